This design comes from an exercise in tuning for small area and a short achievable clock period on the open sky130 flow, not from production work.
Function was checked by simulation only, so behaviour that the tests miss may differ from the original.
Order is by start time. A run may have started before the one above it ended, and the first run may already hold edits.
Not every run is shown, and edits may drop behaviour that the tests do not exercise.
Power is estimated from default activity; no workload was simulated.

==> flow/design.v <==
package TypesPkg;
    typedef enum logic [3:0] {
        ADD, SUB, SLL, SLT, XOR, SRL, SRA, OR, AND, ADDI, EQL
    } ALU_func_t;
    localparam logic [6:0] OP_REG    = 7'b0110011;
    localparam logic [6:0] OP_IMM    = 7'b0010011;
    localparam logic [6:0] OP_BRANCH = 7'b1100011;
    localparam logic [6:0] F7_BASE = 7'b0000000;
    localparam logic [6:0] F7_ALT  = 7'b0100000;
    typedef struct packed {
        ALU_func_t   ALU_func;
        logic [4:0]  rd;
        logic        rd_we;
        logic [31:0] imm;
        logic        illegal;
        logic        use_rs1;
        logic        use_rs2;
    } decoded_t;
endpackage
module regfile_2r1w (
    input  logic        clk_i,
    input  logic        rst_n_i,
    input  logic [4:0]  ra1_i,
    output logic [31:0] rd1_o,
    input  logic [4:0]  ra2_i,
    output logic [31:0] rd2_o,
    input  logic        we_i,
    input  logic [4:0]  wa_i,
    input  logic [31:0] wd_i
);
    logic [31:0] mem_q [32];
    always_ff @(posedge clk_i or negedge rst_n_i) begin
        if (!rst_n_i) begin
            for (int i = 0; i < 32; i++) begin
                mem_q[i] <= '0;
            end
        end else if (we_i && (wa_i != 5'd0)) begin
            mem_q[wa_i] <= wd_i;
        end
    end
    always_comb begin
        rd1_o = (ra1_i == 5'd0) ? 32'd0 : mem_q[ra1_i];
        rd2_o = (ra2_i == 5'd0) ? 32'd0 : mem_q[ra2_i];
    end
endmodule
module decode_stage (
    input  logic               clk,
    input  logic               rst_n,
    input  logic               in_valid,
    output logic               in_ready,
    input  logic [31:0]        in_instr,
    input  logic               wb_en,
    input  logic [4:0]         wb_rd,
    input  logic [31:0]        wb_data,
    output logic               out_valid,
    input  logic               out_ready,
    output logic [31:0]        r1,
    output logic [31:0]        r2,
    output logic signed [31:0] imm,
    output TypesPkg::ALU_func_t ALU_func,
    output logic [4:0]         rd,
    output logic               rd_we,
    output logic               illegal
);
    logic [6:0]  opcode;
    logic [2:0]  funct3;
    logic [6:0]  funct7;
    logic [4:0]  rs1;
    logic [4:0]  rs2;
    logic        legal;
    TypesPkg::decoded_t    dec;
    logic [31:0] rf_r1;
    logic [31:0] rf_r2;
    logic [31:0] busy_q, busy_d, busy_eff;
    logic        hazard;
    logic        accept;
    logic        out_valid_q, out_valid_d;
    logic [31:0] r1_q, r1_d, r2_q, r2_d, imm_q, imm_d;
    TypesPkg::ALU_func_t   func_q, func_d;
    logic [4:0]  rd_q, rd_d;
    logic        rd_we_q, rd_we_d;
    logic        illegal_q, illegal_d;
    assign opcode = in_instr[6:0];
    assign funct3 = in_instr[14:12];
    assign funct7 = in_instr[31:25];
    assign rs1    = in_instr[19:15];
    assign rs2    = in_instr[24:20];
    always_comb begin
        dec          = '0;
        dec.ALU_func = TypesPkg::ADD;
        legal        = 1'b0;
        case (opcode)
            TypesPkg::OP_REG: begin
                legal       = 1'b1;
                dec.rd      = in_instr[11:7];
                dec.rd_we   = 1'b1;
                dec.use_rs1 = 1'b1;
                dec.use_rs2 = 1'b1;
                case (funct3)
                    3'b000: begin
                        if (funct7 == TypesPkg::F7_BASE)     dec.ALU_func = TypesPkg::ADD;
                        else if (funct7 == TypesPkg::F7_ALT) dec.ALU_func = TypesPkg::SUB;
                        else                       legal = 1'b0;
                    end
                    3'b101: begin
                        if (funct7 == TypesPkg::F7_BASE)     dec.ALU_func = TypesPkg::SRL;
                        else if (funct7 == TypesPkg::F7_ALT) dec.ALU_func = TypesPkg::SRA;
                        else                       legal = 1'b0;
                    end
                    3'b001: begin dec.ALU_func = TypesPkg::SLL; legal = (funct7 == TypesPkg::F7_BASE); end
                    3'b010: begin dec.ALU_func = TypesPkg::SLT; legal = (funct7 == TypesPkg::F7_BASE); end
                    3'b100: begin dec.ALU_func = TypesPkg::XOR; legal = (funct7 == TypesPkg::F7_BASE); end
                    3'b110: begin dec.ALU_func = TypesPkg::OR;  legal = (funct7 == TypesPkg::F7_BASE); end
                    3'b111: begin dec.ALU_func = TypesPkg::AND; legal = (funct7 == TypesPkg::F7_BASE); end
                    default: legal = 1'b0;
                endcase
            end
            TypesPkg::OP_IMM: begin
                legal        = (funct3 == 3'b000);
                dec.ALU_func = TypesPkg::ADDI;
                dec.rd       = in_instr[11:7];
                dec.rd_we    = 1'b1;
                dec.use_rs1  = 1'b1;
                dec.imm      = {{20{in_instr[31]}}, in_instr[31:20]};
            end
            TypesPkg::OP_BRANCH: begin
                legal        = (funct3 == 3'b000);
                dec.ALU_func = TypesPkg::EQL;
                dec.use_rs1  = 1'b1;
                dec.use_rs2  = 1'b1;
                dec.imm      = {{19{in_instr[31]}}, in_instr[31], in_instr[7],
                                in_instr[30:25], in_instr[11:8], 1'b0};
            end
            default: legal = 1'b0;
        endcase
        if (!legal) begin
            dec          = '0;
            dec.ALU_func = TypesPkg::ADD;
            dec.illegal  = 1'b1;
        end
    end
    regfile_2r1w u_rf (
        .clk_i   (clk),
        .rst_n_i (rst_n),
        .ra1_i   (rs1),
        .rd1_o   (rf_r1),
        .ra2_i   (rs2),
        .rd2_o   (rf_r2),
        .we_i    (wb_en),
        .wa_i    (wb_rd),
        .wd_i    (wb_data)
    );
    assign busy_eff = busy_q;
    assign hazard = in_valid &&
                    ((dec.use_rs1 && (rs1 != 5'd0) && busy_eff[rs1]) ||
                     (dec.use_rs2 && (rs2 != 5'd0) && busy_eff[rs2]) ||
                     (dec.rd_we && (dec.rd != 5'd0) && busy_eff[dec.rd]));
    assign in_ready = (!out_valid_q || out_ready) && !hazard;
    assign accept   = in_valid && in_ready;
    always_comb begin
        busy_d = busy_q;
        if (wb_en) busy_d[wb_rd] = 1'b0;
        if (accept && dec.rd_we && (dec.rd != 5'd0)) busy_d[dec.rd] = 1'b1;
        busy_d[0] = 1'b0;
    end
    always_comb begin
        out_valid_d = out_valid_q;
        r1_d        = r1_q;
        r2_d        = r2_q;
        imm_d       = imm_q;
        func_d      = func_q;
        rd_d        = rd_q;
        rd_we_d     = rd_we_q;
        illegal_d   = illegal_q;
        if (accept) begin
            out_valid_d = 1'b1;
            r1_d        = dec.use_rs1 ? rf_r1 : 32'd0;
            r2_d        = dec.use_rs2 ? rf_r2 : 32'd0;
            imm_d       = dec.imm;
            func_d      = dec.ALU_func;
            rd_d        = dec.rd;
            rd_we_d     = dec.rd_we;
            illegal_d   = dec.illegal;
        end else if (out_ready) begin
            out_valid_d = 1'b0;
        end
    end
    always_ff @(posedge clk or negedge rst_n) begin
        if (!rst_n) begin
            busy_q      <= '0;
            out_valid_q <= 1'b0;
            r1_q        <= '0;
            r2_q        <= '0;
            imm_q       <= '0;
            func_q      <= TypesPkg::ADD;
            rd_q        <= '0;
            rd_we_q     <= 1'b0;
            illegal_q   <= 1'b0;
        end else begin
            busy_q      <= busy_d;
            out_valid_q <= out_valid_d;
            r1_q        <= r1_d;
            r2_q        <= r2_d;
            imm_q       <= imm_d;
            func_q      <= func_d;
            rd_q        <= rd_d;
            rd_we_q     <= rd_we_d;
            illegal_q   <= illegal_d;
        end
    end
    assign out_valid = out_valid_q;
    assign r1        = r1_q;
    assign r2        = r2_q;
    assign imm       = $signed(imm_q);
    assign ALU_func  = func_q;
    assign rd        = rd_q;
    assign rd_we     = rd_we_q;
    assign illegal   = illegal_q;
endmodule
==> flow/run.sh <==
#!/bin/bash
# synth_recipe.tcl (not shown) runs the flow's synth.tcl, then flattens the netlist and writes it again
# the make line also repeats each setting of config.mk as NAME=value (left out here)
make -C /OpenROAD-flow-scripts/flow DESIGN_CONFIG=/design/flow/config.mk WORK_HOME=/design/flow/orfs CLKGATE_MAP_FILE= SYNTH_SCRIPT=/design/flow/synth_recipe.tcl finish
==> flow/config.mk <==
export PLATFORM = sky130hd
export DESIGN_NAME = decode_stage
export DESIGN_NICKNAME = decode_stage
export VERILOG_FILES = /design/flow/design.v
export SDC_FILE = /design/flow/constraint.sdc
export NUM_CORES = 4
export LEC_CHECK = 0
export CAP_MARGIN = 20
export CORE_MARGIN = 2
export CORE_UTILIZATION = 30
export SLEW_MARGIN = 20
==> flow/constraint.sdc <==
create_clock -name core_clock -period 4.5 [get_ports {clk}]
set_input_delay 0.9000 -clock core_clock [delete_from_list [all_inputs] [get_ports {clk}]]
set_output_delay 0.9000 -clock core_clock [all_outputs]
set_load 0.01 [all_outputs]
==> flow_summary_export.csv, run 1 <==
group,metric,value,unit
synthesis,synth_edf_count,0,
timing,setup_viol,0,
cts,cts_max_path_buffers,3,
die,die_area,0.188,mm^2
timing,timing.fmax,228,MHz
job,cap_violations,0,
worst_setup_path,worst_ep_required_time,3600,ps
cells_and_area,final_core_util,36.5,%
die,fp.coreArea,0.183,mm^2
detailed_routing,via_per_inst,6.62,
timing,fin_crit_sh,97.4,%
pwr,pwr_density_cell,406,mW/mm^2
global_route,grt_util_met1,36.0,%
global_route,grt_pass1_vias,47802,
place,port_buffers,182,
worst_setup_path,cp_max_fo,3,
die,ioPinCount,183,
place,gp_congestion,0.964,
worst_setup_path,worst_setup_path_start_kind,"primary input",
timing,slew_headroom,21.3,%
die,num_rows,157,
timing,min_period,4380,ps
worst_setup_path,crit_path_end_kind,"output port",
synthesis,netlist_instances,4688,
place,dp_hpwl,164,mm
timing,finalHoldViolations,0,
detailed_routing,drt_iter0_markers,10017,
global_route,grt_pass1_wl,382,mm
cells_and_area,area_growth,20.9,%
worst_hold_path,holdCritPathClass,"primary input to async pin",
cts,clk_latency,800,ps
synthesis,ys.flop_type,"dfrtp_1",
global_route,grt_max_degree,124,
pwr,p_leak,29.4,nW
synthesis,ys_types,67,
timing,timing.final.ws_setup,116,ps
pwr,vdd.ir_drop.worst,0.000319,V
cells_and_area,regArea,0.0278,mm^2
worst_setup_path,critPathKind,"primary input to output port",
global_route,grt_overflow,0,
cts,cts_num_sinks,1112,
synthesis,synth_area_leaders,"dfrtp_1, mux2_2, a22oi_1, clkbuf_1, and3_1",
cells_and_area,nets,5001,
timing,rsz0062_at_grt,"false",
cts,clockRootBuffer,"clkbuf_16",
global_route,track_usage,28.7,%
detailed_routing,wl,277,mm
synthesis,synth-seq-cells,1112,
detailed_routing,drtPass1Iterations,9,
synthesis,syn_area_per_cell,11.8,um^2
global_route,antenna_found_initial,27,
place,dp.cells,7258,
detailed_routing,antenna_left,0,
cts,cts-buffers-inserted,115,
timing,slew_viol_final,0,
die,start_util,30.2,%
die,die_y,434,um
global_route,grtUsageMet2,40.4,%
die,fp.dieW,434,um
global_route,grt_busiest_layer,"met2",
detailed_routing,num_vias,49618,
synthesis,ys_async_sr_fraction,100,%
cts,postCtsHoldBufs,0,
cells_and_area,drive_gt1_share,36.6,%
synthesis,syn-cell-area,0.0554,mm^2
synthesis,yosysWarnings,3,
cells_and_area,fillerInstances,17780,
cts,path_clk_slew,70,ps
timing,finClkSkew,25.4,ps
worst_setup_path,cp.arrival,3480,ps
detailed_routing,avgRoutedWirePerCell,36.9,um
global_route,grtUsageMet3,12.4,%
place,place_ws,-655,ps
detailed_routing,remaining_drc_errors,0,
cells_and_area,multi_input_area,0.0262,mm^2
outcome,outcome,"finished clean",
cells_and_area,fin_cells,7491,
synthesis,synth_top_area_share,50.2,%
synthesis,ys_seq_area_share,50.2,%
cts,h-tree-depth,3,
cts,cts_tree,"done",
timing,worst_pin_slew,1180,ps
synthesis,yosysTopAreaCell,"dfrtp_1",
-- registers in the layout, indices dropped and copies added, names as in the netlist --
name	cells
busy_q	31
func_q	4
illegal_q	1
imm_q	13
out_valid_q	1
r1_q	32
r2_q	32
rd_q	5
rd_we_q	1
u_rf.mem_q	992
-- critical path: stages --
cell and delay [ps]:
dlygate4sd2_1 240, or4_4 560, nor3_4 150, a31o_2 230, and3_4 210, inv_2 50
ha_2 170, o21a_1 130, ha_4 190, nor2_4 70, nand4_1 130, o221ai_4 100
or2_4 170, a2bb2oi_2 50, buf_2 140
-- power breakdown --
part / internal, W / switching (W) / leakage [nW]
registers: 0.0118 / 0.00164 / 14.4
logic: 0.00178 / 0.00166 / 13.0
clock network: 0.00589 / 0.00446 / 1.96
-- layout make-up --
| cell class | count | share of cell area (%) |
|---|---|---|
| clock inverters | 50 | 1.02 |
| diodes | 14 | 0.0523 |
| well taps | 2464 | 4.60 |
| inverters | 9 | 0.0504 |
| clock buffers | 163 | 4.94 |
| flip-flops and latches | 1112 | 41.5 |
| multi-input cells | 3081 | 39.1 |
| repair buffers | 598 | 8.72 |
-- worst paths after layout --
kind	startpoint	endpoint	slack (ps)	cells after the start
setup / recovery	in_instr[28]	in_ready	120	15
hold / removal	rst_n	r1_q[30]	130	1
setup reg to reg	busy_q[15]	r2_q[2]	640	11
hold reg to reg	rd_q[2]	rd_q[2]	500	2
max in group asynchronous	rst_n	r2_q[0]	3140	2
min in group core_clock	rd_q[2]	rd_q[2]	500	2
-- per-stage QoR --
stage	power, W	hold WS [ps]	instance area (um^2)	setup TNS (ps)
2_1_floorplan	0.0150	493	55400	0
3_3_place_gp	0.0166	487	62900	-32390
3_5_place_dp	0.0168	492	62900	-32180
4_1_cts	0.0270	131	66900	0
5_1_grt	0.0279	147	67000	0
6_report	0.0272	126	67000	0
-- placed cells by master, fill, tap and decap left out, drive strengths merged, types with 5 or more instances in the layout --
| master | instances |
|---|---|
| a2111oi | 53 |
| a21oi | 83 |
| a221oi | 7 |
| a222oi | 42 |
| a22o | 6 |
| a22oi | 763 |
| and2 | 24 |
| and3 | 147 |
| and3b | 5 |
| buf | 425 |
| bufinv | 13 |
| clkbuf | 163 |
| clkdlybuf4s50 | 166 |
| clkinv | 25 |
| clkinvlp | 5 |
| dfrtp | 1112 |
| diode | 14 |
| ha | 10 |
| inv | 16 |
| mux2 | 1070 |
| mux2i | 8 |
| mux4 | 20 |
| nand2 | 158 |
| nand2b | 9 |
| nand3 | 119 |
| nand3b | 7 |
| nand4 | 118 |
| nor2 | 122 |
| nor2b | 14 |
| nor3 | 79 |
| nor3b | 8 |
| nor4 | 34 |
| o21ai | 79 |
| o31ai | 46 |
| or2 | 5 |
| xnor2 | 5 |
-- layer usage --
layer | wire length (um) | share of wire [%] | vias to the layer above
li1 | - | - | 18441
met2 | 112000 | 40 | 4874
met3 | 44000 | 16 | 1477
met5 | 288 | 0.10 | -
met1 | 99100 | 36 | 24802
met4 | 21900 | 7.9 | 24
-- Yosys cell counts, types with 10 or more instances --
cell type	number
a2111oi_0	52
a21oi_1	83
a222oi_1	42
a22oi_1	763
and2_1	20
and3_1	147
buf_1	77
buf_2	11
buf_4	19
clkbuf_1	368
dfrtp_1	1112
ha_1	10
mux2_2	1031
mux2_4	39
mux4_2	20
nand2_1	158
nand3_1	119
nand4_1	118
nor2_1	122
nor2b_1	14
nor3_1	77
nor4_1	34
o21ai_0	77
o31ai_1	46
-- cell families after synthesis --
kind of cell,count (synthesis),synth area share (%)
compound gates,1102,14.6
xor+xnor,9,0.142
fa+ha+maj,10,0.226
buf+inv,495,3.63
flops,1112,50.2
mux,1098,23.0
simple gates,862,8.17
-- what timing repair did --
item | in CTS | in global routing
setup buffers | 3 | 3
pin swaps | 8 | 8
gates resized for setup | 15 | 6
setup endpoints to repair | 1 | 1
==> run 2: changes to the inputs <==
==> flow/design.v (replaced) <==
package TypesPkg;
    typedef enum logic [3:0] {
        ADD, SUB, SLL, SLT, XOR, SRL, SRA, OR, AND, ADDI, EQL
    } ALU_func_t;
    localparam logic [6:0] OP_REG    = 7'b0110011;
    localparam logic [6:0] OP_IMM    = 7'b0010011;
    localparam logic [6:0] OP_BRANCH = 7'b1100011;
    localparam logic [6:0] F7_BASE = 7'b0000000;
    localparam logic [6:0] F7_ALT  = 7'b0100000;
    typedef struct packed {
        ALU_func_t   ALU_func;
        logic [4:0]  rd;
        logic        rd_we;
        logic [31:0] imm;
        logic        illegal;
        logic        use_rs1;
        logic        use_rs2;
    } decoded_t;
endpackage
module regfile_2r1w (
    input  logic        clk_i,
    input  logic        rst_n_i,
    input  logic [4:0]  ra1_i,
    output logic [31:0] rd1_o,
    input  logic [4:0]  ra2_i,
    output logic [31:0] rd2_o,
    input  logic        we_i,
    input  logic [4:0]  wa_i,
    input  logic [31:0] wd_i
);
    logic [31:0] mem_q [1:31];
    logic [31:1] vld_q;
    for (genvar i = 1; i < 32; i++) begin : g_ent
        always_ff @(posedge clk_i) begin
            if (we_i && (wa_i == i)) mem_q[i] <= wd_i;
        end
        always_ff @(posedge clk_i or negedge rst_n_i) begin
            if (!rst_n_i)                   vld_q[i] <= 1'b0;
            else if (we_i && (wa_i == i))   vld_q[i] <= 1'b1;
        end
    end
    always_comb begin
        rd1_o = '0;
        rd2_o = '0;
        for (int i = 1; i < 32; i++) begin
            rd1_o = rd1_o | ({32{(ra1_i == i) && vld_q[i]}} & mem_q[i]);
            rd2_o = rd2_o | ({32{(ra2_i == i) && vld_q[i]}} & mem_q[i]);
        end
    end
endmodule
module decode_stage (
    input  logic               clk,
    input  logic               rst_n,
    input  logic               in_valid,
    output logic               in_ready,
    input  logic [31:0]        in_instr,
    input  logic               wb_en,
    input  logic [4:0]         wb_rd,
    input  logic [31:0]        wb_data,
    output logic               out_valid,
    input  logic               out_ready,
    output logic [31:0]        r1,
    output logic [31:0]        r2,
    output logic signed [31:0] imm,
    output TypesPkg::ALU_func_t ALU_func,
    output logic [4:0]         rd,
    output logic               rd_we,
    output logic               illegal
);
    logic [6:0]  opcode;
    logic [2:0]  funct3;
    logic [6:0]  funct7;
    logic [4:0]  rs1, rs2, rdx;
    logic        is_r, is_i, is_b;
    logic        f7_base, f7_alt, f3_zero;
    logic        r_legal, i_legal, b_legal, legal;
    logic        use_rs2, wr_rd;
    TypesPkg::ALU_func_t func_dec;
    logic [31:0] imm_dec;
    logic [31:0] rf_r1, rf_r2;
    logic [31:0] busy_q;
    logic        hazard, accept, hold, ld1, ld2;
    logic        out_valid_q;
    logic [31:0] r1_q, r2_q, imm_q;
    TypesPkg::ALU_func_t func_q;
    logic [4:0]  rd_q;
    logic        rd_we_q, illegal_q;
    assign opcode = in_instr[6:0];
    assign funct3 = in_instr[14:12];
    assign funct7 = in_instr[31:25];
    assign rs1    = in_instr[19:15];
    assign rs2    = in_instr[24:20];
    assign rdx    = in_instr[11:7];
    assign is_r    = (opcode == TypesPkg::OP_REG);
    assign is_i    = (opcode == TypesPkg::OP_IMM);
    assign is_b    = (opcode == TypesPkg::OP_BRANCH);
    assign f7_base = (funct7 == TypesPkg::F7_BASE);
    assign f7_alt  = (funct7 == TypesPkg::F7_ALT);
    assign f3_zero = (funct3 == 3'b000);
    assign r_legal = is_r && ((f7_base && funct3 != 3'b011) || (f7_alt && (funct3 == 3'b000 || funct3 == 3'b101)));
    assign i_legal = is_i && f3_zero;
    assign b_legal = is_b && f3_zero;
    assign legal   = r_legal || i_legal || b_legal;
    assign use_rs2 = legal && opcode[5];
    assign wr_rd   = legal && opcode[4];
    always_comb begin
        func_dec = TypesPkg::ADD;
        if (r_legal) begin
            case (funct3)
                3'b000: func_dec = f7_alt ? TypesPkg::SUB : TypesPkg::ADD;
                3'b001: func_dec = TypesPkg::SLL;
                3'b010: func_dec = TypesPkg::SLT;
                3'b100: func_dec = TypesPkg::XOR;
                3'b101: func_dec = f7_alt ? TypesPkg::SRA : TypesPkg::SRL;
                3'b110: func_dec = TypesPkg::OR;
                default: func_dec = TypesPkg::AND;
            endcase
        end else if (i_legal) begin
            func_dec = TypesPkg::ADDI;
        end else if (b_legal) begin
            func_dec = TypesPkg::EQL;
        end
    end
    assign imm_dec[31:12] = {20{(i_legal || b_legal) && in_instr[31]}};
    assign imm_dec[11]    = (i_legal && in_instr[31]) || (b_legal && in_instr[7]);
    assign imm_dec[10:5]  = {6{i_legal || b_legal}} & in_instr[30:25];
    assign imm_dec[4:1]   = ({4{i_legal}} & in_instr[24:21]) | ({4{b_legal}} & in_instr[11:8]);
    assign imm_dec[0]     = i_legal && in_instr[20];
    regfile_2r1w u_rf (
        .clk_i   (clk),
        .rst_n_i (rst_n),
        .ra1_i   (rs1),
        .rd1_o   (rf_r1),
        .ra2_i   (rs2),
        .rd2_o   (rf_r2),
        .we_i    (wb_en),
        .wa_i    (wb_rd),
        .wd_i    (wb_data)
    );
    assign hazard = in_valid && legal &&
                    (busy_q[rs1] || (opcode[5] && busy_q[rs2]) || (opcode[4] && busy_q[rdx]));
    assign in_ready = (!out_valid_q || out_ready) && !hazard;
    assign accept   = in_valid && in_ready;
    assign hold     = !accept;
    assign ld1      = accept && legal;
    assign ld2      = accept && use_rs2;
    always_ff @(posedge clk or negedge rst_n) begin
        if (!rst_n) begin
            busy_q <= '0;
        end else begin
            for (int i = 1; i < 32; i++) begin
                if (accept && wr_rd && (rdx == i))  busy_q[i] <= 1'b1;
                else if (wb_en && (wb_rd == i))     busy_q[i] <= 1'b0;
            end
        end
    end
    always_ff @(posedge clk or negedge rst_n) begin
        if (!rst_n) begin
            out_valid_q <= 1'b0;
            r1_q        <= '0;
            r2_q        <= '0;
            imm_q       <= '0;
            func_q      <= TypesPkg::ADD;
            rd_q        <= '0;
            rd_we_q     <= 1'b0;
            illegal_q   <= 1'b0;
        end else begin
            out_valid_q <= accept || (out_valid_q && !out_ready);
            r1_q        <= ({32{ld1}} & rf_r1) | ({32{hold}} & r1_q);
            r2_q        <= ({32{ld2}} & rf_r2) | ({32{hold}} & r2_q);
            if (accept) begin
                imm_q     <= imm_dec;
                func_q    <= func_dec;
                rd_q      <= wr_rd ? rdx : 5'd0;
                rd_we_q   <= wr_rd;
                illegal_q <= !legal;
            end
        end
    end
    assign out_valid = out_valid_q;
    assign r1        = r1_q;
    assign r2        = r2_q;
    assign imm       = $signed(imm_q);
    assign ALU_func  = func_q;
    assign rd        = rd_q;
    assign rd_we     = rd_we_q;
    assign illegal   = illegal_q;
endmodule
==> run 2 against run 1 <==
Net effect:
- still clean on timing, DRC and antenna
- synthesized cell count shrank 32%
- total power shrank 15%
- via count shrank 21%
- setup slack gained 11 ps
- clock-buffer cell count shrank 19
- routed wire length shrank 17%
- fmax grew 0.25%
- clock power is essentially flat
- clock skew grew 15 ps
- flip-flop and latch count grew 31
- highest routed layer unchanged
==> flow_summary_export.csv, run 2 <==
group,metric,value,unit
pwr,pwr_density_cell,401,mW/mm^2
synthesis,netlist_instances,3194,
cts,cts_tree,"done",
synthesis,ys_async_sr_fraction,13.2,%
die,fp.coreArea,0.158,mm^2
cts,cts-buffers-inserted,112,
cts,cts_num_sinks,1143,
timing,timing.fmax,229,MHz
detailed_routing,avgRoutedWirePerCell,41.1,um
cells_and_area,largest_register_ffs,992,
detailed_routing,wl,231,mm
global_route,grt_pass1_wl,309,mm
timing,finalHoldViolations,0,
cts,clk_latency,760,ps
synthesis,synth_edf_count,992,
cells_and_area,drive_gt1_share,16.4,%
die,start_util,30.2,%
worst_setup_path,worst_path_largest_cell_delay,520,ps
cells_and_area,nets,3505,
timing,setup_viol,0,
synthesis,synthAdderAreaFrac,0,%
worst_setup_path,cp_max_fo,5,
global_route,grt_overflow,0,
cts,clockRootBuffer,"clkbuf_16",
timing,fin_crit_sh,97.2,%
job,cap_violations,0,
synthesis,yosysWarnings,3,
worst_setup_path,crit_family,"compound AO/OA/AOI/OAI gates",
place,port_buffers,182,
synthesis,synth-xor-area-share,0,%
worst_setup_path,cp_slowest_cell,"mux4_2",
synthesis,syn_area_per_cell,14.9,um^2
timing,rsz0062_at_grt,"false",
synthesis,synth-seq-cells,1143,
worst_setup_path,worst_setup_path_start_kind,"primary input",
detailed_routing,num_vias,39036,
synthesis,synth_commonest_cells,"edfxtp_1, a22oi_1, clkbuf_1, a22o_1, nand3_1",
worst_setup_path,crit_path_end_kind,"output port",
cts,cts_max_path_buffers,3,
timing,worst_pin_slew,1190,ps
synthesis,synthSimpleGateAreaFrac,6.70,%
cts,path_clk_slew,60,ps
timing,slew_headroom,20.5,%
detailed_routing,drt_iter0_markers,9363,
timing,min_period,4370,ps
global_route,antenna_found_initial,17,
worst_setup_path,critPathKind,"primary input to output port",
synthesis,ys_types,54,
global_route,track_usage,27.4,%
worst_setup_path,r2r_setup_slack,1280,ps
timing,finClkSkew,40.1,ps
detailed_routing,antenna_left,0,
timing,finalSetupTns,0,ps
worst_hold_path,holdCritPathClass,"primary input to async pin",
cts,postCtsHoldBufs,0,
cells_and_area,fin_cells,5610,
global_route,grt_pass1_vias,36612,
cells_and_area,reg_top3,"u_rf.mem_q (992), r1_q (32), r2_q (32)",
pwr,p_leak,19.5,nW
die,die_area,0.162,mm^2
pwr,vdd.ir_drop.worst,0.000321,V
synthesis,yosysTopAreaCell,"edfxtp_1",
outcome,outcome,"finished clean",
detailed_routing,drtPass1Iterations,11,
synthesis,ys_seq_area_share,70.3,%
detailed_routing,via_per_inst,6.96,
synthesis,syn-cell-area,0.0477,mm^2
cells_and_area,largest_register,"u_rf.mem_q",
cts,h-tree-depth,3,
die,ioPinCount,183,
global_route,grt_max_degree,78,
synthesis,synth_top_area_share,62.4,%
place,dp.cells,5389,
worst_setup_path,cp.arrival,3470,ps
die,fp.dieW,403,um
cells_and_area,final_common_cell,"edfxtp_1",
synthesis,ys.flop_type,"edfxtp_1",
die,num_rows,146,
place,dp_hpwl,131,mm
detailed_routing,remaining_drc_errors,0,
worst_setup_path,crit_chain,"clkdlybuf4s50_1 -> buf_4 -> mux4_2 -> a22o_1 -> a211o_1 -> a311o_1 -> o21a_1 -> nor2_1 -> clkbuf_2",
synthesis,synth_area_leaders,"edfxtp_1, a22oi_1, dfrtp_1, a22o_1, a221oi_1",
synthesis,synth_mux_area_share,1.35,%
synthesis,synth.most_common_cell,"edfxtp_1",
cells_and_area,final_cell_mix,"edfxtp_1, a22oi_1, a22o_1, nand3_1, buf_4",
worst_setup_path,cp_num_buf_inv,3,
die,die_y,403,um
place,gp_congestion,0.961,
worst_setup_path,worst_ep_required_time,3600,ps
cells_and_area,final_core_util,36.4,%
synthesis,synth_comb_area_leader,"compound AO/OA/AOI/OAI gates",
cells_and_area,area_growth,20.7,%
timing,slew_viol_final,0,
synthesis,synth_compound_area_share,18.8,%
-- run 2: worst paths after layout --
kind,startpoint,to,cells after the start
min in group core_clock,func_q[2],func_q[2],1
hold / removal,rst_n,busy_q[16],1
setup reg to reg,busy_q[21],r2_q[7],9
setup / recovery,in_instr[20],in_ready,9
hold reg to reg,func_q[2],func_q[2],1
max in group asynchronous,rst_n,r2_q[3],2
-- run 2: cell families after synthesis --
group	count (synthesis)
flip-flops	1143
AO/OA/AOI/OAI	1122
AND/OR/NAND/NOR	564
buffers and inverters	326
multiplexers	39
-- run 2: per-stage QoR --
step	power, W	setup slack (ps)	instance area (um^2)	hold slack (ps)
after floorplan	0.0125	672	47700	440
after global placement	0.0132	-294	53700	458
after detailed placement	0.0132	-254	53700	465
after CTS	0.0230	0.393	57600	220
after global routing	0.0235	27.3	57600	241
final	0.0231	127	57600	181
-- run 2: where the power goes --
part	switching [W]	leakage, nW	total, W	internal (W)
sequential	0.000114	11.0	0.0118	0.0117
combinational	0.000864	6.64	0.00125	0.000384
clock	0.00428	1.90	0.0100	0.00574
-- run 2: area by class of cell --
type | count | area [um^2]
timing repair buffer | 428 | 4410
clock inverter | 66 | 774
tap | 2072 | 2590
multi-input combinational | 1725 | 13000
inverter | 21 | 78.8
clock buffer | 144 | 3110
sequential | 1143 | 33600
antenna | 11 | 27.5
fill | 14832 | 101000
-- run 2: per-layer routing --
layer | up-vias | track usage, % | wire [um] | share of wire [%]
met1 | 19009 | 34.0 | 76500 | 33
met3 | 1254 | 12.7 | 42200 | 18
met5 | - | 0.357 | 180 | 0.078
met2 | 4692 | 39.2 | 94000 | 41
met4 | 18 | 15.4 | 17900 | 7.7
li1 | 14063 | - | - | -
-- run 2: worst reg2reg max path, cell delays in order, from the launching register on --
cell and delay (ps):
dfrtp_1 450, mux4_2 490, a22o_1 250, a211o_1 280
a311o_1 410, buf_4 170, o21ai_1 230, nand3_4 120
buf_4 290, a22o_1 410
-- run 2: timing repair --
action / CTS / global route
setup endpoints to repair: 1 / 1
resized for setup: 1 / 2
pin swaps: 0 / 0
setup buffers: 0 / 0
==> run 3: changes to the inputs <==
--- a/flow/design.v
+++ b/flow/design.v
@@ -19,32 +19,123 @@
 endpackage
-module regfile_2r1w (
-    input  logic        clk_i,
-    input  logic        rst_n_i,
-    input  logic [4:0]  ra1_i,
-    output logic [31:0] rd1_o,
-    input  logic [4:0]  ra2_i,
-    output logic [31:0] rd2_o,
-    input  logic        we_i,
-    input  logic [4:0]  wa_i,
-    input  logic [31:0] wd_i
-);
-    logic [31:0] mem_q [1:31];
-    logic [31:1] vld_q;
-    for (genvar i = 1; i < 32; i++) begin : g_ent
-        always_ff @(posedge clk_i) begin
-            if (we_i && (wa_i == i)) mem_q[i] <= wd_i;
-        end
-        always_ff @(posedge clk_i or negedge rst_n_i) begin
-            if (!rst_n_i)                   vld_q[i] <= 1'b0;
-            else if (we_i && (wa_i == i))   vld_q[i] <= 1'b1;
-        end
-    end
-    always_comb begin
-        rd1_o = '0;
-        rd2_o = '0;
-        for (int i = 1; i < 32; i++) begin
-            rd1_o = rd1_o | ({32{(ra1_i == i) && vld_q[i]}} & mem_q[i]);
-            rd2_o = rd2_o | ({32{(ra2_i == i) && vld_q[i]}} & mem_q[i]);
-        end
-    end
+module ds_pre2 (
+    input  logic [1:0] a,
+    output logic [3:0] y
+);
+    assign y = 4'b0001 << a;
+endmodule
+module ds_pre3 (
+    input  logic [2:0] a,
+    input  logic       en,
+    output logic [7:0] y
+);
+    assign y = en ? (8'b0000_0001 << a) : 8'b0;
+endmodule
+module ds_sel4 (
+    input  logic [3:0] d,
+    input  logic [3:0] s,
+    output logic       y
+);
+    assign y = |(d & s);
+endmodule
+module ds_sel8 (
+    input  logic [7:0] d,
+    input  logic [7:0] s,
+    output logic       y
+);
+    assign y = |(d & s);
+endmodule
+module ds_lookup (
+    input  logic [4:0]  r,
+    input  logic        en,
+    input  logic [31:0] busy_q,
+    output logic        hit
+);
+    logic [3:0] lo;
+    logic [7:0] hi;
+    logic [7:0] grp;
+    ds_pre2 u_lo (.a(r[1:0]), .y(lo));
+    ds_pre3 u_hi (.a(r[4:2]), .en(en), .y(hi));
+    for (genvar j = 0; j < 8; j++) begin : g_grp
+        ds_sel4 u_grp (.d(busy_q[4*j+3 -: 4]), .s(lo), .y(grp[j]));
+    end
+    ds_sel8 u_sel (.d(grp), .s(hi), .y(hit));
+endmodule
+module rf_aoi3 (
+    input  logic [2:0] d,
+    input  logic [2:0] s,
+    output logic       yn
+);
+    assign yn = !(|(d & s));
+endmodule
+module rf_nand11 (
+    input  logic [10:0] a,
+    output logic        y
+);
+    assign y = !(&a);
+endmodule
+module rf_col (
+    input  logic [31:1] d,
+    input  logic [31:1] s,
+    output logic        y
+);
+    logic [10:0] yn;
+    for (genvar k = 0; k < 10; k++) begin : g_aoi
+        rf_aoi3 u_aoi (.d(d[3*k+3 -: 3]), .s(s[3*k+3 -: 3]), .yn(yn[k]));
+    end
+    assign yn[10] = !(d[31] && s[31]);
+    rf_nand11 u_nand (.a(yn), .y(y));
+endmodule
+module ds_legal (
+    input  logic [31:0] in_instr,
+    output logic        legal
+);
+    logic [6:0] opcode;
+    logic [2:0] funct3;
+    logic [6:0] funct7;
+    assign opcode = in_instr[6:0];
+    assign funct3 = in_instr[14:12];
+    assign funct7 = in_instr[31:25];
+    assign legal = ((opcode == TypesPkg::OP_REG) &&
+                    (((funct7 == TypesPkg::F7_BASE) && (funct3 != 3'b011)) ||
+                     ((funct7 == TypesPkg::F7_ALT) && (funct3 == 3'b000 || funct3 == 3'b101)))) ||
+                   (((opcode == TypesPkg::OP_IMM) || (opcode == TypesPkg::OP_BRANCH)) &&
+                    (funct3 == 3'b000));
+endmodule
+module ds_ready (
+    input  logic in_valid,
+    input  logic out_ok,
+    input  logic legal,
+    input  logic hit1,
+    input  logic hit2,
+    input  logic hit3,
+    output logic in_ready,
+    output logic accept
+);
+    assign in_ready = out_ok && !(legal && (hit1 || hit2 || hit3));
+    assign accept   = in_valid && in_ready;
+endmodule
+module ds_issue (
+    input  logic        in_valid,
+    input  logic [31:0] in_instr,
+    input  logic        out_valid_q,
+    input  logic        out_ready,
+    input  logic [31:0] busy_q,       
+    output logic        in_ready,
+    output logic        accept
+);
+    logic legal, hit1, hit2, hit3;
+    ds_legal u_legal (.in_instr(in_instr), .legal(legal));
+    ds_lookup u_l1 (.r(in_instr[19:15]), .en(in_valid),                 .busy_q(busy_q), .hit(hit1));
+    ds_lookup u_l2 (.r(in_instr[24:20]), .en(in_valid && in_instr[5]), .busy_q(busy_q), .hit(hit2));
+    ds_lookup u_l3 (.r(in_instr[11:7]),  .en(in_valid && in_instr[4]), .busy_q(busy_q), .hit(hit3));
+    ds_ready u_ready (
+        .in_valid (in_valid),
+        .out_ok   (!out_valid_q || out_ready),
+        .legal    (legal),
+        .hit1     (hit1),
+        .hit2     (hit2),
+        .hit3     (hit3),
+        .in_ready (in_ready),
+        .accept   (accept)
+    );
 endmodule
@@ -73,6 +164,5 @@
     logic [4:0]  rs1, rs2, rdx;
-    logic        is_r, is_i, is_b;
-    logic        f7_base, f7_alt, f3_zero;
+    logic        f7_alt;
     logic        r_legal, i_legal, b_legal, legal;
-    logic        use_rs2, wr_rd;
+    logic        wr_rd;
     TypesPkg::ALU_func_t func_dec;
@@ -80,4 +170,6 @@
     logic [31:0] rf_r1, rf_r2;
-    logic [31:0] busy_q;
-    logic        hazard, accept, hold, ld1, ld2;
+    logic        accept, hold, ld1, ld2;
+    logic [991:0] mem_q;              
+    logic [31:1]  vld_q;
+    logic [31:0]  busy_q;
     logic        out_valid_q;
@@ -93,13 +185,9 @@
     assign rdx    = in_instr[11:7];
-    assign is_r    = (opcode == TypesPkg::OP_REG);
-    assign is_i    = (opcode == TypesPkg::OP_IMM);
-    assign is_b    = (opcode == TypesPkg::OP_BRANCH);
-    assign f7_base = (funct7 == TypesPkg::F7_BASE);
-    assign f7_alt  = (funct7 == TypesPkg::F7_ALT);
-    assign f3_zero = (funct3 == 3'b000);
-    assign r_legal = is_r && ((f7_base && funct3 != 3'b011) || (f7_alt && (funct3 == 3'b000 || funct3 == 3'b101)));
-    assign i_legal = is_i && f3_zero;
-    assign b_legal = is_b && f3_zero;
+    assign f7_alt = (funct7 == TypesPkg::F7_ALT);
+    assign r_legal = (opcode == TypesPkg::OP_REG) &&
+                     (((funct7 == TypesPkg::F7_BASE) && (funct3 != 3'b011)) ||
+                      (f7_alt && (funct3 == 3'b000 || funct3 == 3'b101)));
+    assign i_legal = (opcode == TypesPkg::OP_IMM)    && (funct3 == 3'b000);
+    assign b_legal = (opcode == TypesPkg::OP_BRANCH) && (funct3 == 3'b000);
     assign legal   = r_legal || i_legal || b_legal;
-    assign use_rs2 = legal && opcode[5];
     assign wr_rd   = legal && opcode[4];
@@ -128,20 +216,43 @@
     assign imm_dec[0]     = i_legal && in_instr[20];
-    regfile_2r1w u_rf (
-        .clk_i   (clk),
-        .rst_n_i (rst_n),
-        .ra1_i   (rs1),
-        .rd1_o   (rf_r1),
-        .ra2_i   (rs2),
-        .rd2_o   (rf_r2),
-        .we_i    (wb_en),
-        .wa_i    (wb_rd),
-        .wd_i    (wb_data)
+    ds_issue u_issue (
+        .in_valid    (in_valid),
+        .in_instr    (in_instr),
+        .out_valid_q (out_valid_q),
+        .out_ready   (out_ready),
+        .busy_q      (busy_q),
+        .in_ready    (in_ready),
+        .accept      (accept)
     );
-    assign hazard = in_valid && legal &&
-                    (busy_q[rs1] || (opcode[5] && busy_q[rs2]) || (opcode[4] && busy_q[rdx]));
-    assign in_ready = (!out_valid_q || out_ready) && !hazard;
-    assign accept   = in_valid && in_ready;
-    assign hold     = !accept;
-    assign ld1      = accept && legal;
-    assign ld2      = accept && use_rs2;
+    for (genvar i = 1; i < 32; i++) begin : g_ent
+        always_ff @(posedge clk) begin
+            if (wb_en && (wb_rd == i)) mem_q[32*i-1 -: 32] <= wb_data;
+        end
+    end
+    always_ff @(posedge clk or negedge rst_n) begin
+        if (!rst_n) begin
+            vld_q <= '0;
+        end else begin
+            for (int i = 1; i < 32; i++) begin
+                if (wb_en && (wb_rd == i)) vld_q[i] <= 1'b1;
+            end
+        end
+    end
+    logic [31:1] sel1, sel2;
+    always_comb begin
+        for (int i = 1; i < 32; i++) begin
+            sel1[i] = (rs1 == i) && vld_q[i];
+            sel2[i] = (rs2 == i) && vld_q[i];
+        end
+    end
+    for (genvar b = 0; b < 32; b++) begin : g_col
+        logic [31:1] col;
+        for (genvar i = 1; i < 32; i++) begin : g_bit
+            assign col[i] = mem_q[32*(i-1)+b];
+        end
+        rf_col u_c1 (.d(col), .s(sel1), .y(rf_r1[b]));
+        rf_col u_c2 (.d(col), .s(sel2), .y(rf_r2[b]));
+    end
+    assign hold = !accept;
+    assign ld1  = accept && legal;
+    assign ld2  = accept && legal && opcode[5];
     always_ff @(posedge clk or negedge rst_n) begin
--- a/flow/config.mk
+++ b/flow/config.mk
@@ -9,3 +9,7 @@
 export CORE_MARGIN = 2
-export CORE_UTILIZATION = 30
+export CORE_UTILIZATION = 50
+export CTS_CLUSTER_DIAMETER = 100
+export CTS_CLUSTER_SIZE = 20
+export SETUP_SLACK_MARGIN = 1.5
 export SLEW_MARGIN = 20
+export SYNTH_HIERARCHICAL = 1
==> run 3 against run 2 <==
Net effect:
- still clean
- synthesized cell count shrank 10%
- area after synthesis fell by 3.6%
- first-iteration DRC count down 11%
- die area down 42%
- clock-buffer cell count fell by 42
- critical path type is now primary input to flip-flop
- largest power group unchanged
==> flow_summary_export.csv, run 3 <==
group,metric,value,unit
worst_setup_path,worst_setup_path_start_kind,"primary input",
synthesis,ys.flop_type,"edfxtp_1",
detailed_routing,wl_met2,76.8,mm
cts,cts_max_path_buffers,3,
global_route,grt_max_degree,81,
timing,rsz0062_at_grt,"true",
cells_and_area,largest_register_ffs,992,
cells_and_area,reg_top3,"mem_q (992), r1_q (32), r2_q (32)",
cts,cts_tree,"done",
place,place_ws,29.5,ps
cts,clk_latency,650,ps
cells_and_area,nets,3337,
worst_hold_path,holdCritPathClass,"primary input to async pin",
detailed_routing,top_layer,"met4",
detailed_routing,wl_met1,60.4,mm
global_route,grt_overflow,0,
cts,cts_num_sinks,1143,
job,cap_violations,0,
detailed_routing,num_vias,34754,
synthesis,synth_top_area_share,64.7,%
cells_and_area,area_growth,18.5,%
detailed_routing,drtPass1Iterations,13,
die,num_rows,111,
die,die_area,0.0945,mm^2
synthesis,syn-cell-area,0.0460,mm^2
cts,clockRootBuffer,"clkbuf_16",
die,die_y,307,um
global_route,antenna_found_initial,4,
timing,slew_headroom,18.6,%
detailed_routing,via_per_inst,7.74,
synthesis,syn_area_per_cell,16.1,um^2
cts,cts-buffers-inserted,67,
worst_setup_path,worst_ep_required_time,4980,ps
cells_and_area,fillerInstances,6835,
detailed_routing,antenna_left,0,
cells_and_area,final_common_cell,"edfxtp_1",
cts,postCtsHoldBufs,0,
timing,setup_viol,0,
synthesis,synth_edf_count,992,
global_route,grt_pass1_wl,239,mm
worst_setup_path,worst_path_largest_cell_delay,470,ps
timing,timing.fmax,285,MHz
synthesis,ys_seq_area_share,73.0,%
cells_and_area,final_cell_mix,"edfxtp_1, a222oi_1, dfrtp_1, nand2_1, nand4_1",
worst_setup_path,crit_chain,"buf_8 -> nor4_4 -> and3_1 -> nand4_1 -> a2111oi_4 -> o31ai_2 -> buf_4 -> buf_6 -> buf_6 -> buf_6 -> buf_6 -> buf_6 -> buf_6 -> buf_6 -> buf_6 -> and3_4 -> buf_6 -> buf_12 -> buf_16 -> nand2_2 -> o22ai_1",
timing,fin_crit_sh,78.0,%
synthesis,synth-seq-cells,1143,
timing,timing.final.ws_setup,989,ps
synthesis,netlist_instances,2863,
timing,finalSetupTns,0,ps
synthesis,yosysTopAreaCell,"edfxtp_1",
synthesis,ys_async_sr_fraction,13.2,%
synthesis,synth.most_common_cell,"edfxtp_1",
detailed_routing,wl_met3,23.6,mm
worst_setup_path,crit_path_end_kind,"flip-flop",
cells_and_area,largest_register,"mem_q",
die,fp.dieW,307,um
worst_setup_path,cp_slowest_cell,"a2111oi_4",
timing,worst_pin_slew,1220,ps
global_route,grt_pass1_vias,33783,
place,port_buffers,182,
timing,min_period,3510,ps
worst_setup_path,cp_max_fo,8,
cts,path_clk_slew,90,ps
place,dp_hpwl,97.4,mm
die,ioPinCount,183,
place,gp_congestion,0.951,
cells_and_area,final_core_util,59.6,%
outcome,outcome,"finished clean",
timing,slew_viol_final,0,
cells_and_area,drive_gt1_share,17.6,%
die,fp.coreArea,0.0914,mm^2
global_route,track_usage,35.3,%
detailed_routing,wl,173,mm
worst_setup_path,cp.arrival,3990,ps
detailed_routing,remaining_drc_errors,0,
pwr,p_leak,18.2,nW
timing,finClkSkew,33.2,ps
worst_setup_path,critPathKind,"primary input to flip-flop",
cts,h-tree-depth,3,
synthesis,ys_types,58,
die,start_util,50.3,%
detailed_routing,drt_iter0_markers,8360,
synthesis,synth_area_leaders,"edfxtp_1, a222oi_1, dfrtp_1, nand4_1, nand2_1",
detailed_routing,avgRoutedWirePerCell,38.4,um
pwr,vdd.ir_drop.worst,0.000277,V
place,dp.cells,4321,
synthesis,synth_commonest_cells,"edfxtp_1, a222oi_1, nand2_1, dfrtp_1, nand4_1",
worst_setup_path,cpMostUsedCell,"buf_6",
timing,finalHoldViolations,0,
synthesis,yosysWarnings,7,
pwr,pwr_density_cell,360,mW/mm^2
cells_and_area,fin_cells,4490,
-- run 3: cell count changes after synthesis, sizes merged, moves of 27 or more --
cell,before,now
a221oi,161,0
a222oi,64,640
a22o,239,0
a22oi,578,60
clkbuf,258,36
inv,21,101
nand2,34,177
nand3,239,100
nand4,38,134
o21ai,50,77
o22ai,2,56
or3,0,67
or4,65,0
-- run 3: cell type report --
| cell class | instances | area [um^2] | share of cell area [%] |
|---|---|---|---|
| Timing Repair Buffer | 389 | 4220 | 7.74 |
| Tap cell | 1186 | 1480 | 2.72 |
| Multi-Input combinational cell | 1561 | 12900 | 23.6 |
| Antenna cell | 2 | 5.00 | 0.00918 |
| Clock inverter | 6 | 110 | 0.202 |
| Clock buffer | 102 | 1850 | 3.40 |
| Inverter | 101 | 387 | 0.709 |
| Sequential cell | 1143 | 33600 | 61.6 |
-- run 3: per-layer routing --
metal,vias to the layer above,GRT usage (%)
met5,-,0
met4,0,21.1
met3,499,8.65
met2,3062,53.5
met1,17345,46.5
li1,13848,-
-- run 3: repair_timing --
item,in CTS,in global routing
endpoints found under the setup margin,121,146
cloned,9,8
resized for setup,303,123
setup buffers,24,17
pin swaps,78,28
-- run 3: worst paths after layout --
check | from | end | slack, ps | cells past startpoint
max in group asynchronous | rst_n | imm_q[5] | 3280 | 2
hold reg to reg | vld_q[30] | vld_q[30] | 480 | 1
setup reg to reg | busy_q[3] | busy_q[5] | 1080 | 21
hold / removal | rst_n | busy_q[24] | 290 | 1
setup / recovery | in_instr[29] | r2_q[5] | 990 | 21
min in group core_clock | vld_q[30] | vld_q[30] | 480 | 1
-- run 3: per-module statistics from Yosys, one instance, submodules excluded, excerpt --
module	cell area, um^2	cells
ds_legal	90.1	15
ds_pre2	26.3	4
ds_ready	21.3	3
ds_sel4	18.8	3
ds_sel8	36.3	5
rf_aoi3	10.0	1
rf_col	3.75	1
rf_nand11	23.8	4
-- run 3: through the flow --
stage | area, um^2 | total power [W] | hold slack [ps]
after floorplan | 46000 | 0.0125 | 440
after global placement | 50800 | 0.0132 | 458
after detailed placement | 50800 | 0.0132 | 462
after CTS | 53800 | 0.0195 | 318
after global routing | 54500 | 0.0201 | 336
final | 54500 | 0.0196 | 295
-- run 3: worst max-delay path, delay by kind of cell --
| family | cells | cell delay [ps] |
|---|---|---|
| AOI/OAI and AO/OA | 3 | 670 |
| buffers and inverters | 13 | 1520 |
| and+or+nand+nor | 5 | 850 |
-- run 3: logic make-up after synthesis --
logic type,after synthesis,synth area share [%]
mux,1,0.0245
xor+xnor,1,0.0190
compound gates,853,16.9
simple gates,702,8.53
buf+inv,162,1.53
other cells,1,0.00815
flops,1143,73.0
-- run 3: power by group --
part           switching (W)  total [W]  internal, W
Sequential         0.0000963     0.0118       0.0117
Clock                0.00343    0.00637      0.00294
Combinational        0.00101    0.00148     0.000472
==> run 4: changes to the inputs <==
--- a/flow/design.v
+++ b/flow/design.v
@@ -107,2 +107,3 @@
     input  logic legal,
+    input  logic use_rs2,       
     input  logic hit1,
@@ -111,6 +112,14 @@
     output logic in_ready,
-    output logic accept
+    output logic accept,
+    output logic hold,          
+    output logic ld1,           
+    output logic ld2            
 );
-    assign in_ready = out_ok && !(legal && (hit1 || hit2 || hit3));
+    logic hit;
+    assign hit      = hit1 || hit2 || hit3;
+    assign in_ready = out_ok && !(legal && hit);
     assign accept   = in_valid && in_ready;
+    assign hold     = !(in_valid && out_ok && !(legal && hit));
+    assign ld1      = in_valid && out_ok && legal && !hit;
+    assign ld2      = in_valid && out_ok && use_rs2 && !hit;
 endmodule
@@ -123,3 +132,6 @@
     output logic        in_ready,
-    output logic        accept
+    output logic        accept,
+    output logic        hold,
+    output logic        ld1,
+    output logic        ld2
 );
@@ -134,2 +146,3 @@
         .legal    (legal),
+        .use_rs2  (legal && in_instr[5]),
         .hit1     (hit1),
@@ -138,3 +151,6 @@
         .in_ready (in_ready),
-        .accept   (accept)
+        .accept   (accept),
+        .hold     (hold),
+        .ld1      (ld1),
+        .ld2      (ld2)
     );
@@ -223,3 +239,6 @@
         .in_ready    (in_ready),
-        .accept      (accept)
+        .accept      (accept),
+        .hold        (hold),
+        .ld1         (ld1),
+        .ld2         (ld2)
     );
@@ -254,5 +273,2 @@
     end
-    assign hold = !accept;
-    assign ld1  = accept && legal;
-    assign ld2  = accept && legal && opcode[5];
     always_ff @(posedge clk or negedge rst_n) begin
--- a/flow/config.mk
+++ b/flow/config.mk
@@ -9,5 +9,6 @@
 export CORE_MARGIN = 2
-export CORE_UTILIZATION = 50
+export CORE_UTILIZATION = 40
 export CTS_CLUSTER_DIAMETER = 100
 export CTS_CLUSTER_SIZE = 20
+export PLACE_DENSITY = 0.5
 export SETUP_SLACK_MARGIN = 1.5
==> run 4 against run 3 <==
Net effect:
- critical path depth decreased by 12
- setup slack improved by 97 ps
- global-route usage shrank 5.7 points
- non-clock buffer count decreased by 22
- synthesized cell count decreased by 4.0%
- clock power barely moved
- die area grew 24%
- area after synthesis fell by 0.37%
- sequential share of layout area rose by 0.75 points
- flip-flop and latch count is the same
- largest power group unchanged
==> flow_summary_export.csv, run 4 <==
group,metric,value,unit
outcome,outcome,"finished clean",
synthesis,synth_commonest_cells,"edfxtp_1, a222oi_1, dfrtp_1, nand2_1, nand4_1",
cts,clockRootBuffer,"clkbuf_16",
worst_setup_path,r2r-start,"busy_q[12]",
cells_and_area,nets,3210,
cells_and_area,largest_register,"mem_q",
synthesis,ys_seq_area_share,73.2,%
global_route,grt_overflow,0,
global_route,grt_pass1_wl,247,mm
timing,slew_headroom,37.4,%
cells_and_area,fillerInstances,9761,
timing,rsz0062_at_grt,"true",
detailed_routing,wl,178,mm
detailed_routing,num_vias,33149,
pwr,pwr_density_cell,363,mW/mm^2
timing,finalSetupTns,0,ps
die,fp.dieW,343,um
cts,cts_max_path_buffers,3,
pwr,vdd.ir_drop.worst,0.000266,V
timing,min_period,3410,ps
synthesis,synth_edf_count,992,
timing,fin_crit_sh,75.9,%
worst_setup_path,worst_ep_required_time,3600,ps
detailed_routing,wl_met2,82.7,mm
synthesis,netlist_instances,2749,
cells_and_area,final_core_util,47.2,%
place,place_ws,127,ps
worst_setup_path,worst_setup_path_start_kind,"primary input",
detailed_routing,avgRoutedWirePerCell,37.9,um
synthesis,ys.flop_type,"edfxtp_1",
synthesis,synth.most_common_cell,"edfxtp_1",
cells_and_area,drive_gt1_share,15.6,%
cells_and_area,largest_register_ffs,992,
worst_setup_path,worstSetupStartpoint,"in_instr[31]",
die,die_area,0.117,mm^2
place,dp_hpwl,107,mm
timing,setup_viol,0,
timing,finClkSkew,25.6,ps
detailed_routing,via_per_inst,7.06,
timing,finalHoldViolations,0,
synthesis,synth-seq-cells,1143,
cells_and_area,regArea,0.0336,mm^2
place,port_buffers,182,
cts,path_clk_slew,80,ps
detailed_routing,antenna_left,0,
worst_setup_path,cp.arrival,2510,ps
detailed_routing,drt_iter0_markers,7287,
cells_and_area,reg_top3,"mem_q (992), r1_q (32), r2_q (32)",
synthesis,yosysTopAreaCell,"edfxtp_1",
worst_setup_path,crit_path_end_kind,"output port",
worst_setup_path,critPathKind,"primary input to output port",
pwr,total_power,0.0195,W
job,cap_violations,0,
cts,cts_tree,"done",
detailed_routing,wl_met1,66.3,mm
die,ioPinCount,183,
cts,h-tree-depth,3,
cells_and_area,area_growth,17.5,%
cells_and_area,final_cell_mix,"edfxtp_1, a222oi_1, nand2_1, dfrtp_1, nand4_1",
timing,slew_viol_final,0,
cells_and_area,final_common_cell,"edfxtp_1",
synthesis,yosysWarnings,7,
detailed_routing,wl_met3,18.9,mm
cells_and_area,multi_input_area,0.0124,mm^2
synthesis,syn-cell-area,0.0458,mm^2
global_route,antenna_found_initial,1,
detailed_routing,top_layer,"met4",
synthesis,synth_top_area_share,65.0,%
cts,cts-buffers-inserted,67,
detailed_routing,remaining_drc_errors,0,
synthesis,syn_area_per_cell,16.7,um^2
cts,cts_num_sinks,1143,
timing,timing.final.ws_setup,1090,ps
worst_hold_path,holdCritPathClass,"primary input to async pin",
synthesis,ys_async_sr_fraction,13.2,%
global_route,track_usage,29.6,%
place,gp_congestion,0.958,
die,num_rows,124,
pwr,p_leak,17.8,nW
die,fp.coreArea,0.114,mm^2
timing,timing.fmax,293,MHz
cts,clk_latency,670,ps
timing,fin_hold_ws,261,ps
worst_setup_path,cp_max_fo,4,
cts,postCtsHoldBufs,0,
global_route,grt_max_degree,67,
global_route,grt_pass1_vias,32963,
detailed_routing,drtPass1Iterations,13,
synthesis,synth_area_leaders,"edfxtp_1, a222oi_1, dfrtp_1, nand4_1, a22o_1",
synthesis,ys_types,54,
die,die_y,343,um
timing,worst_pin_slew,934,ps
die,start_util,40.2,%
[run 4: changes by cell type after synthesis, sizes merged, moves of 5 or more]
cell | previous run | this run
nand3b | 5 | 0
a22oi | 60 | 65
o31ai | 2 | 16
nor2b | 16 | 32
o21ai | 77 | 41
clkbuf | 36 | 26
and2 | 11 | 23
nand3 | 100 | 81
inv | 101 | 34
o22ai | 56 | 13
a21oi | 2 | 7
nand2 | 177 | 141
a22o | 0 | 64
[run 4: final timing paths]
kind                         endpoint  slack, ps  depth (start not counted)
hold reg to reg             vld_q[12]        480                          1
setup reg to reg           busy_q[10]       1570                         13
setup / recovery             in_ready       1090                          9
hold / removal               r1_q[18]        260                          1
min in group core_clock     vld_q[12]        480                          1
max in group asynchronous     r1_q[2]       3220                          2
[run 4: layout make-up]
class	count	share of cell area [%]
Antenna cell	9	0.0418
Clock buffer	105	3.54
Clock inverter	4	0.0604
Inverter	35	0.244
Multi-Input combinational cell	1522	23.1
Sequential cell	1143	62.4
Tap cell	1512	3.51
Timing Repair Buffer	367	7.13
[run 4: cells by family (layout without fill, tap and decap cells)]
logic type             count (synthesis)  in the layout  synth area share [%]
AOI/OAI and AO/OA                    854            854                  17.6
and+or+nand+nor                      665            665                  8.31
DFF                                 1143           1143                  73.2
other                                  1             12               0.00818
buffers and inverters                 86            511                 0.893
[run 4: metal layers]
metal	GRT usage, %	vias up
met5	0	-
met4	14.6	0
li1	-	13551
met1	39.1	16914
met2	47.7	2336
met3	4.88	348
[run 4: timing repair]
action                     CTS  global route
cloned                       1             1
setup endpoints to repair  121           119
setup buffers                8             2
gates resized for setup    162            88
hold endpoints to repair     0             0
pin swaps                   39            46
[run 4: per-module statistics from Yosys, one instance, submodules excluded, a selection]
| module | cells inside | flip-flops and latches | cell area [um^2] | copies in the design |
|---|---|---|---|---|
| decode_stage | 1640 | 1143 | 36600 | 1 |
| ds_pre3 | 8 | 0 | 95.1 | 3 |
| ds_sel8 | 5 | 0 | 36.3 | 3 |
| ds_pre2 | 4 | 0 | 26.3 | 3 |
| ds_issue | 4 | 0 | 25.0 | 1 |
| rf_nand11 | 4 | 0 | 23.8 | 64 |
| ds_sel4 | 3 | 0 | 18.8 | 24 |
| rf_col | 1 | 0 | 3.75 | 64 |
[run 4: power breakdown]
part	internal, W	switching (W)	total, W	leakage (nW)
logic	0.000421	0.000921	0.00134	5.96
registers	0.0117	0.000100	0.0118	10.9
clock network	0.00294	0.00346	0.00640	0.931
[run 4: through the flow]
step	cell area (um^2)	cells
after floorplan	45900	2751
after global placement	51500	4567
after detailed placement	51500	4567
after CTS	53600	4685
after global routing	53800	4688
final	53900	4697
[run 4: critical path, stage by stage]
cell       delay [ps]
buf_8             110
nor4_4            290
and3_1            190
nand4_1           140
a2111oi_4         310
buf_4             210
o31ai_4            80
and2_4            170
buf_6             110
==> run 5: changes to the inputs <==
--- a/flow/design.v
+++ b/flow/design.v
@@ -87,2 +87,51 @@
 endmodule
+module ds_eq4 #(parameter logic [3:0] V = 4'd0) (
+    input  logic [3:0] a,
+    output logic       y
+);
+    assign y = (a == V);
+endmodule
+module ds_eq3 #(parameter logic [2:0] V = 3'd0) (
+    input  logic [2:0] a,
+    output logic       y
+);
+    assign y = (a == V);
+endmodule
+module ds_nor4 (
+    input  logic [3:0] a,
+    output logic       y
+);
+    assign y = !(|a);
+endmodule
+module ds_nor2 (
+    input  logic [1:0] a,
+    output logic       y
+);
+    assign y = !(|a);
+endmodule
+module ds_ib_hi (
+    input  logic [2:0] a,
+    output logic       y
+);
+    assign y = (a == 3'b001) || (a == 3'b110);
+endmodule
+module ds_r_f3 (
+    input  logic       f7b5,
+    input  logic [2:0] f3,
+    output logic       y
+);
+    assign y = f7b5 ? (f3 == 3'b000 || f3 == 3'b101) : (f3 != 3'b011);
+endmodule
+module ds_legal_and (
+    input  logic op_lo,
+    input  logic r_hi,
+    input  logic f7_hi0,
+    input  logic f7_lo0,
+    input  logic r_f3,
+    input  logic ib_hi,
+    input  logic f3_zero,
+    output logic legal
+);
+    assign legal = op_lo && ((r_hi && f7_hi0 && f7_lo0 && r_f3) || (ib_hi && f3_zero));
+endmodule
 module ds_legal (
@@ -91,13 +140,14 @@
 );
-    logic [6:0] opcode;
-    logic [2:0] funct3;
-    logic [6:0] funct7;
-    assign opcode = in_instr[6:0];
-    assign funct3 = in_instr[14:12];
-    assign funct7 = in_instr[31:25];
-    assign legal = ((opcode == TypesPkg::OP_REG) &&
-                    (((funct7 == TypesPkg::F7_BASE) && (funct3 != 3'b011)) ||
-                     ((funct7 == TypesPkg::F7_ALT) && (funct3 == 3'b000 || funct3 == 3'b101)))) ||
-                   (((opcode == TypesPkg::OP_IMM) || (opcode == TypesPkg::OP_BRANCH)) &&
-                    (funct3 == 3'b000));
+    logic op_lo, r_hi, ib_hi, f7_hi0, f7_lo0, r_f3, f3_zero;
+    ds_eq4 #(.V(4'b0011)) u_op_lo (.a(in_instr[3:0]), .y(op_lo));
+    ds_eq3 #(.V(3'b011))  u_r_hi  (.a(in_instr[6:4]), .y(r_hi));
+    ds_ib_hi              u_ib_hi (.a(in_instr[6:4]), .y(ib_hi));
+    ds_nor4               u_f7_hi (.a({in_instr[31], in_instr[29:27]}), .y(f7_hi0));
+    ds_nor2               u_f7_lo (.a(in_instr[26:25]), .y(f7_lo0));
+    ds_r_f3               u_r_f3  (.f7b5(in_instr[30]), .f3(in_instr[14:12]), .y(r_f3));
+    ds_eq3 #(.V(3'b000))  u_f3_z  (.a(in_instr[14:12]), .y(f3_zero));
+    ds_legal_and u_and (
+        .op_lo(op_lo), .r_hi(r_hi), .f7_hi0(f7_hi0), .f7_lo0(f7_lo0), .r_f3(r_f3),
+        .ib_hi(ib_hi), .f3_zero(f3_zero), .legal(legal)
+    );
 endmodule
@@ -117,9 +167,41 @@
 );
+    ds_in_ready u_rdy (
+        .out_ok(out_ok), .legal(legal), .hit1(hit1), .hit2(hit2), .hit3(hit3),
+        .in_ready(in_ready)
+    );
+    ds_ctl u_ctl (
+        .in_valid(in_valid), .out_ok(out_ok), .legal(legal), .use_rs2(use_rs2),
+        .hit1(hit1), .hit2(hit2), .hit3(hit3),
+        .accept(accept), .hold(hold), .ld1(ld1), .ld2(ld2)
+    );
+endmodule
+module ds_in_ready (
+    input  logic out_ok,
+    input  logic legal,
+    input  logic hit1,
+    input  logic hit2,
+    input  logic hit3,
+    output logic in_ready
+);
+    assign in_ready = out_ok && !(legal && (hit1 || hit2 || hit3));
+endmodule
+module ds_ctl (
+    input  logic in_valid,
+    input  logic out_ok,
+    input  logic legal,
+    input  logic use_rs2,
+    input  logic hit1,
+    input  logic hit2,
+    input  logic hit3,
+    output logic accept,
+    output logic hold,
+    output logic ld1,
+    output logic ld2
+);
     logic hit;
-    assign hit      = hit1 || hit2 || hit3;
-    assign in_ready = out_ok && !(legal && hit);
-    assign accept   = in_valid && in_ready;
-    assign hold     = !(in_valid && out_ok && !(legal && hit));
-    assign ld1      = in_valid && out_ok && legal && !hit;
-    assign ld2      = in_valid && out_ok && use_rs2 && !hit;
+    assign hit    = hit1 || hit2 || hit3;
+    assign accept = in_valid && out_ok && !(legal && hit);
+    assign hold   = !accept;
+    assign ld1    = in_valid && out_ok && legal && !hit;
+    assign ld2    = in_valid && out_ok && use_rs2 && !hit;
 endmodule
==> run 5 against run 4 <==
Net effect:
- clock skew about the same
- core utilization up 0.44 points
- still clean on timing, DRC and antenna
- first-iteration DRC count down 5.2%
==> flow_summary_export.csv, run 5 <==
group,metric,value,unit
cells_and_area,largest_register_ffs,992,
die,ioPinCount,183,
synthesis,synth_top_area_share,64.9,%
die,start_util,40.2,%
detailed_routing,num_vias,33377,
worst_setup_path,r2r_setup_slack,1680,ps
synthesis,synth-seq-cells,1143,
timing,worst_pin_slew,1110,ps
worst_setup_path,worst_setup_path_start_kind,"primary input",
die,die_y,343,um
worst_setup_path,cp_num_buf_inv,2,
detailed_routing,drtPass1Iterations,14,
die,num_rows,124,
global_route,track_usage,30.4,%
worst_setup_path,crit_chain,"buf_6 -> and2_4 -> a22oi_1 -> nand2_1 -> a22oi_2 -> nand4_1 -> o31ai_2 -> and2_1 -> buf_2",
worst_setup_path,cp_slowest_cell,"o31ai_2",
worst_setup_path,worst_path_largest_cell_delay,290,ps
global_route,grt_pass1_wl,252,mm
cells_and_area,fillerInstances,9746,
die,fp.dieW,343,um
detailed_routing,antenna_left,0,
cells_and_area,final_cell_mix,"edfxtp_1, a222oi_1, nand2_1, nand4_1, clkdlybuf4s50_1",
detailed_routing,avgRoutedWirePerCell,38.5,um
worst_setup_path,cp_max_fo,8,
timing,timing.fmax,301,MHz
synthesis,yosysWarnings,7,
synthesis,syn_area_per_cell,16.7,um^2
timing,fin_crit_sh,73.8,%
timing,min_period,3320,ps
global_route,grt_pass1_vias,32719,
cells_and_area,final_common_cell,"edfxtp_1",
detailed_routing,drt_iter0_markers,6905,
synthesis,ys_async_sr_fraction,13.2,%
cells_and_area,drive_gt1_share,16.3,%
worst_setup_path,r2r-start,"busy_q[12]",
job,cap_violations,0,
worst_setup_path,crit_family,"simple AND/OR/NAND/NOR gates",
worst_hold_path,holdCritPathClass,"primary input to async pin",
pwr,vdd.ir_drop.worst,0.000314,V
worst_setup_path,worst-r2r-cell-count,11,
worst_setup_path,regToRegEndpoint,"busy_q[11]",
cts,cts_max_path_buffers,3,
cts,clk_latency,680,ps
worst_setup_path,critPathKind,"primary input to output port",
timing,slew_headroom,25.4,%
pwr,pwr_density_cell,364,mW/mm^2
cells_and_area,reg_top3,"mem_q (992), r1_q (32), r2_q (32)",
outcome,outcome,"finished clean",
global_route,antenna_found_initial,2,
synthesis,syn-cell-area,0.0459,mm^2
place,gp_congestion,0.915,
global_route,grt_max_degree,70,
synthesis,synth_edf_count,992,
synthesis,ys_types,57,
synthesis,ys_seq_area_share,73.2,%
cells_and_area,multi_input_area,0.0124,mm^2
cts,h-tree-depth,3,
timing,finalSetupTns,0,ps
place,place_ws,82.2,ps
timing,finClkSkew,25.9,ps
worst_setup_path,worst_ep_required_time,3600,ps
timing,setup_viol,0,
detailed_routing,via_per_inst,7.07,
timing,rsz0062_at_grt,"true",
timing,timing.final.ws_setup,1180,ps
detailed_routing,wl,182,mm
worst_setup_path,crit_path_end_kind,"output port",
detailed_routing,remaining_drc_errors,0,
timing,finalHoldViolations,0,
synthesis,synth.most_common_cell,"edfxtp_1",
place,dp_hpwl,110,mm
cts,cts_num_sinks,1143,
place,port_buffers,182,
worst_setup_path,cp.arrival,2420,ps
cts,path_clk_slew,80,ps
cts,cts-buffers-inserted,69,
die,die_area,0.117,mm^2
synthesis,synth_area_leaders,"edfxtp_1, a222oi_1, dfrtp_1, nand4_1, a22o_1",
synthesis,synth_commonest_cells,"edfxtp_1, a222oi_1, dfrtp_1, nand2_1, nand4_1",
synthesis,yosysTopAreaCell,"edfxtp_1",
timing,slew_viol_final,0,
cts,cts_tree,"done",
cells_and_area,nets,3226,
global_route,grt_overflow,0,
cts,clockRootBuffer,"clkbuf_16",
synthesis,ys.flop_type,"edfxtp_1",
cells_and_area,regArea,0.0336,mm^2
cells_and_area,area_growth,18.5,%
die,fp.coreArea,0.114,mm^2
pwr,p_leak,18.0,nW
synthesis,netlist_instances,2753,
cells_and_area,largest_register,"mem_q",
run 5: changes by cell type in the layout (fill, tap and decap cells not counted), moves of 8 or more:
cell,previous run,this run
clkinv_1,11,1
and3_4,8,19
inv_2,4,13
buf_4,117,106
a22oi_2,31,20
dfrtp_1,137,129
dfrtp_2,14,22
and3_1,47,35
a22oi_1,34,45
buf_12,60,74
clkbuf_1,34,45
run 5: final cells by class:
type / instances / share of cell area (%)
multi-input combinational: 1523 / 22.8
antenna: 3 / 0.0138
tap: 1512 / 3.48
clock buffer: 115 / 3.53
clock inverter: 11 / 0.230
inverter: 38 / 0.262
timing repair buffer: 377 / 7.85
sequential: 1143 / 61.8
run 5: metrics by stage:
step | total power (W) | cells | util [%] | instance area (um^2) | hold WS [ps]
after floorplan | 0.0125 | 2755 | - | 45900 | 440
after global placement | 0.0133 | 4572 | 45.3 | 51700 | 460
after detailed placement | 0.0133 | 4572 | 45.3 | 51700 | 462
after CTS | 0.0199 | 4717 | 47.7 | 54400 | 193
after global routing | 0.0203 | 4719 | 47.7 | 54400 | 215
final | 0.0198 | 4722 | 47.7 | 54400 | 203
run 5: worst max path at each step:
stage	startpoint	end	slack, ps	depth (start not counted)
floorplan	wb_rd[0]	mem_q[960]	1330	3
global placement	in_instr[16]	in_ready	40	9
detailed placement	in_instr[16]	in_ready	80	9
CTS	busy_q[8]	in_ready	1150	7
global route	in_instr[21]	in_ready	1070	9
finish	in_instr[15]	in_ready	1180	9
run 5: routing by layer:
| layer | vias up | global-route usage, % | wire (um) |
|---|---|---|---|
| li1 | 13629 | - | - |
| met1 | 16993 | 40.7 | 69100 |
| met2 | 2405 | 48.6 | 84600 |
| met3 | 350 | 5.52 | 19100 |
| met4 | 0 | 13.6 | 9100 |
| met5 | - | 0 | 0 |
run 5: cell families (layout without fill, tap and decap cells):
group,count (synthesis),count (layout),share of synthesized area (%)
flops,1143,1143,73.2
compound gates,856,856,17.6
simple gates,664,664,8.32
buf+inv,89,541,0.917
other cells,1,6,0.00818
run 5: timing repair:
action	in CTS	in global routing
endpoints found under the setup margin	121	64
hold buffers	0	0
gates resized for setup	196	31
hold endpoints to repair	0	0
pin swaps	85	31
setup buffers	10	1
cloned	9	0
run 5: power breakdown:
group	switching (W)	total [W]	internal (W)
clock	0.00362	0.00661	0.00299
combinational	0.000913	0.00135	0.000438
sequential	0.000102	0.0118	0.0117
total	0.00464	0.0198	0.0151
run 5: per-module statistics from Yosys (local to each module, per instance), a selection:
module        copies in the design  cell area (um^2)  flip-flops and latches
ds_r_f3                          1              26.3                       0
rf_col                          64              3.75                       0
rf_nand11                       64              23.8                       0
rf_aoi3                        640              10.0                       0
ds_in_ready                      1              13.8                       0
ds_sel4                         24              18.8                       0
ds_sel8                          3              36.3                       0
ds_ib_hi                         1              22.5                       0
ds_legal_and                     1              17.5                       0
ds_pre2                          3              26.3                       0
decode_stage                     1             36600                    1143
ds_nor4                          1              12.5                       0
ds_pre3                          3              95.1                       0
run 5: worst register-to-register path, cell delays in order, from the launching register on:
cell     delay, ps
dfrtp_2        500
a22oi_1        220
nand2_1         90
a22oi_2        200
nand4_1        160
or3_4          470
a21oi_4        150
and3_4         220
and3_4         200
a21oi_4         60
buf_6          190
o31ai_1        280
==> run 6: changes to the inputs <==
--- a/flow/config.mk
+++ b/flow/config.mk
@@ -7,3 +7,3 @@
 export LEC_CHECK = 0
-export CAP_MARGIN = 20
+export CAP_MARGIN = 10
 export CORE_MARGIN = 2
@@ -11,6 +11,6 @@
 export CTS_CLUSTER_DIAMETER = 100
-export CTS_CLUSTER_SIZE = 20
+export CTS_CLUSTER_SIZE = 24
 export PLACE_DENSITY = 0.5
 export SETUP_SLACK_MARGIN = 1.5
-export SLEW_MARGIN = 20
+export SLEW_MARGIN = 10
 export SYNTH_HIERARCHICAL = 1
==> run 6 against run 5 <==
Net effect:
- non-clock buffer count down 8
- first-iteration DRC count up 1.2%
- hold slack lost 48 ps
- critical path type unchanged
- clock-buffer cell count is 20 lower
- area after synthesis stayed put
- highest routed layer unchanged
- clock skew rose by 8.1 ps
- largest cell class unchanged
- cell count down 0.57%
- clock power down 11%
- critical endpoint unchanged
==> flow_summary_export.csv, run 6 <==
group,metric,value,unit
detailed_routing,avgRoutedWirePerCell,38.9,um
worst_hold_path,holdCritPathClass,"primary input to async pin",
outcome,outcome,"finished clean",
detailed_routing,num_vias,33471,
die,num_rows,124,
cells_and_area,largest_register_ffs,992,
timing,setup_viol,0,
job,cap_violations,0,
detailed_routing,antenna_left,0,
die,die_y,343,um
worst_setup_path,crit_path_end_kind,"output port",
place,gp_congestion,0.915,
cells_and_area,final_cell_mix,"edfxtp_1, a222oi_1, clkdlybuf4s50_1, nand2_1, nand4_1",
timing,timing.fmax,294,MHz
cells_and_area,area_growth,17.6,%
timing,finalSetupTns,0,ps
pwr,p_int,0.0146,W
synthesis,syn-cell-area,0.0459,mm^2
timing,fin_hold_ws,155,ps
synthesis,synth_commonest_cells,"edfxtp_1, a222oi_1, dfrtp_1, nand2_1, nand4_1",
die,fp.dieW,343,um
worst_setup_path,cp_num_buf_inv,3,
worst_setup_path,regToRegEndpoint,"busy_q[12]",
cts,cts_tree,"done",
worst_setup_path,cp_slowest_cell,"clkdlybuf4s50_1",
synthesis,netlist_instances,2753,
global_route,grt_max_degree,70,
global_route,grt_pass1_vias,32539,
worst_setup_path,worst_ep_required_time,3600,ps
pwr,p_seq_share,61.9,%
worst_setup_path,crit_family,"buffers and inverters",
pwr,pwr_density_cell,353,mW/mm^2
pwr,p_switching,0.00452,W
synthesis,syn_area_per_cell,16.7,um^2
cells_and_area,fillerInstances,9810,
detailed_routing,wl,183,mm
timing,finClkSkew,34.0,ps
timing,rsz0062_at_grt,"true",
global_route,grt_overflow,0,
timing,worst_pin_slew,1350,ps
cells_and_area,multi_input_area,0.0124,mm^2
timing,min_period,3400,ps
cells_and_area,reg_top3,"mem_q (992), r1_q (32), r2_q (32)",
die,fp.coreArea,0.114,mm^2
cts,cts_max_path_buffers,3,
worst_setup_path,worst-r2r-cell-count,11,
place,port_buffers,182,
timing,finalHoldViolations,0,
synthesis,ys_async_sr_fraction,13.2,%
cts,postCtsHoldBufs,0,
synthesis,synth.most_common_cell,"edfxtp_1",
worst_setup_path,worst_path_largest_cell_delay,470,ps
timing,fin_crit_sh,75.5,%
place,dp_hpwl,110,mm
worst_setup_path,r2r_setup_slack,1560,ps
synthesis,synth_edf_count,992,
worst_setup_path,r2r-start,"busy_q[29]",
synthesis,synth_top_area_share,64.9,%
worst_setup_path,cp.arrival,2500,ps
cts,h-tree-depth,2,
synthesis,ys.flop_type,"edfxtp_1",
synthesis,synth_area_leaders,"edfxtp_1, a222oi_1, dfrtp_1, nand4_1, a22o_1",
timing,slew_headroom,9.55,%
synthesis,synth-seq-cells,1143,
pwr,swShare,23.7,%
detailed_routing,remaining_drc_errors,0,
worst_setup_path,crit_chain,"clkdlybuf4s50_1 -> a21oi_2 -> o32a_1 -> nand4_1 -> a21boi_2 -> buf_6 -> o31ai_2 -> and2_1 -> buf_2",
pwr,total_power,0.0191,W
synthesis,ys_types,57,
cells_and_area,largest_register,"mem_q",
cts,cts-buffers-inserted,56,
pwr,vdd.ir_drop.worst,0.000293,V
global_route,grt_pass1_wl,252,mm
cts,path_clk_slew,90,ps
synthesis,ys_seq_area_share,73.2,%
cts,clk_latency,710,ps
worst_setup_path,cp.depth,9,
cells_and_area,regArea,0.0336,mm^2
cells_and_area,final_common_cell,"edfxtp_1",
cts,cts_num_sinks,1143,
synthesis,yosysWarnings,7,
cells_and_area,nets,3207,
synthesis,yosysTopAreaCell,"edfxtp_1",
worst_setup_path,worst_setup_path_start_kind,"primary input",
die,start_util,40.2,%
cts,clockRootBuffer,"clkbuf_16",
timing,slew_viol_final,0,
pwr,p_comb_share,7.1,%
pwr,p_leak,17.8,nW
worst_setup_path,critPathKind,"primary input to output port",
global_route,track_usage,30.3,%
global_route,antenna_found_initial,2,
worst_setup_path,cp_max_fo,4,
detailed_routing,drtPass1Iterations,12,
die,die_area,0.117,mm^2
detailed_routing,via_per_inst,7.13,
cells_and_area,drive_gt1_share,15.4,%
die,ioPinCount,183,
detailed_routing,drt_iter0_markers,6985,
pwr,clockPowerShare,31.0,%
run 6: how the worst max path moves through the flow:
stage,start,to,slack (ps)
floorplan,wb_rd[0],mem_q[960],1330
global placement,in_instr[16],in_ready,40
detailed placement,in_instr[16],in_ready,110
CTS,busy_q[23],in_ready,1110
global route,in_instr[20],in_ready,1030
finish,in_instr[14],in_ready,1100
run 6: timing repair:
item                                    in CTS  in global routing
hold endpoints to repair                     0                  0
setup buffers                                4                  2
endpoints found under the setup margin     120                106
gates resized for setup                    159                 59
cloned                                       8                  1
pin swaps                                   73                 39
run 6: worst register-to-register path, delay by kind of cell (launching register included):
kind | cells | cell delay, ps
simple gates | 5 | 1230
flops | 1 | 500
buf+inv | 1 | 230
compound gates | 5 | 870
run 6: area by class of cell:
type | count | share of cell area (%)
antenna | 3 | 0.0139
clock buffer | 95 | 2.87
clock inverter | 10 | 0.223
inverter | 38 | 0.264
multi-input combinational | 1525 | 23.1
sequential | 1143 | 62.3
tap | 1512 | 3.51
timing repair buffer | 369 | 7.79
run 6: Yosys stat by module, one instance, submodules excluded, a selection:
module | cells inside | times used
ds_legal_and | 3 | 1
ds_pre2 | 4 | 3
ds_pre3 | 8 | 3
ds_nor4 | 1 | 1
rf_aoi3 | 1 | 640
ds_issue | 4 | 1
rf_col | 1 | 64
run 6: kinds of logic after synthesis:
group	after synthesis	share of synthesized area (%)
flip-flops	1143	73.2
AO/OA/AOI/OAI	856	17.6
AND/OR/NAND/NOR	664	8.32
buffers and inverters	89	0.917
other	1	0.00818
run 6: metrics by stage:
step / util (%) / cell area (um^2) / worst slack (ps) / std cells
after floorplan: - / 45900 / 1330 / 2755
after global placement: 45.3 / 51700 / 43.4 / 4572
after detailed placement: 45.3 / 51700 / 109 / 4572
after CTS: 47.2 / 53800 / 1110 / 4689
after global routing: 47.3 / 53900 / 1030 / 4692
final: 47.3 / 54000 / 1100 / 4695
run 6: routing by layer:
metal	up-vias	GRT usage, %	part of all wire [%]
met4	0	12.9	4.7
met3	328	5.40	11
met1	17099	40.5	38
li1	13568	-	-
met5	-	0	0
met2	2476	48.9	47
run 6: power groups by stage:
stage	registers (W)	clock network (W)	logic [W]
floorplan	0.0120	0	0.000472
global placement	0.0120	0	0.00127
detailed placement	0.0120	0	0.00129
CTS	0.0118	0.00601	0.00133
global route	0.0118	0.00634	0.00141
finish	0.0118	0.00590	0.00135
==> run 7: changes to the inputs <==
--- a/flow/config.mk
+++ b/flow/config.mk
@@ -7,3 +7,3 @@
 export LEC_CHECK = 0
-export CAP_MARGIN = 10
+export CAP_MARGIN = 20
 export CORE_MARGIN = 2
@@ -11,6 +11,6 @@
 export CTS_CLUSTER_DIAMETER = 100
-export CTS_CLUSTER_SIZE = 24
+export CTS_CLUSTER_SIZE = 20
 export PLACE_DENSITY = 0.5
-export SETUP_SLACK_MARGIN = 1.5
-export SLEW_MARGIN = 10
+export SETUP_SLACK_MARGIN = 1.25
+export SLEW_MARGIN = 20
 export SYNTH_HIERARCHICAL = 1
==> run 7 against run 6 <==
Net effect:
- global-route usage shrank 0.89 points
- routed wire length shrank 2.9%
- die area is the same
- first-iteration DRC count grew 2.6%
- flip-flop and latch count is the same
==> flow_summary_export.csv, run 7 <==
group,metric,value,unit
outcome,outcome,"finished clean",
die,ioPinCount,183,
worst_setup_path,worst_ep_required_time,3600,ps
place,dp_hpwl,105,mm
synthesis,ys_seq_area_share,73.2,%
cells_and_area,nets,3201,
pwr,p_leak,17.8,nW
worst_hold_path,holdCritPathClass,"primary input to async pin",
place,port_buffers,182,
pwr,vdd.ir_drop.worst,0.000220,V
timing,min_period,3340,ps
pwr,pwr_density_cell,366,mW/mm^2
cells_and_area,area_growth,16.8,%
detailed_routing,drt_iter0_markers,7165,
synthesis,syn-cell-area,0.0459,mm^2
timing,slew_headroom,22.4,%
place,gp_congestion,0.936,
synthesis,ys_async_sr_fraction,13.2,%
cts,path_clk_slew,80,ps
place,place_ws,164,ps
worst_setup_path,crit_path_end_kind,"output port",
timing,setup_viol,0,
synthesis,synth_commonest_cells,"edfxtp_1, a222oi_1, dfrtp_1, nand2_1, nand4_1",
cells_and_area,largest_register_ffs,992,
timing,finClkSkew,39.0,ps
timing,timing.final.ws_setup,1160,ps
die,fp.dieW,343,um
cts,cts_tree,"done",
die,die_y,343,um
detailed_routing,remaining_drc_errors,0,
worst_setup_path,critPathKind,"primary input to output port",
synthesis,synth_top_area_share,64.9,%
cts,cts_max_path_buffers,3,
timing,finalHoldViolations,0,
cells_and_area,final_cell_mix,"edfxtp_1, a222oi_1, nand2_1, nand4_1, dfrtp_1",
cts,postCtsHoldBufs,0,
detailed_routing,via_per_inst,7.14,
die,start_util,40.2,%
synthesis,ys_types,57,
worst_setup_path,cp.arrival,2440,ps
global_route,grt_pass1_wl,245,mm
cts,clockRootBuffer,"clkbuf_16",
timing,slew_viol_final,0,
detailed_routing,antenna_left,0,
cells_and_area,fillerInstances,9795,
synthesis,synth.most_common_cell,"edfxtp_1",
worst_setup_path,worst_setup_path_start_kind,"primary input",
detailed_routing,avgRoutedWirePerCell,37.9,um
timing,timing.fmax,299,MHz
cells_and_area,reg_top3,"mem_q (992), r1_q (32), r2_q (32)",
cells_and_area,drive_gt1_share,14.6,%
global_route,track_usage,29.5,%
job,cap_violations,0,
global_route,grt_pass1_vias,32977,
detailed_routing,drtPass1Iterations,13,
synthesis,yosysTopAreaCell,"edfxtp_1",
timing,worst_pin_slew,1160,ps
timing,rsz0062_at_grt,"true",
die,fp.coreArea,0.114,mm^2
global_route,grt_overflow,0,
detailed_routing,wl,177,mm
cts,cts-buffers-inserted,69,
global_route,grt_max_degree,77,
timing,fin_crit_sh,74.2,%
synthesis,synth_edf_count,992,
detailed_routing,num_vias,33377,
cells_and_area,largest_register,"mem_q",
die,die_area,0.117,mm^2
cts,h-tree-depth,3,
cts,cts_num_sinks,1143,
synthesis,ys.flop_type,"edfxtp_1",
timing,finalSetupTns,0,ps
global_route,antenna_found_initial,2,
synthesis,yosysWarnings,7,
worst_setup_path,cp_max_fo,8,
die,num_rows,124,
cts,clk_latency,670,ps
synthesis,syn_area_per_cell,16.7,um^2
synthesis,netlist_instances,2753,
synthesis,synth-seq-cells,1143,
cells_and_area,final_common_cell,"edfxtp_1",
synthesis,synth_area_leaders,"edfxtp_1, a222oi_1, dfrtp_1, nand4_1, a22o_1",
run 7: changes by cell type in the layout (fill, tap and decap cells not counted), moves of 8 or more:
cell,previous run,this run
a22oi_1,40,32
a22oi_2,25,33
and3_1,35,54
and3_4,19,4
buf_12,71,58
buf_2,19,36
clkbuf_1,39,25
clkbuf_16,57,72
clkdlybuf4s50_1,145,130
or3_1,49,64
or3_4,16,1
run 7: final cells by class:
cell class / instances / area (um^2) / share of cell area [%]
clock buffers: 97 / 1900 / 3.54
clock inverters: 9 / 111 / 0.208
flip-flops and latches: 1143 / 33600 / 62.7
multi-input cells: 1523 / 12300 / 22.9
well taps: 1512 / 1890 / 3.53
diodes: 2 / 5.00 / 0.00934
inverters: 38 / 143 / 0.266
repair buffers: 352 / 3660 / 6.83
run 7: power breakdown:
group,internal [W],total (W),switching (W)
Sequential,0.0117,0.0118,0.000102
Combinational,0.000388,0.00130,0.000917
Clock,0.00299,0.00652,0.00353
run 7: final timing paths:
| path | startpoint | endpoint | slack, ps | cells past startpoint |
|---|---|---|---|---|
| max | in_instr[16] | in_ready | 1160 | 9 |
| min reg2reg | vld_q[21] | vld_q[21] | 480 | 1 |
| max in group asynchronous | rst_n | busy_q[1] | 3190 | 2 |
| min | rst_n | r1_q[20] | 230 | 1 |
| min in group core_clock | vld_q[21] | vld_q[21] | 480 | 1 |
| max reg2reg | busy_q[4] | busy_q[11] | 1390 | 12 |
run 7: logic make-up (layout without fill, tap and decap cells):
logic type | after synthesis | in the layout | synth area share, %
AOI/OAI and AO/OA | 856 | 856 | 17.6
and+or+nand+nor | 664 | 664 | 8.32
DFF | 1143 | 1143 | 73.2
buffers and inverters | 89 | 496 | 0.917
other | 1 | 5 | 0.00818
run 7: metal layers:
layer	wire, um	GRT usage (%)
met1	65200	38.5
met2	82100	46.3
met3	19600	5.75
met4	10500	16.4
met5	13	0
run 7: repair_timing:
action | CTS | global route
gates resized for setup | 108 | 71
cloned | 1 | 0
setup buffers | 4 | 3
pin swaps | 14 | 25
setup endpoints to repair | 99 | 9
run 7: critical path: stages:
cell,delay [ps]
buf_8,80
and2b_4,220
a22oi_1,160
nand2_1,90
a22oi_2,170
nand4_1,220
o31ai_2,290
and2_1,160
buf_2,130
run 7: metrics by stage:
step                power, W  utilization [%]  hold WS, ps  area [um^2]  cells
floorplan             0.0125                -          440        45900   2755
global placement      0.0133             45.1          460        51400   4560
detailed placement    0.0133             45.1          461        51400   4560
CTS                   0.0197             46.9          252        53500   4671
global route          0.0202             47.0          297        53600   4674
finish                0.0196             47.0          225        53600   4676
run 7: modules after synthesis (local to each module, per instance), excerpt:
module,flops+latches,area [um^2]
rf_aoi3,0,10.0
rf_nand11,0,23.8
ds_pre2,0,26.3
decode_stage,1143,36600
ds_legal_and,0,17.5
ds_ib_hi,0,22.5
ds_r_f3,0,26.3
ds_nor4,0,12.5
ds_issue,0,25.0
ds_ctl,0,45.0
ds_pre3,0,95.1
ds_in_ready,0,13.8
ds_sel4,0,18.8
==> run 8: changes to the inputs <==
--- a/flow/design.v
+++ b/flow/design.v
@@ -50,3 +50,4 @@
     input  logic [31:0] busy_q,
-    output logic        hit
+    output logic        hit,
+    output logic        hit_c        
 );
@@ -60,3 +61,4 @@
     end
-    ds_sel8 u_sel (.d(grp), .s(hi), .y(hit));
+    ds_sel8 u_sel   (.d(grp), .s(hi), .y(hit));
+    ds_sel8 u_sel_c (.d(grp), .s(hi), .y(hit_c));
 endmodule
@@ -161,2 +163,5 @@
     input  logic hit3,
+    input  logic hit1_c,        
+    input  logic hit2_c,
+    input  logic hit3_c,
     output logic in_ready,
@@ -173,3 +178,3 @@
         .in_valid(in_valid), .out_ok(out_ok), .legal(legal), .use_rs2(use_rs2),
-        .hit1(hit1), .hit2(hit2), .hit3(hit3),
+        .hit1(hit1_c), .hit2(hit2_c), .hit3(hit3_c),
         .accept(accept), .hold(hold), .ld1(ld1), .ld2(ld2)
@@ -219,7 +224,7 @@
 );
-    logic legal, hit1, hit2, hit3;
+    logic legal, hit1, hit2, hit3, hit1_c, hit2_c, hit3_c;
     ds_legal u_legal (.in_instr(in_instr), .legal(legal));
-    ds_lookup u_l1 (.r(in_instr[19:15]), .en(in_valid),                 .busy_q(busy_q), .hit(hit1));
-    ds_lookup u_l2 (.r(in_instr[24:20]), .en(in_valid && in_instr[5]), .busy_q(busy_q), .hit(hit2));
-    ds_lookup u_l3 (.r(in_instr[11:7]),  .en(in_valid && in_instr[4]), .busy_q(busy_q), .hit(hit3));
+    ds_lookup u_l1 (.r(in_instr[19:15]), .en(in_valid),                 .busy_q(busy_q), .hit(hit1), .hit_c(hit1_c));
+    ds_lookup u_l2 (.r(in_instr[24:20]), .en(in_valid && in_instr[5]), .busy_q(busy_q), .hit(hit2), .hit_c(hit2_c));
+    ds_lookup u_l3 (.r(in_instr[11:7]),  .en(in_valid && in_instr[4]), .busy_q(busy_q), .hit(hit3), .hit_c(hit3_c));
     ds_ready u_ready (
@@ -232,2 +237,5 @@
         .hit3     (hit3),
+        .hit1_c   (hit1_c),
+        .hit2_c   (hit2_c),
+        .hit3_c   (hit3_c),
         .in_ready (in_ready),
--- a/flow/config.mk
+++ b/flow/config.mk
@@ -13,3 +13,3 @@
 export PLACE_DENSITY = 0.5
-export SETUP_SLACK_MARGIN = 1.25
+export SETUP_SLACK_MARGIN = 1.5
 export SLEW_MARGIN = 20
==> run 8 against run 7 <==
Net effect:
- register-to-register slack got worse by 320 ps
- die area rose by 0.23%
- design area rose by 1.9%
- global-route usage rose by 0.15 points
- largest cell class unchanged
- largest power group unchanged
==> flow_summary_export.csv, run 8 <==
group,metric,value,unit
detailed_routing,avgRoutedWirePerCell,38.2,um
cts,clk_latency,660,ps
cts,cts_tree,"done",
worst_setup_path,worst_setup_path_start_kind,"flip-flop",
timing,slew_headroom,22.9,%
die,start_util,40.3,%
cts,cts_max_path_buffers,3,
synthesis,yosysTopAreaCell,"edfxtp_1",
synthesis,syn_area_per_cell,16.6,um^2
die,die_area,0.118,mm^2
place,port_buffers,182,
worst_setup_path,crit_path_end_kind,"flip-flop",
synthesis,netlist_instances,2768,
synthesis,yosysWarnings,7,
synthesis,ys_seq_area_share,73.0,%
timing,worst_pin_slew,1150,ps
pwr,p_comb_share,7.0,%
timing,slew_viol_final,0,
place,dp.cells,4570,
worst_setup_path,critPathKind,"flip-flop to flip-flop",
timing,finalHoldViolations,0,
timing,rsz0062_at_grt,"true",
cells_and_area,final_common_cell,"edfxtp_1",
job,cap_violations,0,
cts,cts_num_sinks,1143,
pwr,p_leak,18.2,nW
synthesis,syn-cell-area,0.0460,mm^2
worst_hold_path,holdCritPathClass,"primary input to async pin",
cells_and_area,nets,3268,
cts,h-tree-depth,3,
cells_and_area,largest_register_ffs,992,
cells_and_area,fillerInstances,9773,
die,num_rows,124,
cts,path_clk_slew,100,ps
timing,setup_viol,0,
synthesis,ys.flop_type,"edfxtp_1",
pwr,swShare,23.1,%
timing,timing.fmax,291,MHz
detailed_routing,num_vias,33863,
timing,fin_crit_sh,76.2,%
synthesis,ys_types,57,
timing,fin_hold_ws,221,ps
global_route,grt_max_degree,67,
detailed_routing,drtPass1Iterations,13,
outcome,outcome,"finished clean",
detailed_routing,antenna_left,0,
pwr,vdd.ir_drop.worst,0.000267,V
die,die_y,343,um
pwr,clockPowerShare,32.6,%
detailed_routing,remaining_drc_errors,0,
place,gp_congestion,1.01,
synthesis,synth.most_common_cell,"edfxtp_1",
cells_and_area,largest_register,"mem_q",
worst_setup_path,cp.arrival,3980,ps
cells_and_area,fin_cells,4739,
cts,clockRootBuffer,"clkbuf_16",
cts,cts-buffers-inserted,68,
synthesis,synth_top_area_share,64.8,%
die,fp.coreArea,0.114,mm^2
cells_and_area,final_cell_mix,"edfxtp_1, a222oi_1, nand2_1, nand4_1, dfrtp_1",
global_route,grt_pass1_wl,247,mm
timing,finClkSkew,36.4,ps
global_route,grt_pass1_vias,33357,
worst_setup_path,worst_ep_required_time,5050,ps
cells_and_area,reg_top3,"mem_q (992), r1_q (32), r2_q (32)",
cells_and_area,area_growth,18.8,%
global_route,track_usage,29.6,%
pwr,p_switching,0.00451,W
synthesis,synth_commonest_cells,"edfxtp_1, a222oi_1, dfrtp_1, nand2_1, nand4_1",
synthesis,synth_edf_count,992,
pwr,p_int,0.0150,W
pwr,pwr_density_cell,358,mW/mm^2
timing,finalSetupTns,0,ps
detailed_routing,via_per_inst,7.15,
cells_and_area,drive_gt1_share,16.8,%
synthesis,synth-seq-cells,1143,
global_route,grt_overflow,0,
pwr,p_seq_share,60.3,%
die,fp.dieW,343,um
global_route,antenna_found_initial,6,
detailed_routing,wl,181,mm
die,ioPinCount,183,
synthesis,synth_area_leaders,"edfxtp_1, a222oi_1, dfrtp_1, nand4_1, a22oi_1",
timing,min_period,3430,ps
synthesis,ys_async_sr_fraction,13.2,%
worst_setup_path,cp_max_fo,4,
place,dp_hpwl,104,mm
detailed_routing,drt_iter0_markers,7498,
[run 8: through the flow]
step | setup slack, ps | total power [W] | util, % | instance area [um^2]
2_1_floorplan | 1330 | 0.0125 | - | 46000
3_3_place_gp | 103 | 0.0133 | 45.1 | 51500
3_5_place_dp | 122 | 0.0133 | 45.1 | 51500
4_1_cts | 1180 | 0.0196 | 47.4 | 54200
5_1_grt | 1040 | 0.0201 | 47.8 | 54600
6_report | 1070 | 0.0196 | 47.8 | 54600
[run 8: timing repair]
item | CTS | global route
pin swaps | 93 | 34
endpoints found under the setup margin | 120 | 120
gates cloned | 5 | 10
setup buffers | 43 | 8
endpoints found under the hold margin | 0 | 0
resized for setup | 198 | 71
hold buffers | 0 | 0
[run 8: cells by family (layout without fill, tap and decap cells)]
family	count (synthesis)	in the layout	synth area share, %
DFF	1143	1143	73.0
AOI/OAI and AO/OA	868	870	17.7
and+or+nand+nor	667	667	8.34
buffers and inverters	89	540	0.914
other	1	7	0.00816
[run 8: layout make-up]
cell class / count / area (um^2) / area share [%]
Sequential cell: 1143 / 33600 / 61.5
Clock buffer: 93 / 1820 / 3.33
Tap cell: 1512 / 1890 / 3.46
Antenna cell: 4 / 10.0 / 0.0183
Clock inverter: 6 / 85.1 / 0.156
Inverter: 38 / 143 / 0.261
Multi-Input combinational cell: 1540 / 12600 / 23.0
Timing Repair Buffer: 403 / 4510 / 8.26
[run 8: Yosys stat by module (local to each module, per instance), a selection]
module	flip-flops and latches	cells inside
ds_sel8	0	5
rf_col	0	1
ds_pre2	0	4
ds_nor2	0	1
ds_sel4	0	3
rf_aoi3	0	1
[run 8: power by group through the flow]
stage	sequential [W]	combinational [W]	clock, W
3_5_place_dp	0.0120	0.00129	0
6_report	0.0118	0.00138	0.00638
3_3_place_gp	0.0120	0.00127	0
5_1_grt	0.0118	0.00142	0.00684
2_1_floorplan	0.0120	0.000473	0
4_1_cts	0.0118	0.00134	0.00647
[run 8: final timing paths]
check                           startpoint         to  slack [ps]  cells after the start
worst max-delay path            busy_q[14]  busy_q[5]        1070                     16
worst min-delay path                 rst_n    r1_q[2]         220                      1
worst max register to register  busy_q[14]  busy_q[5]        1070                     16
worst min register to register   vld_q[26]  vld_q[26]         490                      1
max in group asynchronous            rst_n  busy_q[6]        3160                      2
min in group core_clock          vld_q[26]  vld_q[26]         490                      1
[run 8: worst max-delay path, cell delays in order (launching register included)]
cell and delay, ps:
dfrtp_1 480, a22oi_1 230, nand2_1 130, buf_4 150, buf_4 120, buf_4 120, buf_4 120, buf_4 120
a22oi_2 170, nand4_1 120, or3_4 420, a21oi_4 150, and3_4 200, and3_4 300, buf_12 130, a21oi_4 90
o31ai_2 260
[run 8: per-layer routing]
metal,vias to the layer above,wire length [um],global-route usage [%]
met3,405,19900,5.56
met2,2535,82400,46.8
li1,13732,-,-
met4,0,11000,16.3
met1,17191,67600,38.7
met5,-,0,0

[re-timing with driven ports]
Ports are ideal in the flow. The routed layouts listed here were re-timed in OpenROAD.
Step 1 assumes that a clkbuf_16 drives the clock port and a buf_2 every other input.
Step 2 adds t to the input delays and takes it off the output delays; t is the mean of the earliest and latest rising clock arrival at the registers after step 1. Input paths then give back, and output paths get back, about the clock's delay inside the block.
Three values: no drivers, after step 1, after step 2; two values: the first two.
run | shift t [ns] | setup slack, ns | hold WS [ns] | worst slew at a driven data input, ns | pins driven straight from the clock port
run 1 | 0.877 | 0.116 / 0.095 / -0.616 | 0.126 / 0.099 / 0.503 | 0.18 | 1
run 2 | 0.823 | 0.127 / 0.092 / -0.039 | 0.181 / 0.135 / 0.478 | 0.20 | 1
run 3 | 0.703 | 0.989 / 1.017 / 0.314 | 0.295 / 0.267 / 0.484 | 0.07 | 1
run 4 | 0.726 | 1.085 / 1.045 / 0.724 | 0.261 / 0.226 / 0.485 | 0.08 | 1
run 5 | 0.740 | 1.177 / 1.122 / 0.745 | 0.203 / 0.174 / 0.482 | 0.06 | 1
run 6 | 0.776 | 1.103 / 1.081 / 0.728 | 0.155 / 0.120 / 0.484 | 0.05 | 1
run 7 | 0.726 | 1.160 / 1.109 / 0.583 | 0.225 / 0.190 / 0.479 | 0.05 | 1
run 8 | 0.721 | 1.069 / 1.039 / 0.366 | 0.221 / 0.186 / 0.487 | 0.07 | 1
Met with ideal ports but missed after step 2: setup timing in run 1 and run 2. For run 1, which loses most, drivers alone change the setup slack by -0.021 ns; drivers and shift together by -0.732 ns.
